Background: an optimization exercise with open tools, aiming at small area, a short achievable clock period and few clock cycles per item. Do not read the settings as production practice. In this exercise RTL edits were held to simulation tests only and were not proved equivalent to the original. Runs are listed by start time; runs that overlapped did not see each other's results, and the first one shown may already differ from the original design. Some runs may be left out. An edit can pass the tests and still lose a function that they never use.

**flow/config.mk**
```make
export PLATFORM = sky130hd
export DESIGN_NAME = windowed_multiset_aggregator_core
export DESIGN_NICKNAME = windowed_multiset_aggregator_core
export VERILOG_FILES = /design/flow/design.v
export SDC_FILE = /design/flow/constraint.sdc
export NUM_CORES = 4
export LEC_CHECK = 0
export CAP_MARGIN = 20
export CORE_MARGIN = 2
export CORE_UTILIZATION = 40
export SLEW_MARGIN = 20
```
**flow/constraint.sdc**
```tcl
create_clock -name core_clock -period 8.0 [get_ports {i_clk}]
set_input_delay 1.6000 -clock core_clock [delete_from_list [all_inputs] [get_ports {i_clk}]]
set_output_delay 1.6000 -clock core_clock [all_outputs]
set_load 0.01 [all_outputs]
```
**flow/design.v**
```verilog
package wma_pkg;
    localparam int KEY_BITS   = 8;
    localparam int COUNT_BITS = 16;
    localparam int TABLE_SIZE = 1 << KEY_BITS;
    localparam int SUM_W      = 24;
    localparam int TCNT_W     = 16;
    localparam int DSUM_W     = 15;
    localparam int DCNT_W     = 9;
    localparam int MEAN_W     = 16;
    localparam int DIV_NUM_W  = SUM_W + 8;
    localparam logic REQ_INSERT  = 1'b0;
    localparam logic REQ_RETRACT = 1'b1;
    typedef struct packed {
        logic clr_step;     
        logic capture;      
        logic rd_issue;     
        logic update;       
        logic scan_init;    
        logic scan_step;    
        logic div_start;    
        logic div_step;     
        logic emit;         
    } t_cmd;
    typedef struct packed {
        logic clr_last;
        logic need_scan;
        logic scan_last;
        logic div_last;
    } t_stat;
endpackage
import wma_pkg::*;
module wma_ctrl (
    input  logic           i_clk,
    input  logic           i_rst_n,
    input  logic           i_start,
    output logic           o_busy,
    input  wma_pkg::t_stat i_stat,
    output wma_pkg::t_cmd  o_cmd
);
    typedef enum logic [7:0] {
        S_CLEAR = 8'b0000_0001,
        S_IDLE  = 8'b0000_0010,
        S_READ  = 8'b0000_0100,
        S_UPD   = 8'b0000_1000,
        S_SCAN  = 8'b0001_0000,
        S_DIVGO = 8'b0010_0000,
        S_DIV   = 8'b0100_0000,
        S_EMIT  = 8'b1000_0000
    } t_state;
    t_state r_state, n_state;
    always_ff @(posedge i_clk) begin
        if (!i_rst_n) begin
            r_state <= S_CLEAR;
        end else begin
            r_state <= n_state;
        end
    end
    always_comb begin
        n_state = r_state;
        o_cmd   = '0;
        case (r_state)
            S_CLEAR: begin
                o_cmd.clr_step = 1'b1;
                if (i_stat.clr_last) n_state = S_IDLE;
            end
            S_IDLE: begin
                if (i_start) begin
                    o_cmd.capture = 1'b1;
                    n_state = S_READ;
                end
            end
            S_READ: begin
                o_cmd.rd_issue = 1'b1;
                n_state = S_UPD;
            end
            S_UPD: begin
                o_cmd.update = 1'b1;
                if (i_stat.need_scan) begin
                    o_cmd.scan_init = 1'b1;
                    n_state = S_SCAN;
                end else begin
                    n_state = S_DIVGO;
                end
            end
            S_SCAN: begin
                o_cmd.scan_step = 1'b1;
                if (i_stat.scan_last) n_state = S_DIVGO;
            end
            S_DIVGO: begin
                o_cmd.div_start = 1'b1;
                n_state = S_DIV;
            end
            S_DIV: begin
                o_cmd.div_step = 1'b1;
                if (i_stat.div_last) n_state = S_EMIT;
            end
            S_EMIT: begin
                o_cmd.emit = 1'b1;
                n_state = S_IDLE;
            end
            default: n_state = S_CLEAR;
        endcase
    end
    assign o_busy = (r_state != S_IDLE);
endmodule
import wma_pkg::*;
module wma_dp (
    input  logic                           i_clk,
    input  logic                           i_rst_n,
    input  wma_pkg::t_cmd                  i_cmd,
    output wma_pkg::t_stat                 o_stat,
    input  logic                           i_req_type,
    input  logic [wma_pkg::KEY_BITS-1:0]   i_key_value,
    output logic                           o_valid,
    output logic                           o_is_empty,
    output logic                           o_bad_request,
    output logic [wma_pkg::SUM_W-1:0]      o_total_sum,
    output logic [wma_pkg::TCNT_W-1:0]     o_total_count,
    output logic [wma_pkg::KEY_BITS-1:0]   o_min_key,
    output logic [wma_pkg::KEY_BITS-1:0]   o_max_key,
    output logic [wma_pkg::DSUM_W-1:0]     o_distinct_total,
    output logic [wma_pkg::DCNT_W-1:0]     o_distinct_count,
    output logic [wma_pkg::MEAN_W-1:0]     o_mean_fixed,
    output logic [wma_pkg::MEAN_W-1:0]     o_distinct_mean_fixed
);
    localparam int DSTEP_W = $clog2(DIV_NUM_W + 1);
    logic [COUNT_BITS-1:0] mem [TABLE_SIZE];
    logic [COUNT_BITS-1:0] r_rd;
    logic [KEY_BITS-1:0]   r_addr;
    logic                  r_type;
    logic [KEY_BITS-1:0]   r_key;
    logic [SUM_W-1:0]    r_sum;
    logic [TCNT_W-1:0]   r_cnt;
    logic [DSUM_W-1:0]   r_dsum;
    logic [DCNT_W-1:0]   r_dcnt;
    logic [KEY_BITS-1:0] r_min, r_max;
    logic                r_bad;
    logic                r_seen;
    logic                r_scan_rd;     
    logic [KEY_BITS-1:0] r_scan_key;
    logic                r_scan_addr_done;
    logic                ok, fresh_ins, gone;
    logic [SUM_W:0]      sum_inc;
    logic [DSUM_W:0]     dsum_inc;
    always_comb begin
        sum_inc  = {1'b0, r_sum} + (SUM_W+1)'(r_key);
        dsum_inc = {1'b0, r_dsum} + (DSUM_W+1)'(r_key);
        fresh_ins = (r_rd == '0);
        gone      = (r_rd == COUNT_BITS'(1));
        if (r_type == REQ_RETRACT) begin
            ok = (r_rd != '0);
        end else begin
            ok = (r_rd != '1) && (r_cnt != '1) && !sum_inc[SUM_W]
                 && !(fresh_ins && dsum_inc[DSUM_W]);
        end
    end
    assign o_stat.need_scan = ok && (r_type == REQ_RETRACT ? gone : fresh_ins);
    assign o_stat.clr_last  = (r_addr == '1);
    assign o_stat.scan_last = r_scan_rd && (r_scan_key == '1);
    always_ff @(posedge i_clk) begin
        if (i_cmd.clr_step) mem[r_addr] <= '0;
        if (i_cmd.update && ok)
            mem[r_key] <= (r_type == REQ_RETRACT) ? r_rd - 1'b1 : r_rd + 1'b1;
        if (i_cmd.rd_issue) r_rd <= mem[r_key];
        if (i_cmd.scan_step) r_rd <= mem[r_addr];
    end
    always_ff @(posedge i_clk) begin
        if (!i_rst_n) begin
            r_addr <= '0;
            r_scan_rd <= 1'b0;
            r_scan_addr_done <= 1'b0;
        end else begin
            if (i_cmd.clr_step) r_addr <= r_addr + 1'b1;
            if (i_cmd.scan_init) begin
                r_addr <= '0;
                r_scan_rd <= 1'b0;
                r_scan_addr_done <= 1'b0;
            end
            if (i_cmd.scan_step) begin
                if (!r_scan_addr_done) begin
                    r_addr <= r_addr + 1'b1;
                    if (r_addr == '1) r_scan_addr_done <= 1'b1;
                end
                r_scan_rd  <= 1'b1;
                r_scan_key <= r_addr;
            end
        end
    end
    always_ff @(posedge i_clk) begin
        if (i_cmd.capture) begin
            r_type <= i_req_type;
            r_key  <= i_key_value;
        end
    end
    always_ff @(posedge i_clk) begin
        if (!i_rst_n) begin
            r_sum <= '0; r_cnt <= '0; r_dsum <= '0; r_dcnt <= '0;
            r_min <= '0; r_max <= '0; r_bad <= 1'b0; r_seen <= 1'b0;
        end else begin
            if (i_cmd.update) begin
                r_bad <= !ok;
                if (ok) begin
                    if (r_type == REQ_RETRACT) begin
                        r_sum <= r_sum - SUM_W'(r_key);
                        r_cnt <= r_cnt - 1'b1;
                        if (gone) begin
                            r_dsum <= r_dsum - DSUM_W'(r_key);
                            r_dcnt <= r_dcnt - 1'b1;
                        end
                    end else begin
                        r_sum <= sum_inc[SUM_W-1:0];
                        r_cnt <= r_cnt + 1'b1;
                        if (fresh_ins) begin
                            r_dsum <= dsum_inc[DSUM_W-1:0];
                            r_dcnt <= r_dcnt + 1'b1;
                        end
                    end
                end
            end
            if (i_cmd.scan_init) begin
                r_min <= '0; r_max <= '0; r_seen <= 1'b0;
            end
            if (i_cmd.scan_step && r_scan_rd && r_rd != '0) begin
                if (!r_seen) r_min <= r_scan_key;
                r_seen <= 1'b1;
                r_max  <= r_scan_key;
            end
        end
    end
    logic [DIV_NUM_W-1:0] r_n0, r_n1, r_q0, r_q1;
    logic [TCNT_W:0]      r_p0;
    logic [DCNT_W:0]      r_p1;
    logic [DSTEP_W-1:0]   r_dstep;
    logic [TCNT_W:0]      t0;
    logic [DCNT_W:0]      t1;
    always_comb begin
        t0 = {r_p0[TCNT_W-1:0], r_n0[DIV_NUM_W-1]};
        t1 = {r_p1[DCNT_W-1:0], r_n1[DIV_NUM_W-1]};
    end
    assign o_stat.div_last = (r_dstep == DSTEP_W'(DIV_NUM_W - 1));
    always_ff @(posedge i_clk) begin
        if (i_cmd.div_start) begin
            r_n0 <= {r_sum, 8'b0};
            r_n1 <= DIV_NUM_W'({r_dsum, 8'b0});
            r_q0 <= '0; r_q1 <= '0; r_p0 <= '0; r_p1 <= '0;
            r_dstep <= '0;
        end
        if (i_cmd.div_step) begin
            r_n0 <= r_n0 << 1;
            r_n1 <= r_n1 << 1;
            r_dstep <= r_dstep + 1'b1;
            if (t0 >= {1'b0, r_cnt}) begin
                r_p0 <= t0 - {1'b0, r_cnt};
                r_q0 <= {r_q0[DIV_NUM_W-2:0], 1'b1};
            end else begin
                r_p0 <= t0;
                r_q0 <= {r_q0[DIV_NUM_W-2:0], 1'b0};
            end
            if (t1 >= {1'b0, r_dcnt}) begin
                r_p1 <= t1 - {1'b0, r_dcnt};
                r_q1 <= {r_q1[DIV_NUM_W-2:0], 1'b1};
            end else begin
                r_p1 <= t1;
                r_q1 <= {r_q1[DIV_NUM_W-2:0], 1'b0};
            end
        end
    end
    logic empty;
    assign empty = (r_cnt == '0);
    always_ff @(posedge i_clk) begin
        if (!i_rst_n) begin
            o_valid <= 1'b0;
        end else begin
            o_valid <= i_cmd.emit;
        end
    end
    always_ff @(posedge i_clk) begin
        if (i_cmd.emit) begin
            o_is_empty       <= empty;
            o_bad_request    <= r_bad;
            o_total_sum      <= empty ? '0 : r_sum;
            o_total_count    <= r_cnt;
            o_min_key        <= empty ? '0 : r_min;
            o_max_key        <= empty ? '0 : r_max;
            o_distinct_total <= empty ? '0 : r_dsum;
            o_distinct_count <= empty ? '0 : r_dcnt;
            o_mean_fixed <= empty ? '0 :
                (r_q0[DIV_NUM_W-1:MEAN_W] != '0) ? '1 : r_q0[MEAN_W-1:0];
            o_distinct_mean_fixed <= empty ? '0 :
                (r_q1[DIV_NUM_W-1:MEAN_W] != '0) ? '1 : r_q1[MEAN_W-1:0];
        end
    end
endmodule
import wma_pkg::*;
module windowed_multiset_aggregator_core (
    input  logic                           i_clk,
    input  logic                           i_rst_n,
    input  logic                           start,
    output logic                           busy,
    input  logic                           i_req_type,
    input  logic [wma_pkg::KEY_BITS-1:0]   i_key_value,
    output logic                           o_valid,
    output logic                           o_is_empty,
    output logic                           o_bad_request,
    output logic [wma_pkg::SUM_W-1:0]      o_total_sum,
    output logic [wma_pkg::TCNT_W-1:0]     o_total_count,
    output logic [wma_pkg::KEY_BITS-1:0]   o_min_key,
    output logic [wma_pkg::KEY_BITS-1:0]   o_max_key,
    output logic [wma_pkg::DSUM_W-1:0]     o_distinct_total,
    output logic [wma_pkg::DCNT_W-1:0]     o_distinct_count,
    output logic [wma_pkg::MEAN_W-1:0]     o_mean_fixed,
    output logic [wma_pkg::MEAN_W-1:0]     o_distinct_mean_fixed
);
    wma_pkg::t_cmd  cmd;
    wma_pkg::t_stat stat;
    wma_ctrl u_ctrl (
        .i_clk, .i_rst_n, .i_start(start), .o_busy(busy),
        .i_stat(stat), .o_cmd(cmd)
    );
    wma_dp u_dp (
        .i_clk, .i_rst_n, .i_cmd(cmd), .o_stat(stat),
        .i_req_type, .i_key_value, .o_valid, .o_is_empty, .o_bad_request,
        .o_total_sum, .o_total_count, .o_min_key, .o_max_key,
        .o_distinct_total, .o_distinct_count, .o_mean_fixed,
        .o_distinct_mean_fixed
    );
endmodule
```
**flow/run.sh**
```bash
#!/bin/bash
# synth_recipe.tcl (not shown) runs the flow's synth.tcl, then flattens the netlist and writes it again
# the make line also repeats each setting of config.mk as NAME=value (left out here)
make -C /OpenROAD-flow-scripts/flow DESIGN_CONFIG=/design/flow/config.mk WORK_HOME=/design/flow/orfs CLKGATE_MAP_FILE= SYNTH_SCRIPT=/design/flow/synth_recipe.tcl finish
```
==> results of run 1 <==
[registers in the layout, summed over array words and instances (netlist names), 15 cells and up, named ones only]
signal,cells
u_dp.mem,4096
u_dp.r_q0,32
u_dp.r_q1,32
u_dp.o_total_sum,24
u_dp.r_n0,24
u_dp.r_n1,24
u_dp.r_sum,24
u_dp.o_distinct_mean_fixed,16
u_dp.o_mean_fixed,16
u_dp.o_total_count,16
u_dp.r_cnt,16
u_dp.r_p0,16
u_dp.r_rd,16
u_dp.o_distinct_total,15
u_dp.r_dsum,15
[placed cells by master, fill, tap and decap left out, types with 52 or more instances in the layout]
| cell type | instances |
|---|---|
| mux2_2 | 168 |
| ha_1 | 83 |
| o22a_1 | 78 |
| bufinv_16 | 52 |
| nor2_1 | 602 |
| clkinv_1 | 111 |
| edfxtp_1 | 4386 |
| a31oi_1 | 54 |
| a22o_1 | 75 |
| a22oi_1 | 81 |
| nor3_1 | 80 |
| clkbuf_16 | 466 |
| xnor2_1 | 60 |
| dfxtp_1 | 99 |
| a21oi_1 | 221 |
| inv_1 | 83 |
| a221oi_1 | 128 |
| mux4_2 | 2106 |
| mux2i_1 | 233 |
| clkdlybuf4s50_1 | 127 |
| buf_4 | 525 |
| o22ai_1 | 130 |
| diode_2 | 166 |
| clkinv_2 | 82 |
| nand3_1 | 100 |
| o21ai_0 | 196 |
| buf_12 | 60 |
| and2_1 | 141 |
| clkbuf_1 | 86 |
| nand2_1 | 363 |
| o221ai_1 | 122 |
[kinds of logic after synthesis]
kind of cell / share of synthesized area (%)
AOI/OAI and AO/OA: 4.49
adders and majority gates: 0.575
muxes: 24.8
DFF: 64.2
xor gates and xnor gates: 0.336
buffers and inverters: 1.98
and+or+nand+nor: 3.57
[final cells by class]
cell class,instances,area (sq um),share of cell area (%)
Antenna cell,166,415,0.176
Clock inverter,303,3210,1.36
Multi-Input combinational cell,5622,71300,30.1
Tap cell,6942,8690,3.67
Sequential cell,4495,134000,56.6
Timing Repair Buffer,729,6650,2.81
Clock buffer,552,12000,5.07
Inverter,87,342,0.144
[path summary, 6_finish.rpt]
path                  start            endpoint  slack, ns  depth (start not counted)
max reg2reg   u_dp.r_key[1]     u_dp.mem[52][9]       1.57                         14
min          u_dp.r_addr[5]  u_dp.r_scan_key[5]       0.46                          0
max           u_dp.r_key[1]     u_dp.mem[52][9]       1.57                         14
min reg2reg  u_dp.r_addr[5]  u_dp.r_scan_key[5]       0.46                          0
[per-stage QoR]
stage | hold slack [ns] | setup TNS (ns)
floorplan | 0.409 | -8706.04
global placement | 0.429 | 0
detailed placement | 0.431 | 0
CTS | 0.458 | 0
global route | 0.473 | 0
finish | 0.455 | 0
[critical path, delay by kind of cell, from the launching register on]
family          cells  cell delay [ns]
buf+inv             5             1.46
fa+ha+maj           1             0.34
compound gates      2             0.72
mux                 1             1.14
flops               1             0.75
simple gates        5             1.65
[layer usage]
metal  GRT usage [%]  part of all wire, %  vias to the layer above
li1                -                    -                    48100
met1            37.0                   36                    67500
met2            41.5                   45                     8932
met3            8.18                   13                     1509
met4            15.3                  6.5                       40
met5           0.136                0.036                        -
==> flow_metrics.tcl, run 1 <==
set metrics [dict create \
    slew_headroom_pct 0.348 \
    netlist_area_sq_um 208000 \
    report.final.slew_viol_count 0 \
    rsz0062_at_grt "no" \
    yosys-top-cells-count "4386 x edfxtp_1, 2106 x mux4_2, 642 x nor2_1, 463 x clkbuf_1, 365 x nand2_1" \
    cts_root_buf "clkbuf_16" \
    fmax_mhz 155 \
    grt_max_degree 190 \
    cts_buffers 464 \
    post_cts_resized 0 \
    ant_nets 0 \
    antenna_found_initial 83 \
    hold_violations 0 \
    clock_sinks 4495 \
    via_count 126000 \
    grt_usage_pct 27.9 \
    dp.cells 17900 \
    synthArstFlopShare_pct 0 \
    layout_setup_ws_ns 1.57 \
    synth_top_area_share_pct 63.2 \
    clockBufferDepth 4 \
    syn_avg_cell_area_sq_um 18.8 \
    nNetsFinal 11500 \
    instances_no_fill 18900 \
    status "no timing/DRC/antenna violations" \
    yosysTopAreaCell "edfxtp_1" \
    final_core_util_pct 45.5 \
    cts_tree "done" \
    path_common_cell "buf_4" \
    ys_types 83 \
    clk_pin_slew_ns 0.07 \
    finalSetupViolations 0 \
    finalInstanceArea_sq_um 237000 \
    initialDrtViolationCount 21100 \
    postCtsSetupRepairBufs 0 \
    crit_path_max_fanout 26 \
    die_y_um 726 \
    htree_levels 5 \
    seq_area_frac_synth_pct 64.2 \
    grt_overflow 0 \
    worstSkewPairLatency_ns 1.08 \
    syn_nets 11200 \
    core_area_sq_um 520000 \
    gp_congestion 1.02 \
    fin_crit_ns 6.43 \
    fillers 44000 \
    critPathKind "flip-flop to flip-flop" \
    ios 128 \
    slowest_stage "mux2i_4" \
    fp.dieW_um 726 \
    initial_core_util_pct 40.1 \
    yosysMostFrequentCell "edfxtp_1" \
    grt_pass1_vias 122000 \
    ys_top_cells_by_area "edfxtp_1 63%, mux4_2 23%, nor2_1 1.2%, mux2i_1 1.1%, dfxtp_1 1.0%" \
    drv_cap 0 \
    worstPathCellList "inv_1 -> ha_1 -> nand2b_1 -> a221oi_1 -> o311ai_1 -> nor4_1 -> nand2b_1 -> buf_4 -> or2_4 -> mux2i_4 -> buf_4 -> buf_4 -> nor2_1 -> buf_4" \
    holdCritPathClass "flip-flop to flip-flop" \
    synth-warning-count 2 \
    finalWirelength_mm 753 \
    cts-hold-fix-buffers 0 \
    dieArea_sq_um 527000 \
    synth_edf_count 4386 \
    required_ns 8.77 \
    layout-drive-gt1-share_pct 31.4 \
    pre_cts_slack_ns 1.80 \
    dpl_cell_area_sq_um 221000 \
    grt_pass1_wl_mm 1020 \
    slowest_delay_ns 1.14 \
    fin_crit_sh_pct 80.4 \
    cp-start-kind "flip-flop" \
    drt_first_pass_iters 6 \
    rows 265 \
    io_buffer_count 127 \
    avgRoutedWirePerCell_um 39.9 \
    yosys_register_bits 4495 \
    dp_hpwl_mm 502 \
    postSynthCellCount 11100 \
    crit_path_end_kind "flip-flop" \
    syn_to_final_growth_pct 13.5 \
    tightest_slew_ns 1.49 \
    avgViaCountPerCell 6.67 \
    critPathArrivalTime_ns 7.20 \
    clock_skew_ns 0.0817 \
    synth_flop_cell "edfxtp_1" \
    drc 0 \
]
Testbench counts, summed over its fixed seeds: cycles 870,472, items 4,800.
Power of run 1 is not shown: the default activity estimate is doubtful for this run.
==> inputs of run 2 (changes only) <==
==> flow/design.v (replaced) <==
package wma_pkg;
    localparam int KEY_BITS   = 8;
    localparam int COUNT_BITS = 16;
    localparam int TABLE_SIZE = 1 << KEY_BITS;
    localparam int SUM_W      = 24;
    localparam int TCNT_W     = 16;
    localparam int DSUM_W     = 15;
    localparam int DCNT_W     = 9;
    localparam int MEAN_W     = 16;
    localparam logic REQ_INSERT  = 1'b0;
    localparam logic REQ_RETRACT = 1'b1;
    localparam int DIV_NSTEP = 2;
    localparam int DIV_NIT   = 4;
endpackage
import wma_pkg::*;
module wma_ctrl #(
    parameter int NIT = 4
) (
    input  logic           i_clk,
    input  logic           i_rst_n,
    input  logic           i_start,
    output logic           o_busy,
    output logic           o_accept,    
    output logic [NIT-1:0] o_phase,     
    output logic           o_valid
);
    logic [NIT-1:0] r_ph;
    assign o_accept = i_start && !o_busy;
    assign o_busy   = |r_ph;
    assign o_phase  = r_ph;
    always_ff @(posedge i_clk) begin
        if (!i_rst_n) begin
            r_ph    <= '0;
            o_valid <= 1'b0;
        end else begin
            r_ph    <= NIT'({r_ph, o_accept});
            o_valid <= r_ph[NIT-1];
        end
    end
endmodule
import wma_pkg::*;
module wma_div4_step #(
    parameter int W = 16
) (
    input  logic [W-1:0] i_r,
    input  logic [1:0]   i_b,      
    input  logic [W-1:0] i_d,
    input  logic [W+1:0] i_d3,     
    output logic [W-1:0] o_r,
    output logic [1:0]   o_q
);
    logic [W+1:0] t;
    logic [W+2:0] s1, s2, s3;
    assign t  = {i_r, i_b};
    assign s1 = {1'b0, t} - {3'b0, i_d};
    assign s2 = {1'b0, t} - {2'b0, i_d, 1'b0};
    assign s3 = {1'b0, t} - {1'b0, i_d3};
    always_comb begin
        if (!s3[W+2]) begin
            o_q = 2'd3; o_r = s3[W-1:0];
        end else if (!s2[W+2]) begin
            o_q = 2'd2; o_r = s2[W-1:0];
        end else if (!s1[W+2]) begin
            o_q = 2'd1; o_r = s1[W-1:0];
        end else begin
            o_q = 2'd0; o_r = t[W-1:0];
        end
    end
endmodule
module wma_div_iter #(
    parameter int W     = 16,    
    parameter int SW    = 24,    
    parameter int NSTEP = 2,
    parameter int NIT   = 4
) (
    input  logic          i_clk,
    input  logic          i_load,    
    input  logic          i_run,     
    input  logic [SW-1:0] i_s,
    input  logic [W-1:0]  i_d,
    input  logic [W+1:0]  i_d3,
    output logic [15:0]   o_q        
);
    localparam int QB = 2 * NSTEP * NIT;
    localparam int NB = SW + 8;
    logic [NB-1:0] n;
    assign n = {i_s, 8'b0};
    logic [W-1:0]  r_r;
    logic [QB-1:0] r_lo, r_q;
    logic [W-1:0]  d_b;
    logic [W+1:0]  d3_b;
    logic [W-1:0]  r [NSTEP+1];
    logic [1:0]    qd [NSTEP];
    logic [2*NSTEP-1:0] digits;
    assign r[0] = r_r;
    for (genvar i = 0; i < NSTEP; i++) begin : g_s
        wma_div4_step #(.W(W)) u_step (
            .i_r(r[i]), .i_b(r_lo[QB-1-2*i -: 2]), .i_d(d_b), .i_d3(d3_b),
            .o_r(r[i+1]), .o_q(qd[i])
        );
        assign digits[2*NSTEP-1-2*i -: 2] = qd[i];
    end
    always_ff @(posedge i_clk) begin
        if (i_load) begin
            r_r  <= W'(n >> QB);
            r_lo <= n[QB-1:0];
            d_b  <= i_d;
            d3_b <= i_d3;
        end else if (i_run) begin
            r_r  <= r[NSTEP];
            r_lo <= r_lo << (2 * NSTEP);
            r_q  <= QB'({r_q, digits});
        end
    end
    logic [QB+2*NSTEP-1:0] qn;
    assign qn  = {r_q, digits};
    assign o_q = qn[15:0];
endmodule
module wma_minmax (
    input  logic [255:0] i_v,
    output logic [7:0]   o_min,
    output logic [7:0]   o_max
);
    logic [255:0]      any [9];
    logic [7:0]        lo  [9][256];
    logic [7:0]        hi  [9][256];
    always_comb begin
        for (int n = 0; n < 256; n++) begin
            any[0][n] = i_v[n];
            lo[0][n] = '0;
            hi[0][n] = '0;
        end
        for (int l = 1; l <= 8; l++) begin
            any[l] = '0;
            for (int n = 0; n < (256 >> l); n++) begin
                any[l][n] = any[l-1][2*n] | any[l-1][2*n+1];
                lo[l][n] = '0;
                hi[l][n] = '0;
                lo[l][n][l-1] = !any[l-1][2*n];
                lo[l][n] = lo[l][n] | (any[l-1][2*n] ? lo[l-1][2*n] : lo[l-1][2*n+1]);
                hi[l][n][l-1] = any[l-1][2*n+1];
                hi[l][n] = hi[l][n] | (any[l-1][2*n+1] ? hi[l-1][2*n+1] : hi[l-1][2*n]);
            end
        end
    end
    assign o_min = any[8][0] ? lo[8][0] : 8'd0;
    assign o_max = hi[8][0];
endmodule
module wma_dp (
    input  logic                           i_clk,
    input  logic                           i_rst_n,
    input  logic                           i_accept,
    input  logic [wma_pkg::DIV_NIT-1:0]    i_phase,
    input  logic                           i_req_type,
    input  logic [wma_pkg::KEY_BITS-1:0]   i_key_value,
    output logic                           o_is_empty,
    output logic                           o_bad_request,
    output logic [wma_pkg::SUM_W-1:0]      o_total_sum,
    output logic [wma_pkg::TCNT_W-1:0]     o_total_count,
    output logic [wma_pkg::KEY_BITS-1:0]   o_min_key,
    output logic [wma_pkg::KEY_BITS-1:0]   o_max_key,
    output logic [wma_pkg::DSUM_W-1:0]     o_distinct_total,
    output logic [wma_pkg::DCNT_W-1:0]     o_distinct_count,
    output logic [wma_pkg::MEAN_W-1:0]     o_mean_fixed,
    output logic [wma_pkg::MEAN_W-1:0]     o_distinct_mean_fixed
);
    localparam int NIT = DIV_NIT;
    logic run, last;
    assign run  = |i_phase;
    assign last = i_phase[NIT-1];
    logic [TABLE_SIZE-1:0][COUNT_BITS-1:0] tbl;
    logic [TABLE_SIZE-1:0]                 pres;
    logic [SUM_W-1:0]    r_sum;
    logic [TCNT_W-1:0]   r_cnt;
    logic [DSUM_W-1:0]   r_dsum;
    logic [DCNT_W-1:0]   r_dcnt;
    logic [COUNT_BITS-1:0] rd_a;
    logic [SUM_W:0]        sp_a;
    logic [DSUM_W:0]       dsp_a;
    logic [TCNT_W-1:0]     dv_a;
    logic [TCNT_W+1:0]     dv3_a;
    logic [DCNT_W-1:0]     ddv_a;
    logic [DCNT_W+1:0]     ddv3_a;
    logic [TCNT_W+1:0]     cnt3;
    logic [DCNT_W+1:0]     dcnt3;
    assign rd_a  = tbl[i_key_value];
    assign cnt3  = {2'b0, r_cnt} + {1'b0, r_cnt, 1'b0};
    assign dcnt3 = {2'b0, r_dcnt} + {1'b0, r_dcnt, 1'b0};
    always_comb begin
        if (i_req_type == REQ_RETRACT) begin
            sp_a   = {1'b0, r_sum} - (SUM_W+1)'(i_key_value);
            dsp_a  = {1'b0, r_dsum} - (DSUM_W+1)'(i_key_value);
            dv_a   = r_cnt - 1'b1;
            dv3_a  = cnt3 - 2'd3;
            ddv_a  = r_dcnt - 1'b1;
            ddv3_a = dcnt3 - 2'd3;
        end else begin
            sp_a   = {1'b0, r_sum} + (SUM_W+1)'(i_key_value);
            dsp_a  = {1'b0, r_dsum} + (DSUM_W+1)'(i_key_value);
            dv_a   = r_cnt + 1'b1;
            dv3_a  = cnt3 + 2'd3;
            ddv_a  = r_dcnt + 1'b1;
            ddv3_a = dcnt3 + 2'd3;
        end
    end
    logic [KEY_BITS-1:0]   k_r;
    logic                  t_r;
    logic [COUNT_BITS-1:0] rd_r;
    logic [SUM_W:0]        sp_r;
    logic [DSUM_W:0]       dsp_r;
    logic [TCNT_W-1:0]     dv_r;
    logic [DCNT_W-1:0]     ddv_r;
    always_ff @(posedge i_clk) begin
        if (i_accept) begin
            k_r   <= i_key_value;
            t_r   <= i_req_type;
            rd_r  <= rd_a;
            sp_r  <= sp_a;
            dsp_r <= dsp_a;
            dv_r  <= dv_a;
            ddv_r <= ddv_a;
        end
    end
    logic [15:0] q_tot, q_dis;
    wma_div_iter #(.W(TCNT_W), .SW(SUM_W), .NSTEP(DIV_NSTEP), .NIT(NIT)) u_div_tot (
        .i_clk, .i_load(i_accept), .i_run(run), .i_s(sp_a[SUM_W-1:0]),
        .i_d(dv_a), .i_d3(dv3_a), .o_q(q_tot)
    );
    wma_div_iter #(.W(DCNT_W), .SW(DSUM_W), .NSTEP(DIV_NSTEP), .NIT(NIT)) u_div_dis (
        .i_clk, .i_load(i_accept), .i_run(run), .i_s(dsp_a[DSUM_W-1:0]),
        .i_d(ddv_a), .i_d3(ddv3_a), .o_q(q_dis)
    );
    logic zero, one, full, ok, fresh, gone, dchg, n_empty;
    logic [COUNT_BITS-1:0] wdata;
    always_comb begin
        zero  = (rd_r == '0);
        one   = (rd_r == COUNT_BITS'(1));
        full  = (rd_r == '1);
        if (t_r == REQ_RETRACT) ok = !zero;
        else ok = !full && (r_cnt != '1) && !sp_r[SUM_W] && !(zero && dsp_r[DSUM_W]);
        fresh = ok && (t_r == REQ_INSERT) && zero;
        gone  = ok && (t_r == REQ_RETRACT) && one;
        dchg  = fresh || gone;
        wdata = (t_r == REQ_RETRACT) ? rd_r - 1'b1 : rd_r + 1'b1;
        n_empty = ok ? (dv_r == '0) : (r_cnt == '0);
    end
    logic                  we;
    logic [COUNT_BITS-1:0] wd;
    logic                  wp;
    assign we = last && ok;
    assign wd = i_rst_n ? wdata : '0;
    assign wp = i_rst_n && !gone;
    for (genvar i = 0; i < TABLE_SIZE; i++) begin : g_row
        logic row_we;
        assign row_we = !i_rst_n || (we && (k_r == KEY_BITS'(i)));
        always_ff @(posedge i_clk) begin
            if (row_we) begin
                tbl[i]  <= wd;
                pres[i] <= wp;
            end
        end
    end
    always_ff @(posedge i_clk) begin
        if (!i_rst_n) begin
            r_sum <= '0; r_cnt <= '0; r_dsum <= '0; r_dcnt <= '0;
        end else if (we) begin
            r_sum <= sp_r[SUM_W-1:0];
            r_cnt <= dv_r;
            if (dchg) begin
                r_dsum <= dsp_r[DSUM_W-1:0];
                r_dcnt <= ddv_r;
            end
        end
    end
    logic [TABLE_SIZE-1:0] pres_n;
    always_comb begin
        pres_n = pres;
        if (fresh) pres_n[k_r] = 1'b1;
        if (gone)  pres_n[k_r] = 1'b0;
    end
    logic [KEY_BITS-1:0] mn, mx;
    wma_minmax u_mm (.i_v(pres_n), .o_min(mn), .o_max(mx));
    always_ff @(posedge i_clk) begin
        if (last) begin
            o_is_empty       <= n_empty;
            o_bad_request    <= !ok;
            o_total_sum      <= ok ? sp_r[SUM_W-1:0] : r_sum;
            o_total_count    <= ok ? dv_r : r_cnt;
            o_distinct_total <= dchg ? dsp_r[DSUM_W-1:0] : r_dsum;
            o_distinct_count <= dchg ? ddv_r : r_dcnt;
            o_min_key        <= mn;
            o_max_key        <= mx;
            o_mean_fixed          <= n_empty ? '0 : ok ? q_tot : o_mean_fixed;
            o_distinct_mean_fixed <= n_empty ? '0 : dchg ? q_dis : o_distinct_mean_fixed;
        end
    end
endmodule
import wma_pkg::*;
module windowed_multiset_aggregator_core (
    input  logic                           i_clk,
    input  logic                           i_rst_n,
    input  logic                           start,
    output logic                           busy,
    input  logic                           i_req_type,
    input  logic [wma_pkg::KEY_BITS-1:0]   i_key_value,
    output logic                           o_valid,
    output logic                           o_is_empty,
    output logic                           o_bad_request,
    output logic [wma_pkg::SUM_W-1:0]      o_total_sum,
    output logic [wma_pkg::TCNT_W-1:0]     o_total_count,
    output logic [wma_pkg::KEY_BITS-1:0]   o_min_key,
    output logic [wma_pkg::KEY_BITS-1:0]   o_max_key,
    output logic [wma_pkg::DSUM_W-1:0]     o_distinct_total,
    output logic [wma_pkg::DCNT_W-1:0]     o_distinct_count,
    output logic [wma_pkg::MEAN_W-1:0]     o_mean_fixed,
    output logic [wma_pkg::MEAN_W-1:0]     o_distinct_mean_fixed
);
    localparam int NIT   = wma_pkg::DIV_NIT;
    logic           accept;
    logic [NIT-1:0] phase;
    wma_ctrl #(.NIT(NIT)) u_ctrl (
        .i_clk, .i_rst_n, .i_start(start), .o_busy(busy),
        .o_accept(accept), .o_phase(phase), .o_valid
    );
    wma_dp u_dp (
        .i_clk, .i_rst_n, .i_accept(accept), .i_phase(phase),
        .i_req_type, .i_key_value, .o_is_empty, .o_bad_request,
        .o_total_sum, .o_total_count, .o_min_key, .o_max_key,
        .o_distinct_total, .o_distinct_count, .o_mean_fixed,
        .o_distinct_mean_fixed
    );
endmodule
==> run 2 against run 1 <==
  * Highest routed layer unchanged
  * Synthesized cell count grew 7.9%
  * Register-to-register slack lost 1.1 ns
  * Global-route usage grew 0.064 points
  * Critical path depth grew 14
  * Clock skew grew 0.080 ns
  * Critical endpoint is now u_dp.u_div_tot.r_r[4]
  * Still clean on timing, DRC and antenna
==> flow_metrics.tcl, run 2 <==
set metrics [dict create \
    regToRegStartpoint "u_dp.u_div_tot.r_lo[14]" \
    synthArstFlopShare_pct 0 \
    slew_headroom_pct 13.5 \
    wl_met1_mm 312 \
    cp-start-kind "flip-flop" \
    clk_pin_slew_ns 0.06 \
    syn_avg_cell_area_sq_um 17.3 \
    regMostFlops "u_dp.tbl" \
    clock_skew_ns 0.162 \
    rows 263 \
    worstSkewPairLatency_ns 1.15 \
    crit_path_end_kind "flip-flop" \
    die_y_um 722 \
    final_common_cell "edfxtp_1" \
    top_layer "met5" \
    syn_nets 12300 \
    finalSetupViolations 0 \
    pre_cts_slack_ns -0.0287 \
    grt_overflow 0 \
    report.final.slew_viol_count 0 \
    fmax_mhz 134 \
    slowest_stage "fa_1" \
    layout_setup_ws_ns 0.514 \
    drt_first_pass_iters 8 \
    synth_flop_cell "edfxtp_1" \
    fin_crit_ns 7.49 \
    grt_usage_pct 28.0 \
    syn_to_final_growth_pct 15.2 \
    hold_violations 0 \
    worstHoldStart "u_dp.u_div_dis.r_q[1]" \
    core_area_sq_um 513000 \
    initial_core_util_pct 40.2 \
    fp.dieW_um 722 \
    required_ns 8.80 \
    yosysMostFrequentCell "edfxtp_1" \
    drc 0 \
    mostFrequentLayoutCells "4647 x edfxtp_1, 1262 x mux4_2, 756 x buf_4, 598 x nand2_1, 519 x a21oi_1" \
    dp_hpwl_mm 501 \
    ys_types 135 \
    final_core_util_pct 46.3 \
    seq_area_frac_synth_pct 68.4 \
    avgViaCountPerCell 6.27 \
    synth_top_area_share_pct 67.7 \
    grt_pass1_wl_mm 1010 \
    cts_root_buf "clkbuf_16" \
    netlist_area_sq_um 206000 \
    ant_nets 0 \
    synth_edf_count 4647 \
    via_count 125000 \
    slowest_delay_ns 0.47 \
    rsz0062_at_grt "no" \
    initialDrtViolationCount 17200 \
    gp_congestion 1.12 \
    yosys-top-cells-count "4647 x edfxtp_1, 1262 x mux4_2, 767 x o21ai_0, 619 x nand2_1, 525 x a21oi_1" \
    finalWirelength_mm 743 \
    wl_met3_mm 67.7 \
    clockBufferDepth 4 \
    grt_pass1_vias 119000 \
    yosys_register_bits 4718 \
    ios 128 \
    crit_start "u_dp.u_div_tot.r_lo[14]" \
    synth-warning-count 16 \
    largest_reg_flops 4096 \
    nNetsFinal 13000 \
    antenna_found_initial 74 \
    critPathKind "flip-flop to flip-flop" \
    fin_crit_sh_pct 93.6 \
    grt_max_degree 177 \
    tightest_slew_ns 1.29 \
    clock_sinks 4718 \
    layout-drive-gt1-share_pct 25.8 \
    yosysTopAreaCell "edfxtp_1" \
    met2_length_mm 326 \
    critPathArrivalTime_ns 8.28 \
    holdCritPathClass "flip-flop to flip-flop" \
    postSynthCellCount 12000 \
    crit_path_max_fanout 11 \
    cts_tree "done" \
    drv_cap 0 \
    io_buffer_count 127 \
    cts_buffers 478 \
    ys_top_cells_by_area "edfxtp_1 68%, mux4_2 14%, o21ai_0 1.9%, ha_1 1.7%, a21oi_1 1.3%" \
    avgRoutedWirePerCell_um 37.3 \
    status "no timing/DRC/antenna violations" \
    htree_levels 5 \
    dieArea_sq_um 521000 \
    top_regs "u_dp.tbl: 4096 flops, u_dp.pres: 256 flops, u_dp.sp_r: 25 flops" \
]
==> run 2: critical path, delay by kind of cell (launching register included) <==
kind	cells	cell delay [ns]
adders and majority gates	3	0.94
buffers and inverters	4	0.61
muxes	1	0.44
and+or+nand+nor	4	0.66
AOI/OAI and AO/OA	16	4.20
DFF	1	0.37
==> run 2: stage by stage <==
| step | TNS, ns | instances | hold WS, ns | area (sq um) |
|---|---|---|---|---|
| after floorplan | 0 | 12000 | 0.417 | 206000 |
| after global placement | 0 | 19000 | 0.423 | 222000 |
| after detailed placement | -0.0526 | 19000 | 0.428 | 222000 |
| after CTS | 0 | 19900 | 0.441 | 238000 |
| after global routing | 0 | 19900 | 0.453 | 238000 |
| final | 0 | 19900 | 0.436 | 238000 |
==> run 2: logic make-up after synthesis <==
group,synth area share [%]
buffers and inverters,1.81
muxes,14.7
xor gates and xnor gates,0.883
AOI/OAI and AO/OA,8.28
and+or+nand+nor,4.06
adders and majority gates,1.89
DFF,68.4
==> run 2: routing by layer <==
metal	track usage, %	vias up
met4	11.8	34
met5	0	-
met2	41.4	6324
met3	6.29	1244
met1	40.0	66200
li1	-	50800
==> run 2: area by class of cell <==
cell class	count	area (sq um)
Antenna cell	26	65.1
Clock buffer	576	12500
Clock inverter	321	3460
Fill cell	43600	276000
Inverter	241	922
Multi-Input combinational cell	6318	63400
Sequential cell	4718	141000
Tap cell	6757	8450
Timing Repair Buffer	934	7970
==> run 2: timing repair <==
item                       4_1_cts  5_1_grt
hold buffers                     0        0
setup buffers                    0        0
setup endpoints to repair        2       18
gates resized for setup          1        3
==> run 2: worst paths after layout <==
check / endpoint / slack (ns) / cells past startpoint
worst max-delay path: u_dp.u_div_tot.r_r[4] / 0.51 / 28
worst min-delay path: u_dp.u_div_dis.r_q[5] / 0.44 / 0
worst max register to register: u_dp.u_div_tot.r_r[4] / 0.51 / 28
worst min register to register: u_dp.u_div_dis.r_q[5] / 0.44 / 0
Testbench counts for the RTL of run 2, summed over its fixed seeds: cycles 24,008, items 4,800.
Power of run 2 is not shown: the default activity estimate is doubtful for this run.
==> inputs of run 3 (changes only) <==
==> flow/design.v (replaced) <==
package wma_pkg;
    localparam int KEY_BITS   = 8;
    localparam int TABLE_SIZE = 1 << KEY_BITS;
    localparam int SUM_W      = 24;
    localparam int TCNT_W     = 16;
    localparam int DSUM_W     = 15;
    localparam int DCNT_W     = 9;
    localparam int MEAN_W     = 16;
    localparam int LOW_W    = 12;
    localparam int LOW_MAX  = (1 << LOW_W) - 1;             
    localparam int HI_W     = 5;                            
    localparam int N_BIG    = 15;
    localparam logic REQ_INSERT  = 1'b0;
    localparam logic REQ_RETRACT = 1'b1;
    localparam int DIV_NIT   = 4;
endpackage
import wma_pkg::*;
module wma_ctrl #(
    parameter int NIT = 4
) (
    input  logic           i_clk,
    input  logic           i_rst_n,
    input  logic           i_start,
    output logic           o_busy,
    output logic           o_accept,    
    output logic [NIT-1:0] o_phase,     
    output logic           o_valid
);
    logic [NIT-1:0] r_ph;
    assign o_accept = i_start && !o_busy;
    assign o_busy   = |r_ph;
    assign o_phase  = r_ph;
    always_ff @(posedge i_clk) begin
        if (!i_rst_n) begin
            r_ph    <= '0;
            o_valid <= 1'b0;
        end else begin
            r_ph    <= NIT'({r_ph, o_accept});
            o_valid <= r_ph[NIT-1];
        end
    end
endmodule
import wma_pkg::*;
module wma_div16_step #(
    parameter int W = 16
) (
    input  logic [W-1:0]          i_r,
    input  logic [3:0]            i_b,      
    input  logic [7:0][W+3:0]     i_m,      
    output logic [W-1:0]          o_r,
    output logic [3:0]            o_q
);
    logic [W+3:0] t;
    logic [W+3:0] m [16];
    logic [W+4:0] s [16];
    assign t = {i_r, i_b};
    always_comb begin
        m[0] = '0;
        for (int j = 1; j < 16; j++) begin
            if (j % 8 == 0)      m[j] = i_m[0] << 3;
            else if (j % 4 == 0) m[j] = i_m[j / 8] << 2;
            else if (j % 2 == 0) m[j] = i_m[j / 4] << 1;
            else                 m[j] = i_m[j / 2];
        end
        for (int j = 0; j < 16; j++) s[j] = {1'b0, t} - {1'b0, m[j]};
        o_q = 4'd0;
        o_r = t[W-1:0];
        for (int j = 1; j < 16; j++) begin
            if (!s[j][W+4]) begin
                o_q = 4'(j);
                o_r = s[j][W-1:0];
            end
        end
    end
endmodule
module wma_odd_mult #(
    parameter int W = 16
) (
    input  logic [W-1:0]      i_c,
    input  logic              i_dec,
    output logic [7:0][W+3:0] o_m
);
    logic [W+3:0] c1, c2, c4, c8;
    logic [W+3:0] mc [8];
    always_comb begin
        c1 = (W+4)'(i_c);
        c2 = c1 << 1;
        c4 = c1 << 2;
        c8 = c1 << 3;
        mc[0] = c1;
        mc[1] = c2 + c1;
        mc[2] = c4 + c1;
        mc[3] = c8 - c1;
        mc[4] = c8 + c1;
        mc[5] = c8 + c2 + c1;
        mc[6] = c8 + c4 + c1;
        mc[7] = (c1 << 4) - c1;
        for (int j = 0; j < 8; j++)
            o_m[j] = i_dec ? mc[j] - (W+4)'(2*j+1) : mc[j] + (W+4)'(2*j+1);
    end
endmodule
module wma_addk #(
    parameter int SW = 24
) (
    input  logic [SW-1:0] i_s,
    input  logic [7:0]    i_k,
    input  logic          i_dec,
    output logic [SW-1:0] o_s,
    output logic          o_ovf
);
    logic [8:0]    lo;
    logic [SW-9:0] hi, hi_p, hi_m;
    assign hi   = i_s[SW-1:8];
    assign hi_p = hi + 1'b1;
    assign hi_m = hi - 1'b1;
    assign lo   = {1'b0, i_s[7:0]} + {1'b0, i_k ^ {8{i_dec}}} + 9'(i_dec);
    always_comb begin
        if (i_dec) o_s = {lo[8] ? hi : hi_m, lo[7:0]};
        else       o_s = {lo[8] ? hi_p : hi, lo[7:0]};
        o_ovf = !i_dec && lo[8] && (hi == '1);
    end
endmodule
module wma_extremes (
    input  logic [255:0] i_v,
    output logic         o_any,
    output logic [7:0]   o_lo1,    
    output logic [7:0]   o_lo2,    
    output logic [7:0]   o_hi1,    
    output logic [7:0]   o_hi2     
);
    logic [255:0] a   [9];
    logic [255:0] b   [9];
    logic [7:0]   l1  [9][256];
    logic [7:0]   l2  [9][256];
    logic [7:0]   h1  [9][256];
    logic [7:0]   h2  [9][256];
    always_comb begin
        for (int n = 0; n < 256; n++) begin
            a[0][n] = i_v[n];
            b[0][n] = 1'b0;
            l1[0][n] = '0; l2[0][n] = '0; h1[0][n] = '0; h2[0][n] = '0;
        end
        for (int l = 1; l <= 8; l++) begin
            a[l] = '0;
            b[l] = '0;
            for (int n = 0; n < 256; n++) begin
                l1[l][n] = '0; l2[l][n] = '0; h1[l][n] = '0; h2[l][n] = '0;
            end
            for (int n = 0; n < (256 >> l); n++) begin
                a[l][n] = a[l-1][2*n] | a[l-1][2*n+1];
                b[l][n] = b[l-1][2*n] | b[l-1][2*n+1] | (a[l-1][2*n] & a[l-1][2*n+1]);
                if (a[l-1][2*n]) l1[l][n] = l1[l-1][2*n];
                else begin l1[l][n] = l1[l-1][2*n+1]; l1[l][n][l-1] = 1'b1; end
                if (b[l-1][2*n]) l2[l][n] = l2[l-1][2*n];
                else if (a[l-1][2*n]) begin l2[l][n] = l1[l-1][2*n+1]; l2[l][n][l-1] = 1'b1; end
                else begin l2[l][n] = l2[l-1][2*n+1]; l2[l][n][l-1] = 1'b1; end
                if (a[l-1][2*n+1]) begin h1[l][n] = h1[l-1][2*n+1]; h1[l][n][l-1] = 1'b1; end
                else h1[l][n] = h1[l-1][2*n];
                if (b[l-1][2*n+1]) begin h2[l][n] = h2[l-1][2*n+1]; h2[l][n][l-1] = 1'b1; end
                else if (a[l-1][2*n+1]) h2[l][n] = h1[l-1][2*n];
                else h2[l][n] = h2[l-1][2*n];
            end
        end
    end
    assign o_any = a[8][0];
    assign o_lo1 = l1[8][0];
    assign o_lo2 = l2[8][0];
    assign o_hi1 = h1[8][0];
    assign o_hi2 = h2[8][0];
endmodule
module wma_div_iter #(
    parameter int W   = 16,    
    parameter int SW  = 24,    
    parameter int NIT = 4
) (
    input  logic              i_clk,
    input  logic              i_load,    
    input  logic              i_run,     
    input  logic [SW-1:0]     i_s,
    input  logic [7:0][W+3:0] i_m,       
    output logic [15:0]       o_q        
);
    localparam int QB = 4 * NIT;
    localparam int NB = SW + 8;
    logic [NB-1:0] n;
    assign n = {i_s, 8'b0};
    logic [W-1:0]      r_r;
    logic [QB-1:0]     r_lo, r_q;
    logic [7:0][W+3:0] m_b;
    logic [W-1:0]      r_n;
    logic [3:0]        digit;
    wma_div16_step #(.W(W)) u_step (
        .i_r(r_r), .i_b(r_lo[QB-1 -: 4]), .i_m(m_b), .o_r(r_n), .o_q(digit)
    );
    always_ff @(posedge i_clk) begin
        if (i_load) begin
            r_r  <= W'(n >> QB);
            r_lo <= n[QB-1:0];
            m_b  <= i_m;
        end else if (i_run) begin
            r_r  <= r_n;
            r_lo <= r_lo << 4;
            r_q  <= QB'({r_q, digit});
        end
    end
    logic [QB+3:0] qn;
    assign qn  = {r_q, digit};
    assign o_q = qn[15:0];
endmodule
module wma_dp (
    input  logic                           i_clk,
    input  logic                           i_rst_n,
    input  logic                           i_accept,
    input  logic [wma_pkg::DIV_NIT-1:0]    i_phase,
    input  logic                           i_req_type,
    input  logic [wma_pkg::KEY_BITS-1:0]   i_key_value,
    output logic                           o_is_empty,
    output logic                           o_bad_request,
    output logic [wma_pkg::SUM_W-1:0]      o_total_sum,
    output logic [wma_pkg::TCNT_W-1:0]     o_total_count,
    output logic [wma_pkg::KEY_BITS-1:0]   o_min_key,
    output logic [wma_pkg::KEY_BITS-1:0]   o_max_key,
    output logic [wma_pkg::DSUM_W-1:0]     o_distinct_total,
    output logic [wma_pkg::DCNT_W-1:0]     o_distinct_count,
    output logic [wma_pkg::MEAN_W-1:0]     o_mean_fixed,
    output logic [wma_pkg::MEAN_W-1:0]     o_distinct_mean_fixed
);
    localparam int NIT = DIV_NIT;
    logic run, first, last;
    assign run   = |i_phase;
    assign first = i_phase[0];
    assign last  = i_phase[NIT-1];
    logic [TABLE_SIZE-1:0][LOW_W-1:0] low;
    logic [N_BIG-1:0][KEY_BITS-1:0]   big_tag;
    logic [N_BIG-1:0][HI_W-1:0]       big_hi;     
    logic [SUM_W-1:0]    r_sum;
    logic [TCNT_W-1:0]   r_cnt;
    logic [DSUM_W-1:0]   r_dsum;
    logic [DCNT_W-1:0]   r_dcnt;
    logic                   dec;
    logic [SUM_W-1:0]       sp_a;
    logic [DSUM_W-1:0]      dsp_a;
    logic                   sovf_a, dovf_a;
    logic [TCNT_W-1:0]      dv_a;
    logic [DCNT_W-1:0]      ddv_a;
    logic [7:0][TCNT_W+3:0] dvm_a;
    logic [7:0][DCNT_W+3:0] ddvm_a;
    logic [LOW_W-1:0]       lo_a;
    assign dec   = (i_req_type == REQ_RETRACT);
    assign lo_a  = low[i_key_value];
    assign dv_a  = dec ? r_cnt - 1'b1 : r_cnt + 1'b1;
    assign ddv_a = dec ? r_dcnt - 1'b1 : r_dcnt + 1'b1;
    wma_addk #(.SW(SUM_W))  u_add_s (.i_s(r_sum),  .i_k(i_key_value), .i_dec(dec), .o_s(sp_a),  .o_ovf(sovf_a));
    wma_addk #(.SW(DSUM_W)) u_add_d (.i_s(r_dsum), .i_k(i_key_value), .i_dec(dec), .o_s(dsp_a), .o_ovf(dovf_a));
    wma_odd_mult #(.W(TCNT_W)) u_m_tot (.i_c(r_cnt),  .i_dec(dec), .o_m(dvm_a));
    wma_odd_mult #(.W(DCNT_W)) u_m_dis (.i_c(r_dcnt), .i_dec(dec), .o_m(ddvm_a));
    logic [KEY_BITS-1:0]   k_r;
    logic                  t_r;
    logic [SUM_W-1:0]      sp_r;
    logic [DSUM_W-1:0]     dsp_r;
    logic                  sovf_r, dovf_r;
    logic [TCNT_W-1:0]     dv_r;
    logic [DCNT_W-1:0]     ddv_r;
    logic [LOW_W-1:0]      low_r;
    always_ff @(posedge i_clk) begin
        if (i_accept) begin
            k_r    <= i_key_value;
            t_r    <= i_req_type;
            sp_r   <= sp_a;
            dsp_r  <= dsp_a;
            sovf_r <= sovf_a;
            dovf_r <= dovf_a;
            dv_r   <= dv_a;
            ddv_r  <= ddv_a;
            low_r  <= lo_a;
        end
    end
    logic [15:0] q_tot, q_dis;
    wma_div_iter #(.W(TCNT_W), .SW(SUM_W), .NIT(NIT)) u_div_tot (
        .i_clk, .i_load(i_accept), .i_run(run), .i_s(sp_a),
        .i_m(dvm_a), .o_q(q_tot)
    );
    wma_div_iter #(.W(DCNT_W), .SW(DSUM_W), .NIT(NIT)) u_div_dis (
        .i_clk, .i_load(i_accept), .i_run(run), .i_s(dsp_a),
        .i_m(ddvm_a), .o_q(q_dis)
    );
    logic [N_BIG-1:0] hit;                  
    logic [HI_W-1:0]  hi_k;
    always_comb begin
        hi_k = '0;
        for (int e = 0; e < N_BIG; e++) begin
            hit[e] = (big_hi[e] != '0) && (big_tag[e] == k_r);
            hi_k = hi_k | (hit[e] ? big_hi[e] : '0);
        end
    end
    logic zero_a, one_a, full_a, ok_a, fresh_a, gone_a;
    always_comb begin
        zero_a = (low_r == '0);
        one_a  = (low_r == LOW_W'(1)) && (hi_k == '0);
        full_a = (hi_k == HI_W'(16)) && (low_r == LOW_W'(15));    
        if (t_r == REQ_RETRACT) ok_a = !zero_a;
        else ok_a = !full_a && (r_cnt != '1) && !sovf_r && !(zero_a && dovf_r);
        fresh_a = ok_a && (t_r == REQ_INSERT) && zero_a;
        gone_a  = ok_a && (t_r == REQ_RETRACT) && one_a;
    end
    logic [TABLE_SIZE-1:0] pres;
    logic                  x_any;
    logic [KEY_BITS-1:0]   x_lo1, x_lo2, x_hi1, x_hi2;
    always_comb begin
        for (int i = 0; i < TABLE_SIZE; i++) pres[i] = (low[i] != '0);
    end
    wma_extremes u_ext (
        .i_v(pres), .o_any(x_any), .o_lo1(x_lo1), .o_lo2(x_lo2),
        .o_hi1(x_hi1), .o_hi2(x_hi2)
    );
    logic [HI_W-1:0] hi_r;
    logic ok_r, fresh_r, gone_r;
    logic                xr_any;
    logic [KEY_BITS-1:0] xr_lo1, xr_lo2, xr_hi1, xr_hi2;
    always_ff @(posedge i_clk) begin
        if (first) begin
            hi_r    <= hi_k;
            ok_r    <= ok_a;
            fresh_r <= fresh_a;
            gone_r  <= gone_a;
            xr_any  <= x_any;
            xr_lo1  <= x_lo1;
            xr_lo2  <= x_lo2;
            xr_hi1  <= x_hi1;
            xr_hi2  <= x_hi2;
        end
    end
    logic dchg, n_empty, we, wrap_up, wrap_dn;
    logic [LOW_W-1:0] low_new;
    always_comb begin
        dchg    = fresh_r || gone_r;
        n_empty = ok_r ? (dv_r == '0) : (r_cnt == '0);
        we      = last && ok_r;
        wrap_up = (t_r == REQ_INSERT) && (low_r == LOW_W'(LOW_MAX));
        wrap_dn = (t_r == REQ_RETRACT) && (low_r == LOW_W'(1)) && (hi_r != '0);
        if (t_r == REQ_INSERT) low_new = wrap_up ? LOW_W'(1) : low_r + 1'b1;
        else                   low_new = wrap_dn ? LOW_W'(LOW_MAX) : low_r - 1'b1;
    end
    logic [LOW_W-1:0] wd;
    assign wd = i_rst_n ? low_new : '0;
    for (genvar i = 0; i < TABLE_SIZE; i++) begin : g_row
        logic row_we;
        assign row_we = !i_rst_n || (we && (k_r == KEY_BITS'(i)));
        always_ff @(posedge i_clk) begin
            if (row_we) low[i] <= wd;
        end
    end
    logic [N_BIG-1:0] free, take;
    always_comb begin
        for (int e = 0; e < N_BIG; e++) free[e] = (big_hi[e] == '0);
        take = free & ~(free - 1'b1);
    end
    logic [HI_W-1:0] hi_new;
    assign hi_new = wrap_up ? hi_r + 1'b1 : hi_r - 1'b1;
    for (genvar e = 0; e < N_BIG; e++) begin : g_big
        logic sel;
        assign sel = (hi_r != '0) ? hit[e] : take[e];
        always_ff @(posedge i_clk) begin
            if (!i_rst_n) begin
                big_hi[e] <= '0;
            end else if (we && (wrap_up || wrap_dn) && sel) begin
                big_hi[e]  <= hi_new;
                big_tag[e] <= k_r;
            end
        end
    end
    always_ff @(posedge i_clk) begin
        if (!i_rst_n) begin
            r_sum <= '0; r_cnt <= '0; r_dsum <= '0; r_dcnt <= '0;
        end else if (we) begin
            r_sum <= sp_r;
            r_cnt <= dv_r;
            if (dchg) begin
                r_dsum <= dsp_r;
                r_dcnt <= ddv_r;
            end
        end
    end
    logic [KEY_BITS-1:0] mn, mx;
    always_comb begin
        if (fresh_r) begin
            mn = (xr_any && xr_lo1 < k_r) ? xr_lo1 : k_r;
            mx = (xr_any && xr_hi1 > k_r) ? xr_hi1 : k_r;
        end else if (gone_r) begin
            mn = (xr_lo1 == k_r) ? xr_lo2 : xr_lo1;
            mx = (xr_hi1 == k_r) ? xr_hi2 : xr_hi1;
        end else begin
            mn = xr_lo1;
            mx = xr_hi1;
        end
    end
    always_ff @(posedge i_clk) begin
        if (last) begin
            o_is_empty       <= n_empty;
            o_bad_request    <= !ok_r;
            o_total_sum      <= ok_r ? sp_r : r_sum;
            o_total_count    <= ok_r ? dv_r : r_cnt;
            o_distinct_total <= dchg ? dsp_r : r_dsum;
            o_distinct_count <= dchg ? ddv_r : r_dcnt;
            o_min_key        <= n_empty ? '0 : mn;
            o_max_key        <= n_empty ? '0 : mx;
            o_mean_fixed          <= n_empty ? '0 : ok_r ? q_tot : o_mean_fixed;
            o_distinct_mean_fixed <= n_empty ? '0 : dchg ? q_dis : o_distinct_mean_fixed;
        end
    end
endmodule
import wma_pkg::*;
module windowed_multiset_aggregator_core (
    input  logic                           i_clk,
    input  logic                           i_rst_n,
    input  logic                           start,
    output logic                           busy,
    input  logic                           i_req_type,
    input  logic [wma_pkg::KEY_BITS-1:0]   i_key_value,
    output logic                           o_valid,
    output logic                           o_is_empty,
    output logic                           o_bad_request,
    output logic [wma_pkg::SUM_W-1:0]      o_total_sum,
    output logic [wma_pkg::TCNT_W-1:0]     o_total_count,
    output logic [wma_pkg::KEY_BITS-1:0]   o_min_key,
    output logic [wma_pkg::KEY_BITS-1:0]   o_max_key,
    output logic [wma_pkg::DSUM_W-1:0]     o_distinct_total,
    output logic [wma_pkg::DCNT_W-1:0]     o_distinct_count,
    output logic [wma_pkg::MEAN_W-1:0]     o_mean_fixed,
    output logic [wma_pkg::MEAN_W-1:0]     o_distinct_mean_fixed
);
    localparam int NIT   = wma_pkg::DIV_NIT;
    logic           accept;
    logic [NIT-1:0] phase;
    wma_ctrl #(.NIT(NIT)) u_ctrl (
        .i_clk, .i_rst_n, .i_start(start), .o_busy(busy),
        .o_accept(accept), .o_phase(phase), .o_valid
    );
    wma_dp u_dp (
        .i_clk, .i_rst_n, .i_accept(accept), .i_phase(phase),
        .i_req_type, .i_key_value, .o_is_empty, .o_bad_request,
        .o_total_sum, .o_total_count, .o_min_key, .o_max_key,
        .o_distinct_total, .o_distinct_count, .o_mean_fixed,
        .o_distinct_mean_fixed
    );
endmodule
--- a/flow/config.mk
+++ b/flow/config.mk
@@ -8,4 +8,5 @@
 export CAP_MARGIN = 20
 export CORE_MARGIN = 2
 export CORE_UTILIZATION = 40
+export SETUP_SLACK_MARGIN = 2.5
 export SLEW_MARGIN = 20
==> run 3 against run 2 <==
  * Die area increased by 2.8%
  * First-iteration DRC count increased by 16%
  * Global-route usage decreased by 1.9 points
  * Hold slack improved by 0.0045 ns
  * Clock-buffer cell count decreased by 82
  * Largest cell class unchanged
==> flow_metrics.tcl, run 3 <==
set metrics [dict create \
    slowest_stage "nor4_2" \
    hold_depth 0 \
    critPathBufInv 0 \
    synth-warning-count 23 \
    holdPathEnd "u_dp.u_div_dis.r_q[9]" \
    reg2reg_to "u_dp.xr_hi2[3]" \
    holdCritPathClass "flip-flop to flip-flop" \
    top_regs "u_dp.low: 3072 flops, u_dp.u_div_tot.m_b: 143 flops, u_dp.big_tag: 120 flops" \
    rrSetupSlack_ns 2.47 \
    critPathArrivalTime_ns 6.26 \
    fin_setup_tns_ns 0 \
    syn_to_final_growth_pct 12.2 \
    finalWirelength_mm 727 \
    finalSetupViolations 0 \
    cts_buffers 408 \
    critPathTopFamily "simple AND/OR/NAND/NOR gates" \
    dieArea_sq_um 536000 \
    grt_max_degree 161 \
    fmax_mhz 181 \
    muxShareOfSynthArea_pct 11.5 \
    grt_overflow 0 \
    dpl_cell_area_sq_um 223000 \
    core_area_sq_um 528000 \
    syn_avg_cell_area_sq_um 12.9 \
    ys_types 110 \
    worstSkewPairLatency_ns 1.07 \
    critPathKind "flip-flop to flip-flop" \
    fp.dieW_um 732 \
    ant_nets 0 \
    drt_first_pass_iters 7 \
    fillers 47100 \
    io_buffer_count 127 \
    grt_pass1_vias 145000 \
    worstPathCellList "nor4_1 -> nand3_1 -> nor4_2 -> nand2_1 -> a21oi_1 -> o21ai_0 -> a211oi_1 -> a21oi_2 -> nor2_1 -> a311o_1 -> nand3_1" \
    clockBufferDepth 4 \
    drv_cap 0 \
    ys_top_cells_by_area "edfxtp_1 53%, mux4_2 11%, ha_1 4.9%, xnor2_1 2.5%, nor4_1 2.4%" \
    regToRegStartpoint "u_dp.low[928]" \
    clk_pin_slew_ns 0.06 \
    required_ns 8.72 \
    grt_usage_pct 26.1 \
    yosysTopAreaCell "edfxtp_1" \
    largest_reg_flops 3072 \
    regMostFlops "u_dp.low" \
    clock_sinks 3873 \
    yosys-top-cells-count "3727 x edfxtp_1, 1020 x mux4_2, 1011 x o21ai_0, 952 x a21oi_1, 934 x nor2_1" \
    crit_path_end_kind "flip-flop" \
    fin_crit_ns 5.53 \
    crit_start "u_dp.low[928]" \
    tightest_slew_ns 1.36 \
    final_core_util_pct 45.0 \
    synth_comb_area_leader "multiplexers" \
    synthArstFlopShare_pct 0 \
    seq_area_frac_synth_pct 54.2 \
    rows 267 \
    gp_congestion 1.02 \
    layout-drive-gt1-share_pct 15.4 \
    avgRoutedWirePerCell_um 30.3 \
    yosysMostFrequentCell "edfxtp_1" \
    drc 0 \
    worstHoldStart "u_dp.u_div_dis.r_q[5]" \
    ff2ff_path_depth 11 \
    finalInstanceArea_sq_um 238000 \
    cts_root_buf "clkbuf_16" \
    final_common_cell "edfxtp_1" \
    cts_tree "done" \
    instances_no_fill 24000 \
    crit_path_max_fanout 11 \
    via_count 153000 \
    cts-hold-fix-buffers 0 \
    postSynthCellCount 16400 \
    antenna_found_initial 46 \
    yosys_register_bits 3873 \
    fin_crit_sh_pct 69.2 \
    path_common_cell "nand3_1" \
    avgViaCountPerCell 6.38 \
    synth_flop_cell "edfxtp_1" \
    synth_xor_area_share_pct 3.45 \
    netlist_area_sq_um 212000 \
    dp.cells 23200 \
    dp_hpwl_mm 521 \
    synth-simple-area-share_pct 11.4 \
    yosys.area_share.adder_pct 5.94 \
    initial_core_util_pct 40.1 \
    report.final.slew_viol_count 0 \
    htree_levels 5 \
    hold_violations 0 \
    synth_compound_area_share_pct 11.3 \
    mostFrequentLayoutCells "3727 x edfxtp_1, 1020 x mux4_2, 946 x a21oi_1, 928 x nor2_1, 876 x nand2_1" \
    cp-start-kind "flip-flop" \
    initialDrtViolationCount 20000 \
    rsz0062_at_grt "yes" \
    synth_edf_count 3727 \
    die_y_um 732 \
    nNetsFinal 17600 \
    status "no timing/DRC/antenna violations" \
    slowest_delay_ns 0.78 \
    syn_nets 17300 \
    clock_skew_ns 0.150 \
    grt_pass1_wl_mm 1040 \
    ios 128 \
    synth_top_area_share_pct 52.8 \
    slew_headroom_pct 8.11 \
]
## run 3: cell types whose count changed in the layout (fill, tap and decap cells not counted), sizes merged, moves of 231 or more
| cell | before | now |
|---|---|---|
| edfxtp | 4647 | 3727 |
| and3 | 35 | 311 |
| a21oi | 530 | 953 |
| xnor2 | 144 | 610 |
| nor4 | 29 | 905 |
| nand3 | 111 | 503 |
| buf | 817 | 442 |
| nor2 | 485 | 942 |
| inv | 248 | 528 |
| mux4 | 1262 | 1020 |
| nand2 | 628 | 902 |
| o21ai | 795 | 1026 |
| ha | 282 | 837 |
## run 3: logic make-up (layout without fill, tap and decap cells)
kind of cell	count (synthesis)	count (layout)
buffers and inverters	1227	1824
adders and majority gates	971	971
other	0	27
muxes	1160	1160
DFF	3873	3873
AOI/OAI and AO/OA	3739	3739
and+or+nand+nor	4574	4574
xor gates and xnor gates	834	834
## run 3: how the worst max path moves through the flow
stage	depth (start not counted)	end
finish	11	u_dp.xr_hi2[3]
global route	22	u_dp.u_div_tot.m_b[118]
CTS	11	u_dp.xr_lo2[3]
detailed placement	14	u_dp.u_div_tot.m_b[159]
global placement	14	u_dp.u_div_tot.m_b[159]
floorplan	4	u_dp.low[1004]
## run 3: metrics by stage
step	hold WS [ns]	worst slack, ns
final	0.440	2.47
after global placement	0.423	1.80
after floorplan	0.417	0.610
after detailed placement	0.427	1.91
after global routing	0.443	2.50
after CTS	0.439	2.51
## run 3: worst register-to-register path: stages (launching register included)
cell	delay (ns)
edfxtp_1	0.41
nor4_1	0.65
nand3_1	0.50
nor4_2	0.78
nand2_1	0.39
a21oi_1	0.31
o21ai_0	0.18
a211oi_1	0.43
a21oi_2	0.23
nor2_1	0.58
a311o_1	0.59
nand3_1	0.16
## run 3: metal layers
metal	wire (um)	GRT usage [%]
met1	292000	35.4
met2	325000	40.3
met3	70500	5.40
met4	39100	12.2
met5	235	0.125
## run 3: cell type report
type / instances / area (sq um) / share of cell area [%]
inverters: 514 / 1950 / 0.818
clock buffers: 494 / 10600 / 4.47
flip-flops and latches: 3873 / 115000 / 48.3
multi-input cells: 11300 / 93600 / 39.4
diodes: 27 / 67.6 / 0.0284
clock inverters: 253 / 2760 / 1.16
repair buffers: 563 / 5110 / 2.15
well taps: 6994 / 8750 / 3.68
## run 3: timing repair
| action | 4_1_cts | 5_1_grt |
|---|---|---|
| setup endpoints to repair | 11 | 24 |
| pin swaps | 2 | 10 |
| resized for setup | 16 | 62 |
| setup buffers | 0 | 26 |
| gates cloned | 0 | 0 |
Testbench counts for the RTL of run 3, summed over its fixed seeds: cycles 24,008, items 4,800.
Power of run 3 is not shown: the default activity estimate is doubtful for this run.
==> inputs of run 4 (changes only) <==
--- a/flow/config.mk
+++ b/flow/config.mk
@@ -8,5 +8,5 @@
 export CAP_MARGIN = 20
 export CORE_MARGIN = 2
 export CORE_UTILIZATION = 40
-export SETUP_SLACK_MARGIN = 2.5
+export SETUP_SLACK_MARGIN = 3.2
 export SLEW_MARGIN = 20
==> run 4 against run 3 <==
  * Critical path depth increased by 1
  * Design area grew 1.7%
  * Sequential share of layout area down 0.80 points
  * Area after synthesis did not move
==> flow_metrics.tcl, run 4 <==
set metrics [dict create \
    status "no timing/DRC/antenna violations" \
    layout-drive-gt1-share_pct 18.4 \
    core_area_sq_um 528000 \
    antenna_found_initial 57 \
    slowest_delay_ns 0.85 \
    rsz0062_at_grt "yes" \
    clockBufferDepth 4 \
    drv_cap 0 \
    critPathKind "flip-flop to flip-flop" \
    rows 267 \
    cp-start-kind "flip-flop" \
    avgRoutedWirePerCell_um 30.2 \
    postSynthCellCount 16400 \
    crit_path_end_kind "flip-flop" \
    worstSkewPairLatency_ns 1.09 \
    yosys.area_share.adder_pct 5.94 \
    regMostFlops "u_dp.low" \
    crit_start "u_dp.low[2652]" \
    fin_crit_sh_pct 61.1 \
    yosys-top-cells-count "3727 x edfxtp_1, 1020 x mux4_2, 1011 x o21ai_0, 952 x a21oi_1, 934 x nor2_1" \
    fmax_mhz 204 \
    fin_setup_tns_ns 0 \
    holdCritPathClass "flip-flop to flip-flop" \
    die_y_um 732 \
    synth_compound_area_share_pct 11.3 \
    cts-hold-fix-buffers 0 \
    grt_max_degree 161 \
    worstPathCellList "nor4_2 -> nand3_2 -> nor4_4 -> buf_4 -> nand4_1 -> buf_4 -> o21ai_0 -> a21oi_1 -> o21ai_1 -> nor2_1 -> a21oi_1 -> a21oi_1" \
    grt_pass1_wl_mm 1040 \
    slew_headroom_pct 10.2 \
    worstHoldStart "u_dp.u_div_dis.r_q[2]" \
    path_common_cell "a21oi_1" \
    cts_tree "done" \
    seq_area_frac_synth_pct 54.2 \
    yosysTopAreaCell "edfxtp_1" \
    synth_flop_cell "edfxtp_1" \
    drt_first_pass_iters 7 \
    synth_edf_count 3727 \
    critPathArrivalTime_ns 5.70 \
    fin_crit_ns 4.89 \
    htree_levels 5 \
    synth_top_area_share_pct 52.8 \
    drc 0 \
    netlist_area_sq_um 212000 \
    initial_core_util_pct 40.1 \
    mostFrequentLayoutCells "3727 x edfxtp_1, 1020 x mux4_2, 919 x a21oi_1, 916 x nor2_1, 866 x nand2_1" \
    fp.dieW_um 732 \
    io_buffer_count 127 \
    required_ns 8.81 \
    dieArea_sq_um 536000 \
    yosys_register_bits 3873 \
    yosysMostFrequentCell "edfxtp_1" \
    crit_path_max_fanout 11 \
    muxShareOfSynthArea_pct 11.5 \
    avgViaCountPerCell 6.38 \
    grt_overflow 0 \
    tightest_slew_ns 1.33 \
    ios 128 \
    final_common_cell "edfxtp_1" \
    cts_buffers 411 \
    grt_pass1_vias 145000 \
    initialDrtViolationCount 21100 \
    nNetsFinal 17700 \
    syn_avg_cell_area_sq_um 12.9 \
    via_count 154000 \
    synth_comb_area_leader "multiplexers" \
    slowest_stage "o21ai_0" \
    syn_nets 17300 \
    syn_to_final_growth_pct 14.1 \
    regToRegStartpoint "u_dp.low[2652]" \
    synth-simple-area-share_pct 11.4 \
    report.final.slew_viol_count 0 \
    clock_sinks 3873 \
    gp_congestion 1.01 \
    finalSetupViolations 0 \
    synth_xor_area_share_pct 3.45 \
    largest_reg_flops 3072 \
    ys_types 110 \
    clk_pin_slew_ns 0.07 \
    dp_hpwl_mm 521 \
    hold_violations 0 \
    ys_top_cells_by_area "edfxtp_1 53%, mux4_2 11%, ha_1 4.9%, xnor2_1 2.5%, nor4_1 2.4%" \
    top_regs "u_dp.low: 3072 flops, u_dp.u_div_tot.m_b: 143 flops, u_dp.big_tag: 120 flops" \
    synthArstFlopShare_pct 0 \
    synth-warning-count 23 \
    finalWirelength_mm 730 \
    grt_usage_pct 26.1 \
    cts_root_buf "clkbuf_16" \
    clock_skew_ns 0.133 \
    ant_nets 0 \
]
run 4: cell types whose count changed in the layout (fill, tap and decap cells not counted), sizes merged:
cell      previous run  this run
buf                442       583
clkbuf             496       479
clkinv             172       185
bufinv              37        54
inv                528       524
clkinvlp            30        36
diode               27        45
run 4: cell type report:
class | count | area, sq um
multi-input cells | 11300 | 95900
clock buffers | 476 | 10700
diodes | 45 | 113
repair buffers | 705 | 6180
inverters | 514 | 1960
clock inverters | 285 | 3310
well taps | 6994 | 8750
flip-flops and latches | 3873 | 115000
fillers | 46700 | 286000
run 4: kinds of logic (layout without fill, tap and decap cells):
family | count (synthesis) | after routing
compound gates | 3739 | 3739
xor+xnor | 834 | 834
fa+ha+maj | 971 | 971
buf+inv | 1227 | 1980
flops | 3873 | 3873
mux | 1160 | 1160
other cells | 0 | 45
simple gates | 4574 | 4574
run 4: critical path, delay by kind of cell, from the launching register on:
| family | cells | cell delay (ns) |
|---|---|---|
| buf+inv | 2 | 0.41 |
| compound gates | 5 | 2.20 |
| simple gates | 5 | 1.62 |
| flops | 1 | 0.41 |
run 4: per-layer routing:
metal | track usage (%) | wire length (um)
met1 | 35.4 | 292000
met2 | 40.4 | 327000
met3 | 5.03 | 69900
met4 | 12.6 | 41400
met5 | 0 | 159
run 4: timing repair:
item / CTS / global route
setup buffers: 82 / 74
pin swaps: 25 / 49
resized for setup: 263 / 305
gates cloned: 0 / 2
endpoints found under the setup margin: 95 / 121
run 4: stage by stage:
stage	instance area, sq um	worst slack [ns]	cells	hold slack (ns)	utilization (%)
after detailed placement	223000	1.98	23200	0.427	42.3
after floorplan	212000	1.39	16400	0.417	-
after global placement	223000	1.94	23200	0.424	42.2
after CTS	239000	3.05	24000	0.436	45.3
after global routing	242000	2.95	24100	0.455	45.8
final	242000	3.11	24200	0.431	45.8
run 4: worst paths after layout:
check / end / slack [ns] / depth (start not counted)
setup reg to reg: u_dp.xr_lo2[4] / 3.11 / 12
hold / removal: u_dp.u_div_dis.r_q[6] / 0.43 / 0
hold reg to reg: u_dp.u_div_dis.r_q[6] / 0.43 / 0
setup / recovery: u_dp.xr_lo2[4] / 3.11 / 12
Power of run 4 is not shown: the default activity estimate is doubtful for this run.
==> inputs of run 5 (changes only) <==
--- a/flow/design.v
+++ b/flow/design.v
@@ -82,6 +82,8 @@
 );
     logic [W+3:0] c1, c2, c4, c8;
     logic [W+3:0] mc [8];
+    logic [W+3:0] mp [8];
+    logic [W+3:0] mm [8];
     always_comb begin
         c1 = (W+4)'(i_c);
         c2 = c1 << 1;
@@ -95,8 +97,11 @@
         mc[5] = c8 + c2 + c1;
         mc[6] = c8 + c4 + c1;
         mc[7] = (c1 << 4) - c1;
-        for (int j = 0; j < 8; j++)
-            o_m[j] = i_dec ? mc[j] - (W+4)'(2*j+1) : mc[j] + (W+4)'(2*j+1);
+        for (int j = 0; j < 8; j++) begin
+            mp[j] = mc[j] + (W+4)'(2*j+1);
+            mm[j] = mc[j] - (W+4)'(2*j+1);
+            o_m[j] = (mm[j] & {(W+4){i_dec}}) | (mp[j] & {(W+4){!i_dec}});
+        end
     end
 endmodule
 module wma_addk #(
@@ -114,9 +119,12 @@
     assign hi_p = hi + 1'b1;
     assign hi_m = hi - 1'b1;
     assign lo   = {1'b0, i_s[7:0]} + {1'b0, i_k ^ {8{i_dec}}} + 9'(i_dec);
+    logic s_p, s_0, s_m;
     always_comb begin
-        if (i_dec) o_s = {lo[8] ? hi : hi_m, lo[7:0]};
-        else       o_s = {lo[8] ? hi_p : hi, lo[7:0]};
+        s_p = !i_dec && lo[8];
+        s_m = i_dec && !lo[8];
+        s_0 = !(s_p || s_m);
+        o_s = {(hi_p & {(SW-8){s_p}}) | (hi_m & {(SW-8){s_m}}) | (hi & {(SW-8){s_0}}), lo[7:0]};
         o_ovf = !i_dec && lo[8] && (hi == '1);
     end
 endmodule
@@ -245,9 +253,7 @@
     logic [DCNT_W-1:0]      ddv_a;
     logic [7:0][TCNT_W+3:0] dvm_a;
     logic [7:0][DCNT_W+3:0] ddvm_a;
-    logic [LOW_W-1:0]       lo_a;
     assign dec   = (i_req_type == REQ_RETRACT);
-    assign lo_a  = low[i_key_value];
     assign dv_a  = dec ? r_cnt - 1'b1 : r_cnt + 1'b1;
     assign ddv_a = dec ? r_dcnt - 1'b1 : r_dcnt + 1'b1;
     wma_addk #(.SW(SUM_W))  u_add_s (.i_s(r_sum),  .i_k(i_key_value), .i_dec(dec), .o_s(sp_a),  .o_ovf(sovf_a));
@@ -261,7 +267,6 @@
     logic                  sovf_r, dovf_r;
     logic [TCNT_W-1:0]     dv_r;
     logic [DCNT_W-1:0]     ddv_r;
-    logic [LOW_W-1:0]      low_r;
     always_ff @(posedge i_clk) begin
         if (i_accept) begin
             k_r    <= i_key_value;
@@ -272,7 +277,6 @@
             dovf_r <= dovf_a;
             dv_r   <= dv_a;
             ddv_r  <= ddv_a;
-            low_r  <= lo_a;
         end
     end
     logic [15:0] q_tot, q_dis;
@@ -284,6 +288,33 @@
         .i_clk, .i_load(i_accept), .i_run(run), .i_s(dsp_a),
         .i_m(ddvm_a), .o_q(q_dis)
     );
+    logic [LOW_W-1:0] low_r;
+    always_ff @(posedge i_clk) begin
+        if (first) low_r <= low[k_r];
+    end
+    logic [TABLE_SIZE-1:0] pres;
+    logic                  x_any;
+    logic [KEY_BITS-1:0]   x_lo1, x_lo2, x_hi1, x_hi2;
+    always_comb begin
+        for (int i = 0; i < TABLE_SIZE; i++) pres[i] = (low[i] != '0);
+    end
+    wma_extremes u_ext (
+        .i_v(pres), .o_any(x_any), .o_lo1(x_lo1), .o_lo2(x_lo2),
+        .o_hi1(x_hi1), .o_hi2(x_hi2)
+    );
+    logic                xr_any;
+    logic [KEY_BITS-1:0] xr_lo1, xr_lo2, xr_hi1, xr_hi2;
+    always_ff @(posedge i_clk) begin
+        if (first) begin
+            xr_any  <= x_any;
+            xr_lo1  <= x_lo1;
+            xr_lo2  <= x_lo2;
+            xr_hi1  <= x_hi1;
+            xr_hi2  <= x_hi2;
+        end
+    end
+    logic second;
+    assign second = i_phase[1];
     logic [N_BIG-1:0] hit;                  
     logic [HI_W-1:0]  hi_k;
     always_comb begin
@@ -303,31 +334,14 @@
         fresh_a = ok_a && (t_r == REQ_INSERT) && zero_a;
         gone_a  = ok_a && (t_r == REQ_RETRACT) && one_a;
     end
-    logic [TABLE_SIZE-1:0] pres;
-    logic                  x_any;
-    logic [KEY_BITS-1:0]   x_lo1, x_lo2, x_hi1, x_hi2;
-    always_comb begin
-        for (int i = 0; i < TABLE_SIZE; i++) pres[i] = (low[i] != '0);
-    end
-    wma_extremes u_ext (
-        .i_v(pres), .o_any(x_any), .o_lo1(x_lo1), .o_lo2(x_lo2),
-        .o_hi1(x_hi1), .o_hi2(x_hi2)
-    );
     logic [HI_W-1:0] hi_r;
     logic ok_r, fresh_r, gone_r;
-    logic                xr_any;
-    logic [KEY_BITS-1:0] xr_lo1, xr_lo2, xr_hi1, xr_hi2;
     always_ff @(posedge i_clk) begin
-        if (first) begin
+        if (second) begin
             hi_r    <= hi_k;
             ok_r    <= ok_a;
             fresh_r <= fresh_a;
             gone_r  <= gone_a;
-            xr_any  <= x_any;
-            xr_lo1  <= x_lo1;
-            xr_lo2  <= x_lo2;
-            xr_hi1  <= x_hi1;
-            xr_hi2  <= x_hi2;
         end
     end
     logic dchg, n_empty, we, wrap_up, wrap_dn;
@@ -394,14 +408,14 @@
             mx = xr_hi1;
         end
     end
+    assign o_total_sum      = r_sum;
+    assign o_total_count    = r_cnt;
+    assign o_distinct_total = r_dsum;
+    assign o_distinct_count = r_dcnt;
+    assign o_is_empty       = (r_cnt == '0);
     always_ff @(posedge i_clk) begin
         if (last) begin
-            o_is_empty       <= n_empty;
             o_bad_request    <= !ok_r;
-            o_total_sum      <= ok_r ? sp_r : r_sum;
-            o_total_count    <= ok_r ? dv_r : r_cnt;
-            o_distinct_total <= dchg ? dsp_r : r_dsum;
-            o_distinct_count <= dchg ? ddv_r : r_dcnt;
             o_min_key        <= n_empty ? '0 : mn;
             o_max_key        <= n_empty ? '0 : mx;
             o_mean_fixed          <= n_empty ? '0 : ok_r ? q_tot : o_mean_fixed;
--- a/flow/config.mk
+++ b/flow/config.mk
@@ -8,5 +8,5 @@
 export CAP_MARGIN = 20
 export CORE_MARGIN = 2
 export CORE_UTILIZATION = 40
-export SETUP_SLACK_MARGIN = 3.2
+export SETUP_SLACK_MARGIN = 3.6
 export SLEW_MARGIN = 20
==> run 5 against run 4 <==
  * Still clean
  * Clock skew up 0.012 ns
  * Sequential share of layout area down 0.57 points
  * Hold slack better by 0.0066 ns
  * Global-route usage up 1.4 points
  * Utilization up 1.2 points
  * Clock-buffer cell count down 3
==> flow_metrics.tcl, run 5 <==
set metrics [dict create \
    status "no timing/DRC/antenna violations" \
    critPathTopFamily "simple AND/OR/NAND/NOR gates" \
    clockBufferDepth 4 \
    yosys_register_bits 3804 \
    holdCritPathClass "flip-flop to flip-flop" \
    ys_top_cells_by_area "edfxtp_1 54%, mux4_2 11%, ha_1 4.1%, xnor2_1 2.7%, nor4_1 2.6%" \
    required_ns 8.80 \
    dieArea_sq_um 519000 \
    cts_root_buf "clkbuf_16" \
    dp_hpwl_mm 520 \
    syn_to_final_growth_pct 17.1 \
    yosysTopAreaCell "edfxtp_1" \
    worstHoldStart "u_dp.u_div_dis.r_q[4]" \
    yosysMostFrequentCell "edfxtp_1" \
    rrSetupSlack_ns 3.38 \
    hold_violations 0 \
    finalSetupViolations 0 \
    reg2reg_to "u_dp.xr_lo2[0]" \
    synth_edf_count 3658 \
    grt_overflow 0 \
    top_regs "u_dp.low: 3072 flops, u_dp.u_div_tot.m_b: 141 flops, u_dp.big_tag: 120 flops" \
    slowest_delay_ns 0.57 \
    crit_path_max_fanout 10 \
    nNetsFinal 17300 \
    ys_types 107 \
    drv_cap 0 \
    synthArstFlopShare_pct 0 \
    finalWirelength_mm 745 \
    die_y_um 720 \
    critPathKind "flip-flop to flip-flop" \
    cts-hold-fix-buffers 0 \
    use_met3_pct 5.88 \
    avgViaCountPerCell 6.50 \
    crit_path_end_kind "flip-flop" \
    fin_crit_ns 4.62 \
    seq_area_frac_synth_pct 54.9 \
    largest_reg_flops 3072 \
    grt_max_degree 155 \
    avgRoutedWirePerCell_um 31.5 \
    clock_sinks 3804 \
    drt_first_pass_iters 6 \
    grt_pass1_wl_mm 1050 \
    grt_use_met2_pct 41.7 \
    htree_levels 5 \
    netlist_area_sq_um 205000 \
    worstPathCellList "nor4_1 -> nand3_1 -> a211oi_1 -> o32a_1 -> o2111ai_1 -> buf_4 -> a2111oi_4 -> and4_4 -> nor3b_4 -> o2111ai_2 -> a21oi_1 -> or3_1 -> o211ai_1" \
    ios 128 \
    holdPathEnd "u_dp.u_div_dis.r_q[8]" \
    final_core_util_pct 46.9 \
    core_area_sq_um 512000 \
    critPathArrivalTime_ns 5.42 \
    fp.dieW_um 720 \
    grt_pass1_vias 144000 \
    layout-drive-gt1-share_pct 21.8 \
    top_usage_layer "met2" \
    clk_pin_slew_ns 0.06 \
    antenna_found_initial 55 \
    rsz0062_at_grt "yes" \
    fmax_mhz 216 \
    clock_skew_ns 0.144 \
    cp-start-kind "flip-flop" \
    regMostFlops "u_dp.low" \
    hold_depth 0 \
    report.final.slew_viol_count 0 \
    slowest_stage "nor4_1" \
    initial_core_util_pct 40.1 \
    fin_crit_sh_pct 57.8 \
    drc 0 \
    slew_headroom_pct 17.1 \
    gp_congestion 1.02 \
    io_buffer_count 127 \
    mostFrequentLayoutCells "3658 x edfxtp_1, 998 x mux4_2, 960 x a21oi_1, 855 x nand2_1, 843 x nor2_1" \
    grt_usage_pct 27.5 \
    critPathBufInv 1 \
    synth_top_area_share_pct 53.5 \
    syn_avg_cell_area_sq_um 12.9 \
    ant_nets 0 \
    fin_setup_tns_ns 0 \
    worstSkewPairLatency_ns 1.08 \
    cts_tree "done" \
    via_count 154000 \
    synth_flop_cell "edfxtp_1" \
    initialDrtViolationCount 22700 \
    synth-warning-count 27 \
    tightest_slew_ns 1.24 \
    cts_buffers 402 \
    met1_usage_pct 38.2 \
    yosys-top-cells-count "3658 x edfxtp_1, 998 x mux4_2, 986 x a21oi_1, 925 x o21ai_0, 900 x nor2_1" \
    final_common_cell "edfxtp_1" \
    postSynthCellCount 15900 \
    rows 263 \
    syn_nets 16700 \
    ff2ff_path_depth 13 \
    regToRegStartpoint "u_dp.low[1797]" \
]
==> run 5: cells by family after synthesis <==
logic type / Yosys count / synth area share [%]
adder cells (fa/ha/maj): 793 / 5.02
AO/OA/AOI/OAI: 3604 / 11.1
XOR/XNOR: 868 / 3.70
multiplexers: 1134 / 11.6
AND/OR/NAND/NOR: 4550 / 11.5
flip-flops: 3804 / 54.9
buffers and inverters: 1158 / 2.15
==> run 5: per-stage QoR <==
step,area (sq um),hold slack [ns],setup slack (ns),cells
finish,240000,0.438,3.38,23700
global route,240000,0.451,3.35,23700
CTS,236000,0.441,3.38,23500
detailed placement,217000,0.426,1.57,22600
global placement,217000,0.423,1.85,22600
floorplan,205000,0.417,1.45,15900
==> run 5: area by class of cell <==
cell class	instances	area, sq um
repair inverters	1	8.76
clock inverters	281	3290
clock buffers	473	10400
flip-flops and latches	3804	113000
well taps	6757	8450
multi-input cells	11000	95000
diodes	20	50.0
repair buffers	906	8370
fillers	44700	272000
inverters	483	1920
==> run 5: timing repair <==
item	4_1_cts	5_1_grt
pin swaps	81	100
setup buffers	160	149
resized for setup	746	569
endpoints found under the setup margin	876	500
cloned	13	6
==> run 5: worst max-delay path by stage <==
| stage | cells after the start | end | slack, ns | from |
|---|---|---|---|---|
| floorplan | 3 | u_dp.low[1011] | 1.45 | i_rst_n |
| global placement | 12 | u_dp.xr_lo2[0] | 1.85 | u_dp.low[1742] |
| detailed placement | 12 | u_dp.xr_lo2[0] | 1.57 | u_dp.low[1754] |
| CTS | 12 | u_dp.xr_lo2[0] | 3.38 | u_dp.low[1562] |
| global route | 13 | u_dp.xr_lo2[0] | 3.35 | u_dp.low[1766] |
| finish | 13 | u_dp.xr_lo2[0] | 3.38 | u_dp.low[1797] |
==> run 5: worst register-to-register path: cells and delay by family, from the launching register on <==
family                 cells  cell delay, ns
AOI/OAI and AO/OA          7            1.81
buffers and inverters      1            0.22
DFF                        1            0.41
and+or+nand+nor            5            1.97
==> run 5: layer usage <==
| metal | part of all wire, % | wire, um |
|---|---|---|
| met5 | 0.021 | 156 |
| met4 | 5.0 | 37500 |
| met3 | 11 | 81800 |
| met2 | 44 | 329000 |
| met1 | 40 | 296000 |
Testbench counts for the RTL of run 5, summed over its fixed seeds: cycles 24,008, items 4,800.
Power of run 5 is not shown: the default activity estimate is doubtful for this run.
==> inputs of run 6 (changes only) <==
--- a/flow/config.mk
+++ b/flow/config.mk
@@ -8,5 +8,6 @@
 export CAP_MARGIN = 20
 export CORE_MARGIN = 2
 export CORE_UTILIZATION = 40
-export SETUP_SLACK_MARGIN = 3.6
+export CTS_BUF_LIST = sky130_fd_sc_hd__clkbuf_8
+export SETUP_SLACK_MARGIN = 4.0
 export SLEW_MARGIN = 20
==> run 6 against run 5 <==
  * First-iteration DRC count about the same
  * Sequential share of layout area decreased by 2.0 points
  * Global-route usage grew 1.3 points
  * Area after synthesis unchanged
  * Clock-buffer cell count rose by 168
  * Register-to-register slack gained 0.28 ns
  * Maximum frequency up 6.5%
  * Die area did not move
  * Routed wire length up 5.5%
  * Critical path type unchanged
==> flow_metrics.tcl, run 6 <==
set metrics [dict create \
    status "no timing/DRC/antenna violations" \
    seq_area_frac_synth_pct 54.9 \
    largest_reg_flops 3072 \
    crit_path_max_fanout 12 \
    slowest_delay_ns 0.57 \
    worstPathCellList "buf_12 -> buf_12 -> buf_12 -> buf_16 -> buf_16 -> mux4_2 -> mux4_2 -> mux2i_4 -> o21ai_0 -> mux4_2 -> nand4b_1" \
    drv_cap 0 \
    via_count 160000 \
    ios 128 \
    layout-drive-gt1-share_pct 28.9 \
    die_y_um 720 \
    ys_top_cells_by_area "edfxtp_1 54%, mux4_2 11%, ha_1 4.1%, xnor2_1 2.7%, nor4_1 2.6%" \
    mostFrequentLayoutCells "3658 x edfxtp_1, 1066 x buf_4, 998 x mux4_2, 917 x a21oi_1, 816 x nor2_1" \
    cts_root_buf "clkbuf_8" \
    nNetsFinal 18100 \
    cts_tree "done" \
    syn_avg_cell_area_sq_um 12.9 \
    fmax_mhz 230 \
    cp-start-kind "flip-flop" \
    critPathBufInv 5 \
    grt_max_degree 155 \
    fin_crit_ns 4.34 \
    report.final.slew_viol_count 0 \
    fin_crit_sh_pct 54.2 \
    drt_first_pass_iters 8 \
    finalWirelength_mm 785 \
    hold_violations 0 \
    ant_nets 0 \
    dieArea_sq_um 519000 \
    syn_nets 16700 \
    synthArstFlopShare_pct 0 \
    yosys-top-cells-count "3658 x edfxtp_1, 998 x mux4_2, 986 x a21oi_1, 925 x o21ai_0, 900 x nor2_1" \
    netlist_area_sq_um 205000 \
    clock_sinks 3804 \
    required_ns 8.93 \
    rsz0062_at_grt "yes" \
    dp_hpwl_mm 520 \
    syn_to_final_growth_pct 22.5 \
    crit_path_end_kind "flip-flop" \
    top_regs "u_dp.low: 3072 flops, u_dp.u_div_tot.m_b: 141 flops, u_dp.big_tag: 120 flops" \
    regMostFlops "u_dp.low" \
    synth_edf_count 3658 \
    slowest_stage "mux4_2" \
    critPathTopFamily "multiplexers" \
    tightest_slew_ns 1.25 \
    clk_pin_slew_ns 0.07 \
    clock_skew_ns 0.194 \
    critPathKind "flip-flop to flip-flop" \
    final_common_cell "edfxtp_1" \
    cts_buffers 628 \
    yosysMostFrequentCell "edfxtp_1" \
    synth_top_area_share_pct 53.5 \
    postSynthCellCount 15900 \
    ys_types 107 \
    critPathArrivalTime_ns 5.27 \
    fp.dieW_um 720 \
    antenna_found_initial 58 \
    gp_congestion 1.02 \
    yosys_register_bits 3804 \
    initial_core_util_pct 40.1 \
    avgViaCountPerCell 6.50 \
    synth-warning-count 27 \
    clockBufferDepth 4 \
    grt_usage_pct 28.8 \
    grt_overflow 0 \
    core_area_sq_um 512000 \
    drc 0 \
    initialDrtViolationCount 22700 \
    synth_flop_cell "edfxtp_1" \
    grt_pass1_vias 150000 \
    rows 263 \
    slew_headroom_pct 16.9 \
    cts-hold-fix-buffers 0 \
    io_buffer_count 127 \
    htree_levels 6 \
    grt_pass1_wl_mm 1100 \
    worstSkewPairLatency_ns 1.36 \
    avgRoutedWirePerCell_um 31.9 \
    holdCritPathClass "flip-flop to flip-flop" \
    fin_setup_tns_ns 0 \
    finalSetupViolations 0 \
    yosysTopAreaCell "edfxtp_1" \
]
==> run 6: cell types whose count changed in the layout (fill, tap and decap cells not counted), sizes merged, moves of 2 or more <==
cell,change
clkbuf,+176
diode,+2
clkdlybuf4s50,-57
bufbuf,+13
clkdlybuf4s15,+9
buf,+541
clkinv,+46
clkinvlp,-6
bufinv,-17
dlygate4sd2,+44
inv,+194
==> run 6: logic make-up (layout without fill, tap and decap cells) <==
group | Yosys count | after routing | share of synthesized area, %
xor+xnor | 868 | 868 | 3.70
mux | 1134 | 1134 | 11.6
other cells | 0 | 22 | 0
compound gates | 3604 | 3606 | 11.1
buf+inv | 1158 | 3088 | 2.15
simple gates | 4550 | 4553 | 11.5
fa+ha+maj | 793 | 793 | 5.02
flops | 3804 | 3804 | 54.9
==> run 6: worst reg2reg max path: stages, from the launching register on <==
cell,delay (ns)
edfxtp_1,0.37
buf_12,0.17
buf_12,0.16
buf_12,0.14
buf_16,0.20
buf_16,0.23
mux4_2,0.58
mux4_2,0.55
mux2i_4,0.34
o21ai_0,0.27
mux4_2,0.56
nand4b_1,0.39
==> run 6: worst paths after layout <==
path,from,end,slack [ns],depth (start not counted)
worst max-delay path,u_dp.k_r[0],u_dp.low_r[9],3.66,11
worst min-delay path,u_dp.u_div_dis.r_q[4],u_dp.u_div_dis.r_q[8],0.44,0
worst max register to register,u_dp.k_r[0],u_dp.low_r[9],3.66,11
worst min register to register,u_dp.u_div_dis.r_q[4],u_dp.u_div_dis.r_q[8],0.44,0
==> run 6: final cells by class <==
type	count	area [sq um]
clock inverters	498	3440
clock buffers	641	8820
flip-flops and latches	3804	113000
multi-input cells	11000	101000
fillers	43800	261000
well taps	6757	8450
repair inverters	1	8.76
inverters	483	1970
repair buffers	1465	14600
diodes	22	55.1
==> run 6: per-stage QoR <==
stage,hold WS (ns),utilization [%],area [sq um],cells,setup WS [ns]
6_report,0.440,49.1,251000,24600,3.66
3_5_place_dp,0.426,42.3,217000,22600,1.57
2_1_floorplan,0.417,-,205000,15900,1.45
5_1_grt,0.451,49.1,251000,24600,3.64
3_3_place_gp,0.423,42.3,217000,22600,1.85
4_1_cts,0.442,47.7,244000,24300,3.65
==> run 6: timing repair <==
item / 4_1_cts / 5_1_grt
endpoints found under the setup margin: 2884 / 1896
resized for setup: 1994 / 837
cloned: 61 / 12
setup buffers: 545 / 274
pin swaps: 329 / 289
==> run 6: layer usage <==
layer  part of all wire, %  GRT usage [%]  vias up  routed length [um]
met2                    44           43.2    10600              343000
met5                 0.026              0        -                 204
met4                   5.5           13.1       32               43300
li1                      -              -    66900                   -
met1                    39           39.3    80600              304000
met3                    12           7.49     1820               94500
Power of run 6 is not shown: the default activity estimate is doubtful for this run.
==> inputs of run 7 (changes only) <==
--- a/flow/design.v
+++ b/flow/design.v
@@ -128,53 +128,57 @@
         o_ovf = !i_dec && lo[8] && (hi == '1);
     end
 endmodule
-module wma_extremes (
-    input  logic [255:0] i_v,
-    output logic         o_any,
-    output logic [7:0]   o_lo1,    
-    output logic [7:0]   o_lo2,    
-    output logic [7:0]   o_hi1,    
-    output logic [7:0]   o_hi2     
+module wma_ext_tree #(
+    parameter int NL = 4,      
+    parameter int IW = 0       
+) (
+    input  logic [(1<<NL)-1:0]        i_a,
+    input  logic [(1<<NL)-1:0]        i_b,
+    input  logic [(1<<NL)-1:0][7:0]   i_l1, i_l2, i_h1, i_h2,
+    output logic                      o_a, o_b,
+    output logic [7:0]                o_l1, o_l2, o_h1, o_h2
 );
-    logic [255:0] a   [9];
-    logic [255:0] b   [9];
-    logic [7:0]   l1  [9][256];
-    logic [7:0]   l2  [9][256];
-    logic [7:0]   h1  [9][256];
-    logic [7:0]   h2  [9][256];
+    localparam int N = 1 << NL;
+    logic [N-1:0] a [NL+1];
+    logic [N-1:0] b [NL+1];
+    logic [7:0]   l1 [NL+1][N];
+    logic [7:0]   l2 [NL+1][N];
+    logic [7:0]   h1 [NL+1][N];
+    logic [7:0]   h2 [NL+1][N];
     always_comb begin
-        for (int n = 0; n < 256; n++) begin
-            a[0][n] = i_v[n];
-            b[0][n] = 1'b0;
-            l1[0][n] = '0; l2[0][n] = '0; h1[0][n] = '0; h2[0][n] = '0;
+        a[0] = i_a;
+        b[0] = i_b;
+        for (int n = 0; n < N; n++) begin
+            l1[0][n] = i_l1[n]; l2[0][n] = i_l2[n]; h1[0][n] = i_h1[n]; h2[0][n] = i_h2[n];
         end
-        for (int l = 1; l <= 8; l++) begin
+        for (int l = 1; l <= NL; l++) begin
             a[l] = '0;
             b[l] = '0;
-            for (int n = 0; n < 256; n++) begin
+            for (int n = 0; n < N; n++) begin
                 l1[l][n] = '0; l2[l][n] = '0; h1[l][n] = '0; h2[l][n] = '0;
             end
-            for (int n = 0; n < (256 >> l); n++) begin
+            for (int n = 0; n < (N >> l); n++) begin
                 a[l][n] = a[l-1][2*n] | a[l-1][2*n+1];
                 b[l][n] = b[l-1][2*n] | b[l-1][2*n+1] | (a[l-1][2*n] & a[l-1][2*n+1]);
                 if (a[l-1][2*n]) l1[l][n] = l1[l-1][2*n];
-                else begin l1[l][n] = l1[l-1][2*n+1]; l1[l][n][l-1] = 1'b1; end
+                else begin l1[l][n] = l1[l-1][2*n+1]; l1[l][n][IW+l-1] = 1'b1; end
                 if (b[l-1][2*n]) l2[l][n] = l2[l-1][2*n];
-                else if (a[l-1][2*n]) begin l2[l][n] = l1[l-1][2*n+1]; l2[l][n][l-1] = 1'b1; end
-                else begin l2[l][n] = l2[l-1][2*n+1]; l2[l][n][l-1] = 1'b1; end
-                if (a[l-1][2*n+1]) begin h1[l][n] = h1[l-1][2*n+1]; h1[l][n][l-1] = 1'b1; end
+                else if (a[l-1][2*n]) begin l2[l][n] = l1[l-1][2*n+1]; l2[l][n][IW+l-1] = 1'b1; end
+                else begin l2[l][n] = l2[l-1][2*n+1]; l2[l][n][IW+l-1] = 1'b1; end
+                if (a[l-1][2*n+1]) begin h1[l][n] = h1[l-1][2*n+1]; h1[l][n][IW+l-1] = 1'b1; end
                 else h1[l][n] = h1[l-1][2*n];
-                if (b[l-1][2*n+1]) begin h2[l][n] = h2[l-1][2*n+1]; h2[l][n][l-1] = 1'b1; end
+                if (b[l-1][2*n+1]) begin h2[l][n] = h2[l-1][2*n+1]; h2[l][n][IW+l-1] = 1'b1; end
                 else if (a[l-1][2*n+1]) h2[l][n] = h1[l-1][2*n];
                 else h2[l][n] = h2[l-1][2*n];
             end
         end
     end
-    assign o_any = a[8][0];
-    assign o_lo1 = l1[8][0];
-    assign o_lo2 = l2[8][0];
-    assign o_hi1 = h1[8][0];
-    assign o_hi2 = h2[8][0];
+    assign o_a  = a[NL][0];
+    assign o_b  = b[NL][0];
+    assign o_l1 = l1[NL][0];
+    assign o_l2 = l2[NL][0];
+    assign o_h1 = h1[NL][0];
+    assign o_h2 = h2[NL][0];
 endmodule
 module wma_div_iter #(
     parameter int W   = 16,    
@@ -293,25 +297,44 @@
         if (first) low_r <= low[k_r];
     end
     logic [TABLE_SIZE-1:0] pres;
-    logic                  x_any;
-    logic [KEY_BITS-1:0]   x_lo1, x_lo2, x_hi1, x_hi2;
     always_comb begin
         for (int i = 0; i < TABLE_SIZE; i++) pres[i] = (low[i] != '0);
     end
-    wma_extremes u_ext (
-        .i_v(pres), .o_any(x_any), .o_lo1(x_lo1), .o_lo2(x_lo2),
-        .o_hi1(x_hi1), .o_hi2(x_hi2)
+    logic [15:0]      g_a, g_b, gr_a, gr_b;
+    logic [15:0][7:0] g_l1, g_l2, g_h1, g_h2, gr_l1, gr_l2, gr_h1, gr_h2;
+    logic [15:0][15:0][7:0] lid;            
+    always_comb begin
+        for (int g = 0; g < 16; g++)
+            for (int n = 0; n < 16; n++) lid[g][n] = 8'(g * 16);
+    end
+    for (genvar g = 0; g < 16; g++) begin : g_grp
+        wma_ext_tree #(.NL(4), .IW(0)) u_t (
+            .i_a(pres[16*g +: 16]), .i_b('0), .i_l1(lid[g]), .i_l2(lid[g]), .i_h1(lid[g]), .i_h2(lid[g]),
+            .o_a(g_a[g]), .o_b(g_b[g]), .o_l1(g_l1[g]), .o_l2(g_l2[g]), .o_h1(g_h1[g]), .o_h2(g_h2[g])
+        );
+    end
+    always_ff @(posedge i_clk) begin
+        gr_a  <= g_a;
+        gr_b  <= g_b;
+        gr_l1 <= g_l1;
+        gr_l2 <= g_l2;
+        gr_h1 <= g_h1;
+        gr_h2 <= g_h2;
+    end
+    logic                  x_any, x_two;
+    logic [KEY_BITS-1:0]   x_lo1, x_lo2, x_hi1, x_hi2;
+    wma_ext_tree #(.NL(4), .IW(4)) u_ext (
+        .i_a(gr_a), .i_b(gr_b), .i_l1(gr_l1), .i_l2(gr_l2), .i_h1(gr_h1), .i_h2(gr_h2),
+        .o_a(x_any), .o_b(x_two), .o_l1(x_lo1), .o_l2(x_lo2), .o_h1(x_hi1), .o_h2(x_hi2)
     );
     logic                xr_any;
     logic [KEY_BITS-1:0] xr_lo1, xr_lo2, xr_hi1, xr_hi2;
     always_ff @(posedge i_clk) begin
-        if (first) begin
-            xr_any  <= x_any;
-            xr_lo1  <= x_lo1;
-            xr_lo2  <= x_lo2;
-            xr_hi1  <= x_hi1;
-            xr_hi2  <= x_hi2;
-        end
+        xr_any  <= x_any;
+        xr_lo1  <= x_lo1;
+        xr_lo2  <= x_lo2;
+        xr_hi1  <= x_hi1;
+        xr_hi2  <= x_hi2;
     end
     logic second;
     assign second = i_phase[1];
==> run 7 against run 6 <==
  * Now fails the layout checks on antenna violations
  * Highest routed layer unchanged
  * Register-to-register slack better by 0.02 ns
  * First-iteration DRC count is 10% lower
  * Via count is 3.8% lower
  * Clock skew is 0.046 ns lower
  * Worst setup slack worse by 0.0027 ns
  * Routed wire length is 5.6% lower
==> flow_metrics.tcl, run 7 <==
set metrics [dict create \
    rsz0062_at_grt "yes" \
    syn_nets 17000 \
    worstPathCellList "inv_1 -> buf_4 -> ha_2 -> nand3_4 -> inv_4 -> buf_6" \
    grt_max_degree 149 \
    mostFrequentLayoutCells "3625 x edfxtp_1, 1120 x nor2_1, 999 x mux4_2, 958 x a21oi_1, 902 x nand2_1" \
    yosys-top-cells-count "3625 x edfxtp_1, 1157 x nor2_1, 1011 x o21ai_0, 1008 x a21oi_1, 999 x mux4_2" \
    ys_types 103 \
    yosys_register_bits 4092 \
    rrSetupSlack_ns 3.68 \
    drv_cap 0 \
    avgRoutedWirePerCell_um 30.0 \
    hold_depth 0 \
    antenna_found_initial 51 \
    dp.cells 23100 \
    htree_levels 6 \
    via_count 154000 \
    crit_path_end_kind "output pin" \
    dp_hpwl_mm 508 \
    ant_nets 1 \
    instances_no_fill 24700 \
    cts_buffers 677 \
    grt_overflow 0 \
    ff_latch_area_sq_um 118000 \
    cp-start-kind "flip-flop" \
    fmax_mhz 230 \
    hold_violations 0 \
    gp_congestion 0.985 \
    cts_root_buf "clkbuf_8" \
    fin_setup_tns_ns 0 \
    avgViaCountPerCell 6.23 \
    core_area_sq_um 524000 \
    report.final.slew_viol_count 0 \
    cts_tree "done" \
    finalSetupViolations 0 \
    clk_pin_slew_ns 0.06 \
    worstSkewPairLatency_ns 1.37 \
    clockBufferDepth 4 \
    nNetsFinal 17900 \
    top_regs "u_dp.low: 3072 flops, u_dp.u_div_tot.m_b: 141 flops, u_dp.big_tag: 120 flops" \
    slowest_stage "ha_2" \
    layout-drive-gt1-share_pct 19.8 \
    fin_crit_sh_pct 54.3 \
    regMostFlops "u_dp.low" \
    ff2ff_path_depth 15 \
    yosysTopAreaCell "edfxtp_1" \
    critPathArrivalTime_ns 2.74 \
    grt_pass1_vias 147000 \
    final_common_cell "edfxtp_1" \
    crit_path_max_fanout 17 \
    io_buffer_count 127 \
    ios 128 \
    final_core_util_pct 46.3 \
    met1_usage_pct 36.3 \
    use_met3_pct 5.19 \
    clock_skew_ns 0.148 \
    grt_use_met2_pct 41.4 \
    fp.dieW_um 729 \
    fin_crit_ns 4.34 \
    grt_usage_pct 26.8 \
    syn_avg_cell_area_sq_um 12.9 \
    critPathKind "flip-flop to output pin" \
    die_y_um 729 \
    synth_top_area_share_pct 51.8 \
    drt_first_pass_iters 7 \
    ys_top_cells_by_area "edfxtp_1 52%, mux4_2 11%, dfxtp_1 4.5%, ha_1 4.0%, xnor2_1 2.5%" \
    drc 0 \
    yosysMostFrequentCell "edfxtp_1" \
    slowest_delay_ns 0.36 \
    tightest_slew_ns 1.25 \
    synthArstFlopShare_pct 0 \
    largest_reg_flops 3072 \
    top_usage_layer "met2" \
    finalWirelength_mm 741 \
    initialDrtViolationCount 20400 \
    syn_to_final_growth_pct 15.5 \
    so_faults "antenna violations" \
    grt_pass1_wl_mm 1040 \
    postSynthCellCount 16300 \
    synth-warning-count 34 \
    initial_core_util_pct 40.1 \
    slew_headroom_pct 15.7 \
    status "complete, but fails checks" \
    cts-hold-fix-buffers 0 \
    synth_edf_count 3625 \
    required_ns 6.40 \
    rows 266 \
    synth_flop_cell "edfxtp_1" \
    netlist_area_sq_um 210000 \
    fillers 46700 \
    multiInputGateArea_sq_um 91000 \
    seq_area_frac_synth_pct 56.3 \
    clock_sinks 4092 \
    holdCritPathClass "flip-flop to flip-flop" \
    dieArea_sq_um 531000 \
]
## run 7: cell count changes after synthesis, sizes merged, moves of 41 or more
| cell | before | now |
|---|---|---|
| nor4 | 901 | 845 |
| dfxtp | 146 | 467 |
| and3 | 310 | 135 |
| mux2i | 125 | 199 |
| nand3 | 543 | 478 |
| o21ai | 936 | 1015 |
| nor2 | 906 | 1165 |
| clkbuf | 523 | 482 |
| inv | 478 | 576 |
## run 7: cell families (layout without fill, tap and decap cells)
family / count (synthesis) / count (layout) / share of synthesized area, %
fa+ha+maj: 773 / 773 / 4.81
simple gates: 4545 / 4545 / 10.7
mux: 1229 / 1229 / 11.8
compound gates: 3546 / 3547 / 10.5
buf+inv: 1215 / 2626 / 2.23
xor+xnor: 883 / 883 / 3.68
other cells: 0 / 31 / 0
flops: 4092 / 4092 / 56.3
## run 7: per-layer routing
metal,up-vias,wire [um]
li1,66300,-
met1,77600,296000
met2,8540,334000
met3,1469,71600
met4,32,39000
met5,-,209
## run 7: path summary, 6_finish.rpt
kind | startpoint | endpoint
worst min register to register | u_dp.u_div_tot.r_q[4] | u_dp.u_div_tot.r_q[8]
worst min-delay path | u_dp.u_div_tot.r_q[4] | u_dp.u_div_tot.r_q[8]
worst max-delay path | u_dp.r_cnt[14] | o_is_empty
worst max register to register | u_dp.r_cnt[0] | u_dp.u_div_tot.m_b[99]
## run 7: area by class of cell
cell class,count,share of cell area [%]
flip-flops and latches,4092,48.7
multi-input cells,11000,37.5
clock buffers,702,3.98
well taps,6968,3.59
repair buffers,812,3.54
clock inverters,527,1.65
inverters,584,0.950
diodes,31,0.0320
repair inverters,1,0.00361
## run 7: worst max-delay path: cells and delay by family (launching register included)
kind | cells | cell delay (ns)
fa+ha+maj | 1 | 0.36
flops | 1 | 0.33
simple gates | 1 | 0.18
buf+inv | 4 | 0.59
## run 7: stage by stage
| stage | hold WS, ns | worst slack (ns) | cell area (sq um) |
|---|---|---|---|
| 2_1_floorplan | 0.413 | 1.31 | 210000 |
| 3_3_place_gp | 0.423 | 1.55 | 221000 |
| 3_5_place_dp | 0.428 | 1.66 | 221000 |
| 4_1_cts | 0.434 | 3.51 | 240000 |
| 5_1_grt | 0.438 | 3.59 | 243000 |
| 6_report | 0.435 | 3.66 | 243000 |
## run 7: timing repair
| item | 4_1_cts | 5_1_grt |
|---|---|---|
| gates resized for setup | 733 | 394 |
| setup buffers | 181 | 96 |
| setup endpoints to repair | 3593 | 1221 |
| pin swaps | 67 | 110 |
| gates cloned | 25 | 11 |
Testbench counts for the RTL of run 7, summed over its fixed seeds: cycles 24,008, items 4,800.
Power of run 7 is not shown: the default activity estimate is doubtful for this run.

## separate check: timing with driven ports
How much do the figures lean on ideal ports? The routed layouts below were timed once more, with nothing changed but the port constraints.
Step 1: set_driving_cell puts a clkbuf_16 on i_clk and a buf_2 on each other input, an assumption about the parent block.
Step 2, shift: input delay + t, output delay - t, t = (earliest + latest rising clock arrival at the registers) / 2. This alone moves slack from input paths to output paths.
Three values: no drivers, after step 1, after step 2; two values: the first two.
| run | shift t [ns] | setup WS [ns] | latest minus earliest clock arrival (ns) | cell pins on the clock port's net |
|---|---|---|---|---|
| run 1 | 1.180 | 1.568 / 1.568 / 1.568 | 0.089 / 0.090 | 1 |
| run 2 | 1.179 | 0.514 / 0.514 / 0.514 | 0.186 / 0.185 | 1 |
| run 3 | 1.113 | 2.466 / 2.466 / 1.706 | 0.193 / 0.193 | 1 |
| run 4 | 1.154 | 3.110 / 3.110 / 2.030 | 0.143 / 0.144 | 1 |
| run 5 | 1.146 | 3.379 / 3.379 / 2.741 | 0.159 / 0.160 | 1 |
| run 6 | 1.393 | 3.661 / 3.616 / 2.766 | 0.215 / 0.215 | 1 |
| run 7 | 1.408 | 3.658 / 3.537 / 2.753 | 0.170 / 0.170 | 1 |
For run 4, which loses most, drivers alone change the setup slack by 0.000 ns; drivers and shift together by -1.080 ns.
